From an optimization exercise on the open Yosys and OpenROAD flow, aimed at a short achievable clock period and few clock cycles; shortcuts taken in it are not production practice.
The RTL was checked by simulation tests, not by an equivalence proof against the original design.
Runs are listed by start time; runs that overlapped did not see each other's results, and the first one shown may already differ from the original design.
Not every run is shown, and edits may drop behaviour that the tests do not exercise.
No activity file was given, so power comes from the tool's default toggle rates.

[flow/config.mk]
export PLATFORM = sky130hd
export DESIGN_NAME = exec_ctrl
export DESIGN_NICKNAME = exec_ctrl
export VERILOG_FILES = /design/flow/design.v
export SDC_FILE = /design/flow/constraint.sdc
export NUM_CORES = 4
export LEC_CHECK = 0
export CAP_MARGIN = 20
export CORE_MARGIN = 2
export CORE_UTILIZATION = 40
export SLEW_MARGIN = 20
[flow/constraint.sdc]
create_clock -name core_clock -period 10.0 [get_ports {clk}]
set_input_delay 2.0000 -clock core_clock [delete_from_list [all_inputs] [get_ports {clk}]]
set_output_delay 2.0000 -clock core_clock [all_outputs]
set_load 0.01 [all_outputs]
[flow/design.v]
module exec_ctrl #(
  parameter int INST_CAP   = 20,
  parameter int DATA_LEN   = 8,
  parameter int DMEM_DEPTH = 256,
  parameter int TIMEOUT    = 15
) (
  input  logic                clk,
  input  logic                rstn,
  input  logic                IS_ready,
  input  logic [3:0]          control_bus,
  input  logic [DATA_LEN-1:0] data,
  output logic                en,
  output logic [$clog2(INST_CAP):0] pc,
  output logic [DATA_LEN-1:0] acc,
  output logic                zf,
  output logic                cf,
  output logic                halted,
  output logic                err
);
  localparam int PC_W  = $clog2(INST_CAP) + 1;
  localparam int AW    = $clog2(DMEM_DEPTH);
  localparam int CNT_W = $clog2(TIMEOUT + 1);
  typedef enum logic [2:0] {S_IDLE, S_REQ, S_WAIT, S_EXEC, S_HALT} state_e;
  typedef enum logic [3:0] {
    OP_NOP = 4'h0, OP_LDI, OP_LD, OP_ST, OP_ADD, OP_SUB, OP_AND, OP_OR,
    OP_HALT, OP_JMP, OP_JZ, OP_JC, OP_ADDI, OP_NOT
  } op_e;
  state_e              state, state_n;
  op_e                 op_q;
  logic [DATA_LEN-1:0] imm_q;
  logic [PC_W-1:0]     pc_q, pc_n, pc_inc, tgt;
  logic [DATA_LEN-1:0] acc_n, mem_rd;
  logic                zf_n, cf_n, halted_n, err_n;
  logic [CNT_W-1:0]    cnt_q, cnt_n, cnt_inc;
  logic                ld_inst, st_we, acc_wr, take_jmp, tgt_ok;
  logic [DATA_LEN:0]   res;
  logic [DATA_LEN-1:0] dmem [DMEM_DEPTH];
  function automatic logic [DATA_LEN:0] add_sub(input logic [DATA_LEN-1:0] a,
                                                 input logic [DATA_LEN-1:0] b,
                                                 input logic                sub);
    if (sub) add_sub = {1'b0, a} - {1'b0, b};
    else     add_sub = {1'b0, a} + {1'b0, b};
  endfunction
  assign en  = (state == S_REQ);
  assign pc  = pc_q;
  assign mem_rd  = dmem[imm_q[AW-1:0]];
  assign cnt_inc = cnt_q + CNT_W'(1);
  assign pc_inc  = (pc_q == PC_W'(INST_CAP - 1)) ? '0 : pc_q + PC_W'(1);
  assign tgt     = PC_W'(imm_q);
  assign tgt_ok  = (tgt < PC_W'(INST_CAP));
  always_ff @(posedge clk or negedge rstn) begin
    if (!rstn) state <= S_IDLE;
    else       state <= state_n;
  end
  always_comb begin
    state_n  = state;
    pc_n     = pc_q;
    acc_n    = acc;
    zf_n     = zf;
    cf_n     = cf;
    halted_n = halted;
    err_n    = err;
    cnt_n    = cnt_q;
    ld_inst  = 1'b0;
    st_we    = 1'b0;
    acc_wr   = 1'b0;
    take_jmp = 1'b0;
    res      = '0;
    case (state)
      S_IDLE: state_n = S_REQ;
      S_REQ:  state_n = S_WAIT;
      S_WAIT: begin
        if (IS_ready) begin
          ld_inst = 1'b1;
          state_n = S_EXEC;
        end else begin
          cnt_n = cnt_inc;
          if (cnt_inc == CNT_W'(TIMEOUT)) begin
            err_n    = 1'b1;
            halted_n = 1'b1;
            state_n  = S_HALT;
          end
        end
      end
      S_EXEC: begin
        cnt_n   = '0;
        state_n = S_REQ;
        pc_n    = pc_inc;
        case (op_q)
          OP_NOP:  ;
          OP_LDI:  begin acc_n = imm_q;  cf_n = 1'b0; acc_wr = 1'b1; end
          OP_LD:   begin acc_n = mem_rd; cf_n = 1'b0; acc_wr = 1'b1; end
          OP_ST:   st_we = 1'b1;
          OP_ADD:  begin res = add_sub(acc, mem_rd, 1'b0); acc_n = res[DATA_LEN-1:0]; cf_n = res[DATA_LEN]; acc_wr = 1'b1; end
          OP_SUB:  begin res = add_sub(acc, mem_rd, 1'b1); acc_n = res[DATA_LEN-1:0]; cf_n = res[DATA_LEN]; acc_wr = 1'b1; end
          OP_AND:  begin acc_n = acc & mem_rd; cf_n = 1'b0; acc_wr = 1'b1; end
          OP_OR:   begin acc_n = acc | mem_rd; cf_n = 1'b0; acc_wr = 1'b1; end
          OP_HALT: begin pc_n = pc_q; halted_n = 1'b1; state_n = S_HALT; end
          OP_JMP:  take_jmp = 1'b1;
          OP_JZ:   take_jmp = zf;
          OP_JC:   take_jmp = cf;
          OP_ADDI: begin res = add_sub(acc, imm_q, 1'b0); acc_n = res[DATA_LEN-1:0]; cf_n = res[DATA_LEN]; acc_wr = 1'b1; end
          OP_NOT:  begin acc_n = ~acc; cf_n = 1'b0; acc_wr = 1'b1; end
          default: begin pc_n = pc_q; err_n = 1'b1; halted_n = 1'b1; state_n = S_HALT; end
        endcase
        if (take_jmp) begin
          if (tgt_ok) begin
            pc_n = tgt;
          end else begin
            pc_n     = pc_q;
            err_n    = 1'b1;
            halted_n = 1'b1;
            state_n  = S_HALT;
          end
        end
        if (acc_wr) zf_n = (acc_n == '0);
      end
      default: ;
    endcase
  end
  always_ff @(posedge clk or negedge rstn) begin
    if (!rstn) begin
      pc_q   <= '0;
      acc    <= '0;
      zf     <= 1'b0;
      cf     <= 1'b0;
      halted <= 1'b0;
      err    <= 1'b0;
      cnt_q  <= '0;
    end else begin
      pc_q   <= pc_n;
      acc    <= acc_n;
      zf     <= zf_n;
      cf     <= cf_n;
      halted <= halted_n;
      err    <= err_n;
      cnt_q  <= cnt_n;
    end
  end
  always_ff @(posedge clk) begin
    if (ld_inst) begin
      op_q  <= op_e'(control_bus);
      imm_q <= data;
    end
  end
  always_ff @(posedge clk) begin
    if (st_we) dmem[imm_q[AW-1:0]] <= acc;
  end
endmodule
[flow/run.sh]
#!/bin/bash
# synth_recipe.tcl (not shown) runs the flow's synth.tcl, then flattens the netlist and writes it again
# the make line also repeats each setting of config.mk as NAME=value (left out here)
make -C /OpenROAD-flow-scripts/flow DESIGN_CONFIG=/design/flow/config.mk WORK_HOME=/design/flow/orfs CLKGATE_MAP_FILE= SYNTH_SCRIPT=/design/flow/synth_recipe.tcl finish
==> flow_metrics.env, run 1 <==
export IMPL_ctsHtreeMaxLevel=4
export IMPL_wirelength_um=247600
export IMPL_grt_pass1_wl_um=345400
export IMPL_grt_pass1_vias=43224
export IMPL_fin_util_pct=45.11
export IMPL_initial_core_util_pct=40.25
export IMPL_syn_to_final_growth_pct=12.08
export IMPL_layout_common_cells="edfxtp_1 (2060), mux4_2 (479), nor2_1 (318), clkbuf_16 (204), nand2_1 (174)"
export IMPL_die_area_um2=212000
export IMPL_cts_tree="done"
export IMPL_grt_overflow_total=0
export IMPL_cts_buffer_depth=3
export IMPL_synthArstFlopShare_pct=1.194
export IMPL_yosysUniqueCellTypes=83
export IMPL_cp_slowest_cell="dfxtp_4"
export IMPL_wl_per_cell_um=33.92
export IMPL_ctsHoldBuffers=0
export IMPL_yosysWarningCount=1
export IMPL_final_common_cell="edfxtp_1"
export IMPL_n_fill_cell=17427
export IMPL_grt_max_degree=237
export IMPL_drive_gt1_share_pct=21.02
export IMPL_die_width_um=460.5
export IMPL_status="finished clean"
export IMPL_skew_ps=61.48
export IMPL_syn_inst=4227
export IMPL_period_share_pct=66.91
export IMPL_cp_start_kind="register"
export IMPL_cap_violations=0
export IMPL_required_ps=10790
export IMPL_cts_sinks=2093
export IMPL_cp_max_fo=79
export IMPL_vias=44109
export IMPL_ctsResizeCount=0
export IMPL_grt_use_total_pct=23.26
export IMPL_nets=4387
export IMPL_endpoint_kind="register"
export IMPL_synth_seq_cells=2093
export IMPL_synth_nets=4281
export IMPL_placed_area_um2=86980
export IMPL_portBuffers=33
export IMPL_synthFlopType="edfxtp_1"
export IMPL_ys_seq_area_share_pct=75.17
export IMPL_hold_violations=0
export IMPL_routabilityCongestion=0.9121
export IMPL_stdcell_area_um2=93410
export IMPL_max_slew_worst_pin_slew_ps=1168
export IMPL_core_area_um2=207100
export IMPL_root_buffer="clkbuf_16"
export IMPL_worstPathCellList="buf_12, mux4_2, mux2i_1, o22ai_1, a2111oi_0, buf_4, a211o_1, inv_1, ha_1, fa_1, a21oi_1, o21bai_1, a22o_1, o21ai_0, and3_1, and4_1, nand4b_1, or3_1, o31ai_2"
export IMPL_dp_cells=6913
export IMPL_clk_pin_slew_worst_paths_ps=70
export IMPL_crit_type="reg2reg"
export IMPL_drc=0
export IMPL_rows=167
export IMPL_cpLargestDelayFamily="compound AO/OA/AOI/OAI gates"
export IMPL_antenna_found_initial=11
export IMPL_finalSetupTns_ps=0
export IMPL_setup_violations=0
export IMPL_period_needed_ps=6691
export IMPL_slew_headroom_pct=21.83
export IMPL_post_cts_buffers=0
export IMPL_first_iter_violations=6405
export IMPL_dp_hpwl_um=155000
export IMPL_cts_buffers=204
export IMPL_drtPass1Iterations=5
export IMPL_fin_cells=7301
export IMPL_insertion_delay_ps=880
export IMPL_hp_class="reg2reg"
export IMPL_ios=34
export IMPL_cp_slowest_stage_delay_ps=840
export IMPL_clock_fmax_ghz=0.1494
export IMPL_synth_edf_count=2060
export IMPL_antenna_left=0
export IMPL_drv_slew=0
export IMPL_cp_num_buf_inv=3
export IMPL_vias_per_cell=6.042
export IMPL_rsz0062_at_grt="false"
export IMPL_synth_area_um2=83340
export IMPL_die_height_um=460.5
export IMPL_crit_arrival_ps=7480
export IMPL_avgSynthCellArea_um2=19.72
worst register-to-register path: cells and delay by family (launching register included):
kind                       cells  cell delay, ps
buffers and inverters          3             910
DFF                            1             840
AOI/OAI and AO/OA              8            1890
and+or+nand+nor                4             930
muxes                          2            1320
adders and majority gates      2             730
cells by family (layout without fill, tap and decap cells):
group	Yosys count	in the layout	share of synthesized area, %
buffers and inverters	282	560	1.724
other	0	8	0
DFF	2093	2093	75.17
AOI/OAI and AO/OA	456	456	3.806
adders and majority gates	39	39	0.6125
muxes	616	616	14.63
and+or+nand+nor	732	732	3.964
xor gates and xnor gates	9	9	0.09458
final timing paths:
| check | slack, ps | cells past startpoint | start | end |
|---|---|---|---|---|
| hold reg to reg | 460 | 1 | halted$_DFFE_PN0P_ | halted$_DFFE_PN0P_ |
| setup / recovery | 3310 | 19 | register | zf$_DFFE_PN0P_ |
| setup reg to reg | 3310 | 19 | register | zf$_DFFE_PN0P_ |
| max in group asynchronous | 8140 | 2 | rstn | acc[5]$_DFFE_PN0P_ |
| min in group asynchronous | 1530 | 2 | rstn | acc[2]$_DFFE_PN0P_ |
| hold / removal | 460 | 1 | halted$_DFFE_PN0P_ | halted$_DFFE_PN0P_ |
cell usage after synthesis, drive strengths merged, types with 12 or more instances:
| master | count | share of area, % |
|---|---|---|
| nor3 | 33 | 0.20 |
| dfrtp | 25 | 0.75 |
| inv | 36 | 0.16 |
| mux2 | 27 | 0.36 |
| o21ai | 69 | 0.41 |
| and2 | 13 | 0.098 |
| buf | 139 | 1.1 |
| a21oi | 81 | 0.49 |
| a22o | 17 | 0.18 |
| a211oi | 18 | 0.16 |
| nor2 | 320 | 1.4 |
| nor2b | 37 | 0.28 |
| o22ai | 54 | 0.41 |
| a311oi | 12 | 0.13 |
| nand3 | 53 | 0.32 |
| nor4 | 13 | 0.098 |
| o211ai | 12 | 0.11 |
| o221ai | 14 | 0.15 |
| edfxtp | 2060 | 74 |
| nand2 | 174 | 0.78 |
| mux4 | 479 | 13 |
| nand4 | 19 | 0.14 |
| nand2b | 25 | 0.19 |
| ha | 36 | 0.54 |
| clkbuf | 107 | 0.48 |
| a221oi | 25 | 0.26 |
| a31oi | 17 | 0.13 |
| mux2i | 110 | 1.3 |
| a22oi | 41 | 0.37 |
registers in the layout (all words and copies together) (netlist names), 3 cells and up, named ones only:
name   cells
dmem    2048
acc        8
imm_q      8
pc_q       6
cnt_q      4
op_q       4
state      3
cell type report:
class | instances | area [um2] | share of cell area (%)
Sequential cell | 2093 | 62700 | 67.12
Inverter | 36 | 135.1 | 0.1447
Tap cell | 2788 | 3488 | 3.734
Antenna cell | 8 | 20.02 | 0.02143
Timing Repair Buffer | 146 | 1398 | 1.496
Clock buffer | 257 | 5364 | 5.742
Multi-Input combinational cell | 1852 | 19320 | 20.68
Clock inverter | 121 | 991.0 | 1.061
per-stage QoR:
| step | hold WS (ps) | setup WS (ps) |
|---|---|---|
| floorplan | 491.3 | 3737 |
| global placement | 442.3 | 3367 |
| detailed placement | 451.4 | 3412 |
| CTS | 469.9 | 3400 |
| global route | 481.2 | 3003 |
| finish | 462.4 | 3309 |
layer usage:
layer	track usage [%]	wire length, um
met5	0	29
met4	9.818	11280
met3	6.505	26490
met2	34.33	110700
met1	32.42	99100
Testbench counts, summed over its fixed seeds: cycles 54,798.
Power of run 1 is not shown: the default activity estimate is doubtful for this run.
==> run 2, diff against run 1 <==
==> flow/design.v (replaced) <==
module exec_ctrl #(
  parameter int INST_CAP   = 20,
  parameter int DATA_LEN   = 8,
  parameter int DMEM_DEPTH = 256,
  parameter int TIMEOUT    = 15
) (
  input  logic                clk,
  input  logic                rstn,
  input  logic                IS_ready,
  input  logic [3:0]          control_bus,
  input  logic [DATA_LEN-1:0] data,
  output logic                en,
  output logic [$clog2(INST_CAP):0] pc,
  output logic [DATA_LEN-1:0] acc,
  output logic                zf,
  output logic                cf,
  output logic                halted,
  output logic                err
);
  localparam int PC_W  = $clog2(INST_CAP) + 1;
  localparam int AW    = $clog2(DMEM_DEPTH);
  localparam int CNT_W = $clog2(TIMEOUT + 1);
  localparam logic [3:0] OP_NOP = 4'h0, OP_LDI = 4'h1, OP_LD = 4'h2, OP_ST = 4'h3,
                         OP_ADD = 4'h4, OP_SUB = 4'h5, OP_AND = 4'h6, OP_OR = 4'h7,
                         OP_HALT = 4'h8, OP_JMP = 4'h9, OP_JZ = 4'hA, OP_JC = 4'hB,
                         OP_ADDI = 4'hC, OP_NOT = 4'hD;
  logic                  start_q;    
  logic                  en_q;       
  logic                  wait_q;     
  logic [CNT_W-1:0]      cnt_q;
  logic [PC_W-1:0]       pc_q;
  logic [DATA_LEN-1:0]   acc_q;
  logic                  zf_q, cf_q, halted_q, err_q;
  logic [DMEM_DEPTH-1:0][DATA_LEN-1:0] dmem;
  assign en     = en_q;
  assign pc     = pc_q;
  assign acc    = acc_q;
  assign zf     = zf_q;
  assign cf     = cf_q;
  assign halted = halted_q;
  assign err    = err_q;
  logic [DMEM_DEPTH-1:0][DATA_LEN:0] padd_q, psub_q;
  logic [DMEM_DEPTH-1:0]             zadd_q, zsub_q, zld_q, zand_q;
  logic [DATA_LEN-1:0]               negacc;
  assign negacc = -acc_q;
  always_ff @(posedge clk) begin
    for (int i = 0; i < DMEM_DEPTH; i++) begin
      padd_q[i] <= {1'b0, acc_q} + {1'b0, dmem[i]};
      psub_q[i] <= {1'b0, acc_q} - {1'b0, dmem[i]};
      zadd_q[i] <= (dmem[i] == negacc);
      zsub_q[i] <= (dmem[i] == acc_q);
      zld_q[i]  <= (dmem[i] == '0);
      zand_q[i] <= ((dmem[i] & acc_q) == '0);
    end
  end
  logic                  ans;
  logic [PC_W-1:0]       pc_inc, tgt;
  logic                  tgt_ok, take, stop, stop_err, tmo;
  logic [DMEM_DEPTH-1:0] sel;
  assign ans    = wait_q & IS_ready;
  assign pc_inc = (pc_q == PC_W'(INST_CAP - 1)) ? '0 : pc_q + PC_W'(1);
  assign tgt    = PC_W'(data);
  assign tgt_ok = (tgt < PC_W'(INST_CAP));
  assign take   = (control_bus == OP_JMP) | ((control_bus == OP_JZ) & zf_q) |
                  ((control_bus == OP_JC) & cf_q);
  assign stop_err = (control_bus == 4'hE) | (control_bus == 4'hF) | (take & !tgt_ok);
  assign stop   = (control_bus == OP_HALT) | stop_err;
  assign tmo    = wait_q & !IS_ready & (cnt_q == CNT_W'(TIMEOUT - 1));
  always_comb
    for (int i = 0; i < DMEM_DEPTH; i++) sel[i] = (data == AW'(i));
  logic [DATA_LEN-1:0] mem_rd;
  logic [DATA_LEN:0]   rd_add, rd_sub, addi;
  logic                rz_add, rz_sub, rz_ld, rz_and;
  always_comb begin
    mem_rd = '0;
    rd_add = '0;
    rd_sub = '0;
    rz_add = 1'b0;
    rz_sub = 1'b0;
    rz_ld  = 1'b0;
    rz_and = 1'b0;
    for (int i = 0; i < DMEM_DEPTH; i++) begin
      mem_rd = mem_rd | (dmem[i]   & {DATA_LEN{sel[i]}});
      rd_add = rd_add | (padd_q[i] & {(DATA_LEN+1){sel[i]}});
      rd_sub = rd_sub | (psub_q[i] & {(DATA_LEN+1){sel[i]}});
      rz_add = rz_add | (zadd_q[i] & sel[i]);
      rz_sub = rz_sub | (zsub_q[i] & sel[i]);
      rz_ld  = rz_ld  | (zld_q[i]  & sel[i]);
      rz_and = rz_and | (zand_q[i] & sel[i]);
    end
  end
  assign addi = {1'b0, acc_q} + {1'b0, data};
  always_ff @(posedge clk or negedge rstn) begin
    if (!rstn) begin
      start_q  <= 1'b1;
      en_q     <= 1'b0;
      wait_q   <= 1'b0;
      cnt_q    <= '0;
      pc_q     <= '0;
      acc_q    <= '0;
      zf_q     <= 1'b0;
      cf_q     <= 1'b0;
      halted_q <= 1'b0;
      err_q    <= 1'b0;
    end else begin
      start_q <= 1'b0;
      en_q    <= start_q | (ans & !stop);
      if (en_q)        wait_q <= 1'b1;
      else if (ans)    wait_q <= 1'b0;
      else if (tmo)    wait_q <= 1'b0;
      if (en_q)        cnt_q  <= '0;
      else if (wait_q) cnt_q  <= cnt_q + CNT_W'(1);
      if (tmo) begin
        halted_q <= 1'b1;
        err_q    <= 1'b1;
      end
      if (ans) begin
        if (stop) begin
          halted_q <= 1'b1;
          err_q    <= stop_err;
        end else if (take) begin
          pc_q <= tgt;
        end else begin
          pc_q <= pc_inc;
        end
        case (control_bus)
          OP_LDI:  begin acc_q <= data;                   zf_q <= (data == '0);           cf_q <= 1'b0; end
          OP_LD:   begin acc_q <= mem_rd;                 zf_q <= rz_ld;                  cf_q <= 1'b0; end
          OP_ADD:  begin acc_q <= rd_add[DATA_LEN-1:0];   zf_q <= rz_add;                 cf_q <= rd_add[DATA_LEN]; end
          OP_SUB:  begin acc_q <= rd_sub[DATA_LEN-1:0];   zf_q <= rz_sub;                 cf_q <= rd_sub[DATA_LEN]; end
          OP_AND:  begin acc_q <= acc_q & mem_rd;         zf_q <= rz_and;                 cf_q <= 1'b0; end
          OP_OR:   begin acc_q <= acc_q | mem_rd;         zf_q <= rz_ld & (acc_q == '0);  cf_q <= 1'b0; end
          OP_ADDI: begin acc_q <= addi[DATA_LEN-1:0];     zf_q <= (data == negacc);       cf_q <= addi[DATA_LEN]; end
          OP_NOT:  begin acc_q <= ~acc_q;                 zf_q <= (acc_q == '1);          cf_q <= 1'b0; end
          default: ;
        endcase
      end
    end
  end
  always_ff @(posedge clk) begin
    for (int i = 0; i < DMEM_DEPTH; i++)
      if (ans & (control_bus == OP_ST) & sel[i]) dmem[i] <= acc_q;
  end
endmodule
--- a/flow/config.mk
+++ b/flow/config.mk
@@ -5,7 +5,9 @@
 export SDC_FILE = /design/flow/constraint.sdc
 export NUM_CORES = 4
 export LEC_CHECK = 0
+export ABC_CLOCK_PERIOD_IN_PS = 2000
 export CAP_MARGIN = 20
 export CORE_MARGIN = 2
-export CORE_UTILIZATION = 40
+export CORE_UTILIZATION = 55
+export SETUP_SLACK_MARGIN = 5
 export SLEW_MARGIN = 20
==> run 2 against run 1 <==
Compared with the run above: the flow now stops in global routing (5_1_grt); synthesized cell count increased to 9.7 times the previous value; synthesized area rose to 4.8 times the previous value.
==> flow_metrics.env, run 2 <==
export IMPL_grt_pass1_vias=456851
export IMPL_status="aborted with a tool error"
export IMPL_error="[ERROR GRT-0116] Global routing finished with congestion. Check the congestion regions in the DRC Viewer."
export IMPL_synth_area_leaders="dfxtp_1 (27%), edfxtp_1 (15%), ha_1 (13%), xnor2_1 (7.9%), a22oi_1 (4.4%)"
export IMPL_synthArstFlopShare_pct=0.3356
export IMPL_haltStage="global routing (5_1_grt)"
export IMPL_dp_slack_ps=1305
export IMPL_avgSynthCellArea_um2=9.839
export IMPL_synth_top_cell_area_share_pct=26.65
export IMPL_ctsHtreeMaxLevel=6
export IMPL_grt_use_total_pct=125.7
export IMPL_synth_seq_cells=7449
export IMPL_rows=314
export IMPL_synthFlopType="dfxtp_1"
export IMPL_synth_nets=45681
export IMPL_dp_hpwl_um=3486000
export IMPL_routabilityCongestion=2.826
export IMPL_root_buffer="clkbuf_16"
export IMPL_synth_common_cells="dfxtp_1 (5376), inv_1 (4637), ha_1 (4109)"
export IMPL_synth_area_um2=403800
export IMPL_die_height_um=860.9
export IMPL_syn_inst=41044
export IMPL_cts_sinks=7449
export IMPL_cts_buffer_depth=4
export IMPL_yosysUniqueCellTypes=91
export IMPL_ios=34
export IMPL_synth_edf_count=2048
export IMPL_grt_pass1_wl_um=6042000
export IMPL_portBuffers=33
export IMPL_grt_max_degree=114
export IMPL_yosysTopAreaCell="dfxtp_1"
export IMPL_initial_core_util_pct=55.20
export IMPL_yosysWarningCount=1
export IMPL_die_width_um=860.9
export IMPL_placed_area_um2=425100
export IMPL_synth_most_common_cell="dfxtp_1"
export IMPL_cts_buffers=776
export IMPL_grt_overflow_total=181706
export IMPL_ys_seq_area_share_pct=42.04
## run 2: cell types whose count changed after synthesis, moves of 510 or more
cell and change:
dfxtp_1 +5368, inv_1 +4602, ha_1 +4073, xnor2_1 +3628, nor2_1 +3347, a21oi_1 +2485, a22oi_1 +2302, o21bai_1 +1567
nand4_1 +1143, clkbuf_1 +1021, xor2_1 +996, or4_1 +814, nand3_1 +811, fa_1 +510
## run 2: through the flow
stage,instances,hold WS (ps)
3_3_place_gp,50488,438.5
2_1_floorplan,41044,493.2
4_1_cts,52165,464.7
3_5_place_dp,50581,449.6
## run 2: logic make-up after synthesis
| logic type | count (synthesis) | share of synthesized area [%] |
|---|---|---|
| AO/OA/AOI/OAI | 9289 | 15.67 |
| XOR/XNOR | 4633 | 10.05 |
| adder cells (fa/ha/maj) | 4622 | 15.27 |
| buffers and inverters | 6327 | 6.006 |
| flip-flops | 7449 | 42.04 |
| multiplexers | 22 | 0.05856 |
| other | 1 | 0.0009286 |
| AND/OR/NAND/NOR | 8701 | 10.90 |
## run 2: worst max-delay path by stage
stage                                       to  cells past startpoint                 start  slack, ps
after detailed placement  acc_q[2]$_DFFE_PN0P_                     12               data[1]       1310
after CTS                 acc_q[2]$_DFFE_PN0P_                     13               data[6]       4790
after global placement    acc_q[2]$_DFFE_PN0P_                     12               data[1]       1400
after floorplan            zadd_q[107]$_DFF_P_                      8  acc_q[1]$_DFFE_PN0P_     -27710
## run 2: timing repair
item	in CTS
setup buffers	91
gates resized for setup	323
hold buffers	0
gates cloned	16
pin swaps	53
setup endpoints to repair	316
## run 2: power groups by stage
stage,sequential (mW),combinational (mW),clock [mW]
after floorplan,46.1,30.1,0
after CTS,75.8,52.3,30.8
after detailed placement,76.2,51.7,0
after global placement,77.0,51.0,0
## run 2: layer usage
metal	global-route usage, %	overflow
met3	104.4	18964
met5	90.41	1748
met2	157.1	93169
met1	122.7	52840
met4	108.8	14985
Testbench counts for the RTL of run 2, summed over its fixed seeds: cycles 39,357.
==> run 3, diff against run 2 <==
==> flow/design.v (replaced) <==
module exec_ctrl #(
  parameter int INST_CAP   = 20,
  parameter int DATA_LEN   = 8,
  parameter int DMEM_DEPTH = 256,
  parameter int TIMEOUT    = 15
) (
  input  logic                clk,
  input  logic                rstn,
  input  logic                IS_ready,
  input  logic [3:0]          control_bus,
  input  logic [DATA_LEN-1:0] data,
  output logic                en,
  output logic [$clog2(INST_CAP):0] pc,
  output logic [DATA_LEN-1:0] acc,
  output logic                zf,
  output logic                cf,
  output logic                halted,
  output logic                err
);
  localparam int PC_W  = $clog2(INST_CAP) + 1;
  localparam int CNT_W = $clog2(TIMEOUT + 1);
  localparam int NGRP  = DMEM_DEPTH / 16;
  localparam logic [3:0] OP_NOP = 4'h0, OP_LDI = 4'h1, OP_LD = 4'h2, OP_ST = 4'h3,
                         OP_ADD = 4'h4, OP_SUB = 4'h5, OP_AND = 4'h6, OP_OR = 4'h7,
                         OP_HALT = 4'h8, OP_JMP = 4'h9, OP_JZ = 4'hA, OP_JC = 4'hB,
                         OP_ADDI = 4'hC, OP_NOT = 4'hD;
  logic                  start_q;    
  logic                  en_q;       
  logic                  wait_q;     
  logic                  slow_q;     
  logic                  st_q;       
  logic [CNT_W-1:0]      cnt_q;
  logic [PC_W-1:0]       pc_q;
  logic [DATA_LEN-1:0]   acc_q;
  logic                  zf_q, cf_q, halted_q, err_q;
  logic [2:0]                     op_q;      
  logic [15:0]                    lsel_q, hsel_q;
  logic [NGRP-1:0][DATA_LEN-1:0]  grp_q;
  logic [DMEM_DEPTH-1:0][DATA_LEN-1:0] dmem;
  assign en     = en_q;
  assign pc     = pc_q;
  assign acc    = acc_q;
  assign zf     = zf_q;
  assign cf     = cf_q;
  assign halted = halted_q;
  assign err    = err_q;
  logic                      ans;
  logic [PC_W-1:0]           pc_inc, tgt;
  logic                      tgt_ok, take, is_mem, stop, stop_err, tmo;
  logic [15:0]               lo_sel, hi_sel;
  logic [NGRP-1:0][DATA_LEN-1:0] grp_d;
  logic [DATA_LEN:0]         addi;
  logic [DATA_LEN-1:0]       negacc;
  assign ans    = wait_q & IS_ready;
  assign pc_inc = (pc_q == PC_W'(INST_CAP - 1)) ? '0 : pc_q + PC_W'(1);
  assign tgt    = PC_W'(data);
  assign tgt_ok = (tgt < PC_W'(INST_CAP));
  assign take   = (control_bus == OP_JMP) | ((control_bus == OP_JZ) & zf_q) |
                  ((control_bus == OP_JC) & cf_q);
  assign is_mem = (control_bus == OP_LD) | (control_bus == OP_ADD) | (control_bus == OP_SUB) |
                  (control_bus == OP_AND) | (control_bus == OP_OR);
  assign stop_err = (control_bus == 4'hE) | (control_bus == 4'hF) | (take & !tgt_ok);
  assign stop   = (control_bus == OP_HALT) | stop_err;
  assign tmo    = wait_q & !IS_ready & (cnt_q == CNT_W'(TIMEOUT - 1));
  assign negacc = -acc_q;
  assign addi   = {1'b0, acc_q} + {1'b0, data};
  always_comb
    for (int k = 0; k < 16; k++) begin
      lo_sel[k] = (data[3:0] == 4'(k));
      hi_sel[k] = (data[7:4] == 4'(k));
    end
  always_comb
    for (int g = 0; g < NGRP; g++) begin
      grp_d[g] = '0;
      for (int k = 0; k < 16; k++)
        grp_d[g] = grp_d[g] | (dmem[16*g + k] & {DATA_LEN{lo_sel[k]}});
    end
  logic [DATA_LEN-1:0] m, s_acc;
  logic [DATA_LEN:0]   sum;
  logic                s_zf, s_cf;
  always_comb begin
    m = '0;
    for (int g = 0; g < NGRP; g++) m = m | (grp_q[g] & {DATA_LEN{hsel_q[g]}});
  end
  assign sum = (op_q == OP_SUB[2:0]) ? ({1'b0, acc_q} - {1'b0, m}) : ({1'b0, acc_q} + {1'b0, m});
  always_comb begin
    s_acc = m;
    s_zf  = (m == '0);
    s_cf  = 1'b0;
    case (op_q)
      OP_ADD[2:0]: begin s_acc = sum[DATA_LEN-1:0]; s_zf = (m == negacc); s_cf = sum[DATA_LEN]; end
      OP_SUB[2:0]: begin s_acc = sum[DATA_LEN-1:0]; s_zf = (m == acc_q);  s_cf = sum[DATA_LEN]; end
      OP_AND[2:0]: begin s_acc = acc_q & m;         s_zf = ((acc_q & m) == '0); end
      OP_OR[2:0]:  begin s_acc = acc_q | m;         s_zf = ((acc_q | m) == '0); end
      default: ;
    endcase
  end
  always_ff @(posedge clk or negedge rstn) begin
    if (!rstn) begin
      start_q  <= 1'b1;
      en_q     <= 1'b0;
      wait_q   <= 1'b0;
      slow_q   <= 1'b0;
      st_q     <= 1'b0;
      cnt_q    <= '0;
      pc_q     <= '0;
      acc_q    <= '0;
      zf_q     <= 1'b0;
      cf_q     <= 1'b0;
      halted_q <= 1'b0;
      err_q    <= 1'b0;
    end else begin
      start_q <= 1'b0;
      en_q    <= start_q | slow_q | (ans & !is_mem & !stop);
      slow_q  <= ans & is_mem;
      st_q    <= ans & (control_bus == OP_ST);
      if (en_q)        wait_q <= 1'b1;
      else if (ans)    wait_q <= 1'b0;
      else if (tmo)    wait_q <= 1'b0;
      if (en_q)        cnt_q  <= '0;
      else if (wait_q) cnt_q  <= cnt_q + CNT_W'(1);
      if (tmo) begin
        halted_q <= 1'b1;
        err_q    <= 1'b1;
      end
      if (ans) begin
        if (stop) begin
          halted_q <= 1'b1;
          err_q    <= stop_err;
        end else if (take) begin
          pc_q <= tgt;
        end else begin
          pc_q <= pc_inc;
        end
        case (control_bus)
          OP_LDI:  begin acc_q <= data;               zf_q <= (data == '0);   cf_q <= 1'b0; end
          OP_ADDI: begin acc_q <= addi[DATA_LEN-1:0]; zf_q <= (data == negacc); cf_q <= addi[DATA_LEN]; end
          OP_NOT:  begin acc_q <= ~acc_q;             zf_q <= (acc_q == '1);  cf_q <= 1'b0; end
          default: ;
        endcase
      end
      if (slow_q) begin
        acc_q <= s_acc;
        zf_q  <= s_zf;
        cf_q  <= s_cf;
      end
    end
  end
  always_ff @(posedge clk) begin
    op_q   <= control_bus[2:0];
    lsel_q <= lo_sel;
    hsel_q <= hi_sel;
    grp_q  <= grp_d;
  end
  always_ff @(posedge clk) begin
    for (int i = 0; i < DMEM_DEPTH; i++)
      if (st_q & lsel_q[i % 16] & hsel_q[i / 16]) dmem[i] <= acc_q;
  end
endmodule
--- a/flow/config.mk
+++ b/flow/config.mk
@@ -5,9 +5,8 @@
 export SDC_FILE = /design/flow/constraint.sdc
 export NUM_CORES = 4
 export LEC_CHECK = 0
-export ABC_CLOCK_PERIOD_IN_PS = 2000
 export CAP_MARGIN = 20
 export CORE_MARGIN = 2
-export CORE_UTILIZATION = 55
+export CORE_UTILIZATION = 40
 export SETUP_SLACK_MARGIN = 5
 export SLEW_MARGIN = 20
==> run 3 against run 2 <==
Compared with the run above: now clean on timing, DRC and antenna; synthesized area fell by 80%; synthesized cell count fell by 89%.
==> flow_metrics.env, run 3 <==
export IMPL_status="finished clean"
export IMPL_dp_hpwl_um=133300
export IMPL_fin_util_pct=45.41
export IMPL_initial_core_util_pct=40.29
export IMPL_cts_sinks=2238
export IMPL_synth_seq_cells=2238
export IMPL_whs_path_depth=2
export IMPL_cp_max_fo=54
export IMPL_crit_arrival_ps=5710
export IMPL_setup_violations=0
export IMPL_n_fill_cell=16992
export IMPL_power_mw=21.12
export IMPL_vias=46402
export IMPL_ff_latch_area_um2=65490
export IMPL_dp_slack_ps=4302
export IMPL_stdcell_area_um2=91960
export IMPL_root_buffer="clkbuf_16"
export IMPL_drc=0
export IMPL_largest_reg_flops=2048
export IMPL_drtPass1Iterations=5
export IMPL_grt_pass1_wl_um=344600
export IMPL_drv_slew=0
export IMPL_ctsHtreeMaxLevel=4
export IMPL_hold_violations=0
export IMPL_clk_pin_slew_worst_paths_ps=60
export IMPL_final_common_cell="edfxtp_1"
export IMPL_power_share_clock_pct=38.4
export IMPL_cts_tree="done"
export IMPL_cap_violations=0
export IMPL_die_width_um=455.7
export IMPL_max_slew_worst_pin_slew_ps=1197
export IMPL_synth_common_cells="edfxtp_1 (2048), a22o_1 (540), a221oi_1 (535)"
export IMPL_wl_per_cell_um=33.46
export IMPL_syn_inst=4477
export IMPL_cp_start_kind="input port"
export IMPL_p_int_mw=16.02
export IMPL_insertion_delay_ps=880
export IMPL_required_ps=10800
export IMPL_synth_nets=4532
export IMPL_vias_per_cell=6.316
export IMPL_post_cts_buffers=0
export IMPL_ctsResizeCount=0
export IMPL_reg2reg_depth=10
export IMPL_nets=4533
export IMPL_antenna_left=0
export IMPL_fin_cells=7347
export IMPL_die_area_um2=207600
export IMPL_p_switching_mw=5.099
export IMPL_rsz0062_at_grt="false"
export IMPL_pwr_share_comb_pct=7.8
export IMPL_clock_fmax_ghz=0.2036
export IMPL_skew_ps=41.45
export IMPL_synthArstFlopShare_pct=1.206
export IMPL_drive_gt1_share_pct=9.792
export IMPL_grt_max_degree=209
export IMPL_routabilityCongestion=0.8380
export IMPL_placed_area_um2=84900
export IMPL_cts_buffer_depth=3
export IMPL_grt_use_total_pct=23.10
export IMPL_ctsHoldBuffers=0
export IMPL_crit_type="in2reg"
export IMPL_slew_headroom_pct=20.20
export IMPL_synth_edf_count=2048
export IMPL_hp_class="reg2reg"
export IMPL_period_needed_ps=4912
export IMPL_yosysUniqueCellTypes=67
export IMPL_synth_area_um2=81600
export IMPL_endpoint_kind="register"
export IMPL_portBuffers=33
export IMPL_layout_common_cells="edfxtp_1 (2048), a22o_1 (540), a221oi_1 (535), and3_1 (259), clkbuf_16 (216)"
export IMPL_vdd_ir_drop_max_uv=296.1
export IMPL_yosysTopAreaCell="edfxtp_1"
export IMPL_syn_to_final_growth_pct=12.69
export IMPL_dp_cells=6935
export IMPL_synth_most_common_cell="edfxtp_1"
export IMPL_pwr_density_cell_nw_per_um2=229.6
export IMPL_rows=165
export IMPL_grt_overflow_total=0
export IMPL_cts_buffers=213
export IMPL_synth_area_leaders="edfxtp_1 (75%), a22o_1 (5.8%), a221oi_1 (5.7%), dfxtp_1 (4.0%), and3_1 (2.0%)"
export IMPL_yosysWarningCount=1
export IMPL_whs_ps=455.7
export IMPL_core_area_um2=202500
export IMPL_finalSetupTns_ps=0
export IMPL_wirelength_um=245800
export IMPL_grt_pass1_vias=44585
export IMPL_first_iter_violations=7173
export IMPL_ys_seq_area_share_pct=80.19
export IMPL_antenna_found_initial=14
export IMPL_p_leak_nw=29.84
export IMPL_swShare_pct=24.15
export IMPL_synthFlopType="edfxtp_1"
export IMPL_period_share_pct=49.12
export IMPL_ios=34
export IMPL_setup_slack_ps=5088
export IMPL_avgSynthCellArea_um2=18.23
export IMPL_seq_power_share_pct=53.8
export IMPL_synth_top_cell_area_share_pct=75.36
export IMPL_multi_input_area_um2=14800
export IMPL_die_height_um=455.7
## run 3: changes by cell type after synthesis, moves of 1024 or more
cell	previous run	this run
inv_1	4637	32
o21bai_1	1574	2
ha_1	4109	37
xnor2_1	3632	19
a22oi_1	2343	9
nand4_1	1162	138
dfxtp_1	5376	163
a21oi_1	2566	40
nor2_1	3667	49
## run 3: path summary, 6_finish.rpt
| check | to | start | slack (ps) |
|---|---|---|---|
| worst max-delay path | grp_q[110]$_DFF_P_ | data[1] | 5090 |
| worst min-delay path | grp_q[20]$_DFF_P_ | dmem[348]$_DFFE_PP_ | 460 |
| worst max register to register | acc_q[6]$_DFFE_PN0P_ | hsel_q[6]$_DFF_P_ | 5750 |
| worst min register to register | grp_q[20]$_DFF_P_ | dmem[348]$_DFFE_PP_ | 460 |
| max in group asynchronous | start_q$_DFF_PN1_ | rstn | 8170 |
| min in group asynchronous | pc_q[2]$_DFFE_PN0P_ | rstn | 1520 |
## run 3: metal layers
| metal | GRT usage [%] | vias to the layer above | part of all wire, % |
|---|---|---|---|
| li1 | - | 19018 | - |
| met1 | 31.73 | 24281 | 40 |
| met2 | 36.73 | 2697 | 47 |
| met3 | 4.817 | 398 | 10 |
| met4 | 7.621 | 8 | 3.2 |
| met5 | 0 | - | 0.023 |
## run 3: logic make-up (layout without fill, tap and decap cells)
family	count (synthesis)	count (layout)	synth area share (%)
fa+ha+maj	40	40	0.6409
simple gates	572	572	4.144
mux	9	9	0.1119
compound gates	1224	1224	12.78
flops	2238	2238	80.19
other cells	1	9	0.004595
xor+xnor	29	29	0.3205
buf+inv	364	554	1.805
## run 3: cell type report
class / instances / area share [%]
clock buffers: 302 / 6.468
repair buffers: 117 / 1.261
inverters: 33 / 0.1347
clock inverters: 102 / 1.172
multi-input cells: 1875 / 16.09
diodes: 8 / 0.02177
well taps: 2672 / 3.636
flip-flops and latches: 2238 / 71.22
## run 3: worst max-delay path: stages
cell and delay, ps:
clkdlybuf4s50_1 890, nand2_1 380, nor3_2 190, buf_4 820, buf_4 740, a22o_1 270, a221oi_1 100, nand4_1 170
## run 3: power by group through the flow
stage | logic, mW | clock network (mW) | registers [mW]
after floorplan | 0.568 | 0 | 11.7
after global placement | 1.58 | 0 | 11.5
after detailed placement | 1.63 | 0 | 11.6
after CTS | 1.63 | 8.15 | 11.4
after global routing | 1.77 | 8.51 | 11.4
final | 1.65 | 8.11 | 11.4
Testbench counts for the RTL of run 3, summed over its fixed seeds: cycles 45,835.
==> run 4, diff against run 3 <==
--- a/flow/design.v
+++ b/flow/design.v
@@ -37,6 +37,14 @@
   logic [15:0]                    lsel_q, hsel_q;
   logic [NGRP-1:0][DATA_LEN-1:0]  grp_q;
   logic [DMEM_DEPTH-1:0][DATA_LEN-1:0] dmem;
+  logic [INST_CAP-1:0][DATA_LEN-1:0] ptbl_q;
+  logic [INST_CAP-1:0][15:0]         plo_tbl_q, phi_tbl_q;
+  logic [INST_CAP-1:0]               pval_q;
+  logic [DATA_LEN-1:0]               pred_q;    
+  logic [15:0]                       plo_q, phi_q;
+  logic                              pvld_q;
+  logic [DATA_LEN-1:0]               pm_q;      
+  logic [DATA_LEN-1:0]               st_addr_q;
   assign en     = en_q;
   assign pc     = pc_q;
   assign acc    = acc_q;
@@ -64,6 +72,42 @@
   assign tmo    = wait_q & !IS_ready & (cnt_q == CNT_W'(TIMEOUT - 1));
   assign negacc = -acc_q;
   assign addi   = {1'b0, acc_q} + {1'b0, data};
+  logic [DATA_LEN-1:0] pred_inc, pred_tgt, pred_n;
+  logic [15:0]         plo_inc, plo_tgt, plo_n, phi_inc, phi_tgt, phi_n;
+  logic                pvld_inc, pvld_tgt, pvld_n;
+  always_comb begin
+    pred_inc = '0; plo_inc = '0; phi_inc = '0; pvld_inc = 1'b0;
+    pred_tgt = '0; plo_tgt = '0; phi_tgt = '0; pvld_tgt = 1'b0;
+    for (int p = 0; p < INST_CAP; p++) begin
+      if (pc_inc == PC_W'(p)) begin
+        pred_inc = ptbl_q[p]; plo_inc = plo_tbl_q[p]; phi_inc = phi_tbl_q[p]; pvld_inc = pval_q[p];
+      end
+      if (tgt == PC_W'(p)) begin
+        pred_tgt = ptbl_q[p]; plo_tgt = plo_tbl_q[p]; phi_tgt = phi_tbl_q[p]; pvld_tgt = pval_q[p];
+      end
+    end
+  end
+  assign pred_n = take ? pred_tgt : pred_inc;
+  assign plo_n  = take ? plo_tgt  : plo_inc;
+  assign phi_n  = take ? phi_tgt  : phi_inc;
+  assign pvld_n = take ? pvld_tgt : pvld_inc;
+  logic [NGRP-1:0][DATA_LEN-1:0] pgrp;
+  logic [DATA_LEN-1:0]           pm_d;
+  always_comb begin
+    for (int g = 0; g < NGRP; g++) begin
+      pgrp[g] = '0;
+      for (int k = 0; k < 16; k++)
+        pgrp[g] = pgrp[g] | (dmem[16*g + k] & {DATA_LEN{plo_q[k]}});
+    end
+    pm_d = '0;
+    for (int g = 0; g < NGRP; g++) pm_d = pm_d | (pgrp[g] & {DATA_LEN{phi_q[g]}});
+    if (st_q & (st_addr_q == pred_q)) pm_d = acc_q;
+  end
+  logic [DATA_LEN:0]   h_add, h_sub;
+  logic                hit;
+  assign h_add = {1'b0, acc_q} + {1'b0, pm_q};
+  assign h_sub = {1'b0, acc_q} - {1'b0, pm_q};
+  assign hit   = pvld_q & (data == pred_q);
   always_comb
     for (int k = 0; k < 16; k++) begin
       lo_sel[k] = (data[3:0] == 4'(k));
@@ -111,8 +155,8 @@
       err_q    <= 1'b0;
     end else begin
       start_q <= 1'b0;
-      en_q    <= start_q | slow_q | (ans & !is_mem & !stop);
-      slow_q  <= ans & is_mem;
+      en_q    <= start_q | slow_q | (ans & (is_mem ? hit : !stop));
+      slow_q  <= ans & is_mem & !hit;
       st_q    <= ans & (control_bus == OP_ST);
       if (en_q)        wait_q <= 1'b1;
       else if (ans)    wait_q <= 1'b0;
@@ -136,6 +180,11 @@
           OP_LDI:  begin acc_q <= data;               zf_q <= (data == '0);   cf_q <= 1'b0; end
           OP_ADDI: begin acc_q <= addi[DATA_LEN-1:0]; zf_q <= (data == negacc); cf_q <= addi[DATA_LEN]; end
           OP_NOT:  begin acc_q <= ~acc_q;             zf_q <= (acc_q == '1);  cf_q <= 1'b0; end
+          OP_LD:   if (hit) begin acc_q <= pm_q;              zf_q <= (pm_q == '0);           cf_q <= 1'b0; end
+          OP_ADD:  if (hit) begin acc_q <= h_add[DATA_LEN-1:0]; zf_q <= (pm_q == negacc);     cf_q <= h_add[DATA_LEN]; end
+          OP_SUB:  if (hit) begin acc_q <= h_sub[DATA_LEN-1:0]; zf_q <= (pm_q == acc_q);      cf_q <= h_sub[DATA_LEN]; end
+          OP_AND:  if (hit) begin acc_q <= acc_q & pm_q;      zf_q <= ((acc_q & pm_q) == '0); cf_q <= 1'b0; end
+          OP_OR:   if (hit) begin acc_q <= acc_q | pm_q;      zf_q <= ((acc_q | pm_q) == '0); cf_q <= 1'b0; end
           default: ;
         endcase
       end
@@ -146,7 +195,28 @@
       end
     end
   end
+  always_ff @(posedge clk or negedge rstn) begin
+    if (!rstn) begin
+      pval_q <= '0;
+      pvld_q <= 1'b0;
+    end else if (ans) begin
+      if (is_mem) pval_q[pc_q] <= 1'b1;
+      pvld_q <= pvld_n;
+    end
+  end
   always_ff @(posedge clk) begin
+    if (ans) begin
+      if (is_mem) begin
+        ptbl_q[pc_q]    <= data;
+        plo_tbl_q[pc_q] <= lo_sel;
+        phi_tbl_q[pc_q] <= hi_sel;
+      end
+      pred_q <= pred_n;
+      plo_q  <= plo_n;
+      phi_q  <= phi_n;
+    end
+    if (en_q) pm_q <= pm_d;
+    st_addr_q <= data;
     op_q   <= control_bus[2:0];
     lsel_q <= lo_sel;
     hsel_q <= hi_sel;
==> flow/flow/run.sh (new file) <==
#!/bin/bash
export SETUP_SLACK_MARGIN=7
bash standard.sh > standard.log 2>&1
==> flow/standard.sh (new file) <==
#!/bin/bash
# synth_recipe.tcl (not shown) runs the flow's synth.tcl, then flattens the netlist and writes it again
# the make line also repeats each setting of config.mk as NAME=value (left out here)
make -C /OpenROAD-flow-scripts/flow DESIGN_CONFIG=/design/flow/config.mk WORK_HOME=/design/flow/orfs CLKGATE_MAP_FILE= SYNTH_SCRIPT=/design/flow/synth_recipe.tcl "${@:-finish}"
--- a/flow/config.mk
+++ b/flow/config.mk
@@ -8,5 +8,4 @@
 export CAP_MARGIN = 20
 export CORE_MARGIN = 2
 export CORE_UTILIZATION = 40
-export SETUP_SLACK_MARGIN = 5
 export SLEW_MARGIN = 20
removed: flow/run.sh
==> run 4 against run 3 <==
Compared with the run above: the flow now stops in global routing (5_1_grt); synthesized cell count up 150%; synthesized area up 75%.
==> flow_metrics.env, run 4 <==
export IMPL_status="aborted with a tool error"
export IMPL_haltStage="global routing (5_1_grt)"
export IMPL_error="[ERROR GRT-0232] Routing congestion too high. Check the congestion heatmap in the GUI."
export IMPL_placed_area_um2=148600
export IMPL_synthArstFlopShare_pct=1.541
export IMPL_rows=219
export IMPL_synth_edf_count=2896
export IMPL_avgSynthCellArea_um2=12.75
export IMPL_grt_use_total_pct=55.54
export IMPL_synth_common_cells="edfxtp_1 (2896), o21ai_0 (940), nand2_1 (936)"
export IMPL_ctsHoldBuffers=0
export IMPL_synthFlopType="edfxtp_1"
export IMPL_synth_most_common_cell="edfxtp_1"
export IMPL_synth_nets=11251
export IMPL_die_width_um=600.7
export IMPL_grt_max_degree=162
export IMPL_synth_area_leaders="edfxtp_1 (61%), a221oi_1 (5.6%), a22o_1 (4.9%), a22oi_1 (3.8%), o21ai_0 (3.3%)"
export IMPL_portBuffers=33
export IMPL_yosysUniqueCellTypes=112
export IMPL_syn_inst=11165
export IMPL_dp_cells=15306
export IMPL_synth_seq_cells=3115
export IMPL_ios=34
export IMPL_yosysWarningCount=1
export IMPL_ys_seq_area_share_pct=64.32
export IMPL_routabilityCongestion=1.015
export IMPL_ctsHtreeMaxLevel=5
export IMPL_synth_area_um2=142400
export IMPL_dp_hpwl_um=394200
export IMPL_cts_buffers=339
export IMPL_yosysTopAreaCell="edfxtp_1"
export IMPL_initial_core_util_pct=40.10
export IMPL_grt_overflow_total=13
export IMPL_cts_sinks=3115
export IMPL_root_buffer="clkbuf_16"
export IMPL_cts_buffer_depth=4
export IMPL_die_height_um=600.7
export IMPL_synth_top_cell_area_share_pct=61.07
run 4: changes by cell type after synthesis, moves of 257 or more:
| cell | before | now |
|---|---|---|
| o21ai_0 | 33 | 940 |
| a22o_1 | 540 | 797 |
| edfxtp_1 | 2048 | 2896 |
| a22oi_1 | 9 | 730 |
| nand2_1 | 42 | 936 |
| clkbuf_1 | 220 | 808 |
| a221oi_1 | 535 | 910 |
| nor2_1 | 49 | 336 |
run 4: worst max-delay path by stage:
| stage | startpoint | end | slack, ps |
|---|---|---|---|
| 3_3_place_gp | data[1] | phi_q[4]$_DFFE_PP_ | 3250 |
| 3_5_place_dp | data[1] | phi_q[4]$_DFFE_PP_ | 3090 |
| 4_1_cts | acc_q[1]$_DFFE_PN0P_ | acc[1] | 6120 |
| 2_1_floorplan | control_bus[0] | pval_q[5]$_DFFE_PN0P_ | -6460 |
run 4: per-stage QoR:
stage               total power [mW]  setup slack [ps]
floorplan                      22.66             -6462
global placement               28.96              3253
detailed placement             29.08              3092
CTS                            49.28              6122
run 4: power by group through the flow:
stage               sequential [mW]  combinational (mW)  clock (mW)
floorplan                      16.6                6.02           0
global placement               16.8                12.2           0
detailed placement             16.8                12.3           0
CTS                            16.3                20.1        12.9
run 4: logic make-up after synthesis:
group	share of synthesized area, %
DFF	64.32
xor gates and xnor gates	0.4147
and+or+nand+nor	8.184
buffers and inverters	3.050
muxes	1.262
adders and majority gates	0.6502
AOI/OAI and AO/OA	22.12
other	0.002633
run 4: layer usage:
metal | overflow | GRT usage (%)
met1 | 0 | 56.08
met2 | 1 | 66.19
met3 | 3 | 46.09
met4 | 9 | 54.11
met5 | 0 | 21.99
run 4: timing repair:
item | 4_1_cts
gates resized for setup | 3176
gates cloned | 429
setup buffers | 882
pin swaps | 703
setup endpoints to repair | 3715
Testbench counts for the RTL of run 4, summed over its fixed seeds: cycles 40,963.
==> run 5, diff against run 4 <==
==> flow/design.v (replaced) <==
module exec_ctrl #(
  parameter int INST_CAP   = 20,
  parameter int DATA_LEN   = 8,
  parameter int DMEM_DEPTH = 256,
  parameter int TIMEOUT    = 15
) (
  input  logic                clk,
  input  logic                rstn,
  input  logic                IS_ready,
  input  logic [3:0]          control_bus,
  input  logic [DATA_LEN-1:0] data,
  output logic                en,
  output logic [$clog2(INST_CAP):0] pc,
  output logic [DATA_LEN-1:0] acc,
  output logic                zf,
  output logic                cf,
  output logic                halted,
  output logic                err
);
  localparam int PC_W  = $clog2(INST_CAP) + 1;
  localparam int CNT_W = $clog2(TIMEOUT + 1);
  localparam int NGRP  = DMEM_DEPTH / 16;
  localparam logic [3:0] OP_NOP = 4'h0, OP_LDI = 4'h1, OP_LD = 4'h2, OP_ST = 4'h3,
                         OP_ADD = 4'h4, OP_SUB = 4'h5, OP_AND = 4'h6, OP_OR = 4'h7,
                         OP_HALT = 4'h8, OP_JMP = 4'h9, OP_JZ = 4'hA, OP_JC = 4'hB,
                         OP_ADDI = 4'hC, OP_NOT = 4'hD;
  typedef struct packed {
    logic                v;
    logic [DATA_LEN-1:0] a;
    logic [15:0]         lo;
    logic [15:0]         hi;
  } pred_t;
  function automatic logic [DATA_LEN:0] cs_add(input logic [DATA_LEN-1:0] a,
                                               input logic [DATA_LEN-1:0] b,
                                               input logic                ci);
    logic [4:0] lo, hi0, hi1;
    lo  = {1'b0, a[3:0]} + {1'b0, b[3:0]} + {4'b0, ci};
    hi0 = {1'b0, a[7:4]} + {1'b0, b[7:4]};
    hi1 = {1'b0, a[7:4]} + {1'b0, b[7:4]} + 5'd1;
    cs_add = {(lo[4] ? hi1 : hi0), lo[3:0]};
  endfunction
  logic                  start_q;    
  logic                  en_q;       
  logic                  wait_q;     
  logic                  slow_q;     
  logic                  st_q;       
  logic                  tw_q;       
  logic [CNT_W-1:0]      cnt_q;
  logic [PC_W-1:0]       pc_q;
  logic [DATA_LEN-1:0]   acc_q;
  logic                  zf_q, cf_q, halted_q, err_q;
  logic [DATA_LEN-1:0]   acc_o;      
  logic                  zf_o, cf_o;
  logic                           k_ld_q, k_add_q, k_sub_q, k_and_q, k_or_q;   
  logic [DATA_LEN-1:0]            addr_q;    
  logic [15:0]                    lsel_q, hsel_q;
  logic [PC_W-1:0]                wpc_q;     
  logic [NGRP-1:0][DATA_LEN-1:0]  grp_q;
  logic [INST_CAP-1:0]            pval_q;
  logic [INST_CAP-1:0][DATA_LEN-1:0] ptbl_q;
  logic [INST_CAP-1:0][15:0]      plo_tbl_q, phi_tbl_q;
  pred_t                          pi_q, pt_q;    
  logic                           take_q;        
  logic [DATA_LEN-1:0]            pmi_q, pmt_q;  
  logic                           fwi_q, fwt_q;  
  logic [DMEM_DEPTH-1:0][DATA_LEN-1:0] dmem;
  assign en     = en_q;
  assign pc     = pc_q;
  assign acc    = acc_o;
  assign zf     = zf_o;
  assign cf     = cf_o;
  assign halted = halted_q;
  assign err    = err_q;
  logic                      ans;
  logic [PC_W-1:0]           pc_inc, tgt;
  logic                      tgt_ok, take, is_mem, stop, stop_err, tmo;
  logic [15:0]               lo_sel, hi_sel;
  logic [NGRP-1:0][DATA_LEN-1:0] grp_d;
  logic [DATA_LEN:0]         addi;
  logic [DATA_LEN-1:0]       negacc;
  assign ans    = wait_q & IS_ready;
  assign pc_inc = (pc_q == PC_W'(INST_CAP - 1)) ? '0 : pc_q + PC_W'(1);
  assign tgt    = PC_W'(data);
  assign tgt_ok = (tgt < PC_W'(INST_CAP));
  assign take   = (control_bus == OP_JMP) | ((control_bus == OP_JZ) & zf_q) |
                  ((control_bus == OP_JC) & cf_q);
  assign is_mem = (control_bus == OP_LD) | (control_bus == OP_ADD) | (control_bus == OP_SUB) |
                  (control_bus == OP_AND) | (control_bus == OP_OR);
  assign stop_err = (control_bus == 4'hE) | (control_bus == 4'hF) | (take & !tgt_ok);
  assign stop   = (control_bus == OP_HALT) | stop_err;
  assign tmo    = wait_q & !IS_ready & (cnt_q == CNT_W'(TIMEOUT - 1));
  assign negacc = -acc_q;
  assign addi   = cs_add(acc_q, data, 1'b0);
  always_comb
    for (int k = 0; k < 16; k++) begin
      lo_sel[k] = (data[3:0] == 4'(k));
      hi_sel[k] = (data[7:4] == 4'(k));
    end
  always_comb
    for (int g = 0; g < NGRP; g++) begin
      grp_d[g] = '0;
      for (int k = 0; k < 16; k++)
        grp_d[g] = grp_d[g] | (dmem[16*g + k] & {DATA_LEN{lo_sel[k]}});
    end
  pred_t pi_n, pt_n;
  always_comb begin
    pi_n = '0;
    pt_n = '0;
    for (int p = 0; p < INST_CAP; p++) begin
      if (pc_inc == PC_W'(p)) pi_n = {pval_q[p], ptbl_q[p], plo_tbl_q[p], phi_tbl_q[p]};
      if (tgt == PC_W'(p))    pt_n = {pval_q[p], ptbl_q[p], plo_tbl_q[p], phi_tbl_q[p]};
    end
  end
  logic                hit;
  logic [DATA_LEN-1:0] opnd;
  logic [DATA_LEN:0]   h_add, h_sub;
  pred_t               pc_pred;
  assign pc_pred = take_q ? pt_q : pi_q;
  assign hit     = pc_pred.v & (data == pc_pred.a);
  assign opnd    = (take_q ? fwt_q : fwi_q) ? acc_q : (take_q ? pmt_q : pmi_q);
  logic [DATA_LEN:0] h_dif;
  assign h_add   = cs_add(acc_q, opnd, 1'b0);
  assign h_dif   = cs_add(acc_q, ~opnd, 1'b1);
  assign h_sub   = {~h_dif[DATA_LEN], h_dif[DATA_LEN-1:0]};
  function automatic logic [DATA_LEN-1:0] read_word(input logic [15:0] lo, input logic [15:0] hi,
                                                    input logic [DMEM_DEPTH-1:0][DATA_LEN-1:0] mem);
    logic [DATA_LEN-1:0] w, gw;
    w = '0;
    for (int g = 0; g < NGRP; g++) begin
      gw = '0;
      for (int k = 0; k < 16; k++) gw = gw | (mem[16*g + k] & {DATA_LEN{lo[k]}});
      w = w | (gw & {DATA_LEN{hi[g]}});
    end
    read_word = w;
  endfunction
  logic [DATA_LEN-1:0] pmi_d, pmt_d;
  assign pmi_d = read_word(pi_q.lo, pi_q.hi, dmem);
  assign pmt_d = read_word(pt_q.lo, pt_q.hi, dmem);
  logic [NGRP-1:0][DATA_LEN-1:0] g_acc;
  logic [NGRP-1:0]               g_zf, g_cf;
  logic [DATA_LEN-1:0]           s_acc;
  logic                          s_zf, s_cf;
  always_comb begin
    for (int g = 0; g < NGRP; g++) begin
      logic [DATA_LEN-1:0] w;
      logic [DATA_LEN:0]   ad, df;
      w  = grp_q[g];
      ad = cs_add(acc_q, w, 1'b0);
      df = cs_add(acc_q, ~w, 1'b1);
      g_acc[g] = ({DATA_LEN{k_ld_q}}  & w) |
                 ({DATA_LEN{k_add_q}} & ad[DATA_LEN-1:0]) |
                 ({DATA_LEN{k_sub_q}} & df[DATA_LEN-1:0]) |
                 ({DATA_LEN{k_and_q}} & (acc_q & w)) |
                 ({DATA_LEN{k_or_q}}  & (acc_q | w));
      g_zf[g]  = (k_ld_q  & (w == '0)) |
                 (k_add_q & (w == negacc)) |
                 (k_sub_q & (w == acc_q)) |
                 (k_and_q & ((acc_q & w) == '0)) |
                 (k_or_q  & ((acc_q | w) == '0));
      g_cf[g]  = (k_add_q & ad[DATA_LEN]) | (k_sub_q & !df[DATA_LEN]);
    end
    s_acc = '0;
    s_zf  = 1'b0;
    s_cf  = 1'b0;
    for (int g = 0; g < NGRP; g++) begin
      s_acc = s_acc | (g_acc[g] & {DATA_LEN{hsel_q[g]}});
      s_zf  = s_zf  | (g_zf[g] & hsel_q[g]);
      s_cf  = s_cf  | (g_cf[g] & hsel_q[g]);
    end
  end
  logic [DATA_LEN-1:0] a_acc;
  logic                a_zf, a_cf, a_upd;
  always_comb begin
    a_acc = acc_q;
    a_zf  = zf_q;
    a_cf  = cf_q;
    a_upd = 1'b1;
    case (control_bus)
      OP_LDI:  begin a_acc = data;                 a_zf = (data == '0);            a_cf = 1'b0; end
      OP_ADDI: begin a_acc = addi[DATA_LEN-1:0];   a_zf = (data == negacc);        a_cf = addi[DATA_LEN]; end
      OP_NOT:  begin a_acc = ~acc_q;               a_zf = (acc_q == '1);           a_cf = 1'b0; end
      OP_LD:   begin a_acc = opnd;                 a_zf = (opnd == '0);            a_cf = 1'b0; end
      OP_ADD:  begin a_acc = h_add[DATA_LEN-1:0];  a_zf = (opnd == negacc);        a_cf = h_add[DATA_LEN]; end
      OP_SUB:  begin a_acc = h_sub[DATA_LEN-1:0];  a_zf = (opnd == acc_q);         a_cf = h_sub[DATA_LEN]; end
      OP_AND:  begin a_acc = acc_q & opnd;         a_zf = ((acc_q & opnd) == '0);  a_cf = 1'b0; end
      OP_OR:   begin a_acc = acc_q | opnd;         a_zf = ((acc_q | opnd) == '0);  a_cf = 1'b0; end
      default: a_upd = 1'b0;
    endcase
  end
  always_ff @(posedge clk or negedge rstn) begin
    if (!rstn) begin
      start_q  <= 1'b1;
      en_q     <= 1'b0;
      wait_q   <= 1'b0;
      slow_q   <= 1'b0;
      st_q     <= 1'b0;
      tw_q     <= 1'b0;
      cnt_q    <= '0;
      pc_q     <= '0;
      acc_q    <= '0;
      zf_q     <= 1'b0;
      cf_q     <= 1'b0;
      acc_o    <= '0;
      zf_o     <= 1'b0;
      cf_o     <= 1'b0;
      halted_q <= 1'b0;
      err_q    <= 1'b0;
      pval_q   <= '0;
      pi_q.v   <= 1'b0;
      pt_q.v   <= 1'b0;
    end else begin
      start_q <= 1'b0;
      en_q    <= start_q | slow_q | (ans & (is_mem ? hit : !stop));
      slow_q  <= ans & is_mem & !hit;
      st_q    <= ans & (control_bus == OP_ST);
      tw_q    <= ans & is_mem;
      if (en_q)        wait_q <= 1'b1;
      else if (ans)    wait_q <= 1'b0;
      else if (tmo)    wait_q <= 1'b0;
      if (en_q)        cnt_q  <= '0;
      else if (wait_q) cnt_q  <= cnt_q + CNT_W'(1);
      if (tmo) begin
        halted_q <= 1'b1;
        err_q    <= 1'b1;
      end
      if (ans) begin
        if (stop) begin
          halted_q <= 1'b1;
          err_q    <= stop_err;
        end else if (take) begin
          pc_q <= tgt;
        end else begin
          pc_q <= pc_inc;
        end
        if (a_upd & (!is_mem | hit)) begin
          acc_q <= a_acc;
          zf_q  <= a_zf;
          cf_q  <= a_cf;
        end
        if (a_upd) begin
          acc_o <= a_acc;
          zf_o  <= a_zf;
          cf_o  <= a_cf;
        end
        pi_q.v <= pi_n.v;
        pt_q.v <= pt_n.v;
      end
      if (slow_q) begin
        acc_q <= s_acc;
        zf_q  <= s_zf;
        cf_q  <= s_cf;
        acc_o <= s_acc;
        zf_o  <= s_zf;
        cf_o  <= s_cf;
      end
      if (tw_q) pval_q[wpc_q] <= 1'b1;
    end
  end
  always_ff @(posedge clk) begin
    k_ld_q  <= (control_bus == OP_LD);
    k_add_q <= (control_bus == OP_ADD);
    k_sub_q <= (control_bus == OP_SUB);
    k_and_q <= (control_bus == OP_AND);
    k_or_q  <= (control_bus == OP_OR);
    addr_q <= data;
    lsel_q <= lo_sel;
    hsel_q <= hi_sel;
    wpc_q  <= pc_q;
    grp_q  <= grp_d;
    if (ans) begin
      pi_q.a  <= pi_n.a;  pi_q.lo <= pi_n.lo;  pi_q.hi <= pi_n.hi;
      pt_q.a  <= pt_n.a;  pt_q.lo <= pt_n.lo;  pt_q.hi <= pt_n.hi;
      take_q  <= take;
    end
    pmi_q <= pmi_d;
    pmt_q <= pmt_d;
    fwi_q <= st_q & (addr_q == pi_q.a);
    fwt_q <= st_q & (addr_q == pt_q.a);
    if (tw_q) begin
      ptbl_q[wpc_q]    <= addr_q;
      plo_tbl_q[wpc_q] <= lsel_q;
      phi_tbl_q[wpc_q] <= hsel_q;
    end
  end
  always_ff @(posedge clk) begin
    for (int i = 0; i < DMEM_DEPTH; i++)
      if (st_q & lsel_q[i % 16] & hsel_q[i / 16]) dmem[i] <= acc_q;
  end
endmodule
==> flow/flow/run.sh (replaced) <==
#!/bin/bash
set -e
SETUP_SLACK_MARGIN=7 bash standard.sh cts > standard_cts.log 2>&1
SETUP_SLACK_MARGIN=5 bash standard.sh finish > standard_finish.log 2>&1
--- a/flow/config.mk
+++ b/flow/config.mk
@@ -6,6 +6,10 @@
 export NUM_CORES = 4
 export LEC_CHECK = 0
 export CAP_MARGIN = 20
+export CELL_PAD_IN_SITES_DETAIL_PLACEMENT = 1
+export CELL_PAD_IN_SITES_GLOBAL_PLACEMENT = 2
 export CORE_MARGIN = 2
-export CORE_UTILIZATION = 40
+export CORE_UTILIZATION = 30
+export PLACE_DENSITY = 0.4
 export SLEW_MARGIN = 20
+export TNS_END_PERCENT = 20
==> run 5 against run 4 <==
Compared with the run above: the run now finishes clean; synthesized area is 23% higher; synthesized cell count is 30% higher.
==> flow_metrics.env, run 5 <==
export IMPL_status="finished clean"
export IMPL_cts_tree="done"
export IMPL_p_leak_nw=78.83
export IMPL_pwr_density_cell_nw_per_um2=264.9
export IMPL_clk_pin_slew_worst_paths_ps=60
export IMPL_yosysTopAreaCell="edfxtp_1"
export IMPL_synth_common_cells="edfxtp_1 (2929), a221oi_1 (1541), a22o_1 (1397)"
export IMPL_setup_slack_ps=5792
export IMPL_fin_cells=23734
export IMPL_routabilityCongestion=0.9458
export IMPL_cp_start_kind="register"
export IMPL_synth_area_um2=175500
export IMPL_synth_most_common_cell="edfxtp_1"
export IMPL_grt_use_total_pct=45.19
export IMPL_skew_ps=132.7
export IMPL_grt_pass1_wl_um=1771000
export IMPL_clock_fmax_ghz=0.2376
export IMPL_syn_inst=14466
export IMPL_wl_per_cell_um=58.61
export IMPL_cts_sinks=3186
export IMPL_initial_core_util_pct=30.15
export IMPL_portBuffers=33
export IMPL_drc=0
export IMPL_vias=175264
export IMPL_antenna_left=0
export IMPL_ios=34
export IMPL_synth_seq_cells=3186
export IMPL_period_needed_ps=4208
export IMPL_insertion_delay_ps=1110
export IMPL_required_ps=10620
export IMPL_syn_to_final_growth_pct=30.15
export IMPL_max_slew_worst_pin_slew_ps=1348
export IMPL_cap_violations=0
export IMPL_largest_reg_flops=2048
export IMPL_cts_buffer_depth=4
export IMPL_hold_violations=0
export IMPL_period_share_pct=42.08
export IMPL_synthFlopType="edfxtp_1"
export IMPL_synth_nets=15016
export IMPL_holdPathEnd="halted_q$_DFF_PN0_"
export IMPL_stdcell_area_um2=228500
export IMPL_r2r_start="pt_q[28]$_DFFE_PP_"
export IMPL_fin_util_pct=39.24
export IMPL_finalSetupTns_ps=0
export IMPL_dp_slack_ps=3571
export IMPL_wirelength_um=1391000
export IMPL_die_height_um=768.9
export IMPL_synth_top_cell_area_share_pct=50.11
export IMPL_dp_hpwl_um=786400
export IMPL_crit_type="reg2reg"
export IMPL_hp_start="halted_q$_DFF_PN0_"
export IMPL_crit_arrival_ps=4830
export IMPL_final_common_cell="edfxtp_1"
export IMPL_reg2reg_depth=8
export IMPL_hp_class="reg2reg"
export IMPL_nets=15988
export IMPL_whs_ps=469.5
export IMPL_drv_slew=0
export IMPL_core_area_um2=582300
export IMPL_drtPass1Iterations=10
export IMPL_cts_buffers=391
export IMPL_avgSynthCellArea_um2=12.13
export IMPL_rows=280
export IMPL_die_width_um=768.9
export IMPL_first_iter_violations=32323
export IMPL_grt_overflow_total=0
export IMPL_r2r_setup_slack_ps=5790
export IMPL_vias_per_cell=7.385
export IMPL_setup_violations=0
export IMPL_slew_headroom_pct=10.15
export IMPL_cp_max_fo=12
export IMPL_drive_gt1_share_pct=28.34
export IMPL_yosysUniqueCellTypes=98
export IMPL_synth_edf_count=2929
export IMPL_vdd_ir_drop_max_uv=242.9
export IMPL_whs_path_depth=1
export IMPL_die_area_um2=591200
export IMPL_yosysWarningCount=1
export IMPL_antenna_found_initial=193
export IMPL_synthArstFlopShare_pct=1.883
export IMPL_layout_common_cells="edfxtp_1 (2929), a22o_1 (1392), a221oi_1 (1314), buf_4 (954), mux2_2 (793)"
export IMPL_grt_max_degree=200
export IMPL_ctsHtreeMaxLevel=5
export IMPL_synth_area_leaders="edfxtp_1 (50%), a221oi_1 (7.7%), a22o_1 (7.0%), mux2_2 (5.1%), ha_1 (3.3%)"
export IMPL_r2r_end="pmt_q[5]$_DFF_P_"
export IMPL_root_buffer="clkbuf_16"
export IMPL_placed_area_um2=187400
export IMPL_dp_cells=21631
export IMPL_grt_pass1_vias=165147
export IMPL_endpoint_kind="register"
export IMPL_power_mw=60.51
export IMPL_rsz0062_at_grt="false"
export IMPL_ys_seq_area_share_pct=53.21
==> run 5: cell count changes after synthesis, moves of 224 or more <==
cell / previous run / this run
a221oi_1: 910 / 1541
a22o_1: 797 / 1397
clkbuf_1: 808 / 1032
ha_1: 66 / 465
inv_1: 84 / 328
mux2_2: 140 / 795
nand2_1: 936 / 481
o21ai_0: 940 / 453
==> run 5: layer usage <==
| layer | wire length [um] | share of wire, % | up-vias | global-route usage, % |
|---|---|---|---|---|
| met1 | 521400 | 37 | 91552 | 56.09 |
| met5 | 1625 | 0.12 | - | 0 |
| li1 | - | - | 62843 | - |
| met3 | 182200 | 13 | 4745 | 17.76 |
| met2 | 560300 | 40 | 16034 | 63.42 |
| met4 | 125600 | 9.0 | 90 | 32.84 |
==> run 5: worst max path at each step <==
stage	start	to	slack, ps	cells after the start
final	pt_q[28]$_DFFE_PP_	pmt_q[5]$_DFF_P_	5790	8
after global routing	acc_q[4]$_DFFE_PN0P_	zf_o$_DFFE_PN0P_	5900	13
after CTS	pc_q[4]$_DFFE_PN0P_	pc[4]	6110	2
after detailed placement	data[1]	pt_q[28]$_DFFE_PP_	3570	9
after global placement	data[1]	pt_q[28]$_DFFE_PP_	3520	9
after floorplan	tw_q$_DFF_PN0_	pval_q[10]$_DFFE_PN0P_	3300	3
==> run 5: logic make-up after synthesis <==
| logic type | Yosys count | share of synthesized area (%) |
|---|---|---|
| AND/OR/NAND/NOR | 2442 | 7.273 |
| multiplexers | 846 | 5.448 |
| AO/OA/AOI/OAI | 5399 | 24.28 |
| flip-flops | 3186 | 53.21 |
| other | 1 | 0.002136 |
| adder cells (fa/ha/maj) | 535 | 4.113 |
| buffers and inverters | 1676 | 3.625 |
| XOR/XNOR | 381 | 2.047 |
==> run 5: final cells by class <==
| class | instances | area [um2] |
|---|---|---|
| fill | 59637 | 353800 |
| sequential | 3186 | 93710 |
| multi-input combinational | 9609 | 82910 |
| timing repair buffer | 1914 | 26970 |
| clock buffer | 489 | 10490 |
| tap | 7755 | 9703 |
| clock inverter | 245 | 2743 |
| inverter | 334 | 1398 |
| antenna | 200 | 500.5 |
| timing repair inverter | 2 | 17.52 |
==> run 5: worst max-delay path: stages (launching register included) <==
cell and delay (ps):
edfxtp_1 360, buf_4 190, buf_12 180, buf_16 220, a22o_1 200, a221oi_1 280
nand4_1 870, a22oi_2 580, nand4_1 790
==> run 5: power breakdown <==
part / internal (mW) / leakage (nW) / switching (mW)
sequential: 16.1 / 29.1 / 0.969
combinational: 9.34 / 43.4 / 18.8
clock: 8.74 / 6.40 / 6.55
total: 34.2 / 78.8 / 26.3
==> run 5: repair_timing <==
action	4_1_cts	5_1_grt
hold buffers	0	0
resized for setup	2759	0
setup buffers	960	0
setup endpoints to repair	2537	0
Testbench counts for the RTL of run 5, summed over its fixed seeds: cycles 40,963.
==> run 6, diff against run 5 <==
==> flow/design.v: back to that of run 3 <==
==> flow/flow/run.sh (replaced) <==
#!/bin/bash
set -e
SETUP_SLACK_MARGIN=6.5 bash standard.sh cts > standard_cts.log 2>&1
SETUP_SLACK_MARGIN=5 bash standard.sh finish > standard_finish.log 2>&1
==> flow/config.mk (replaced) <==
export PLATFORM = sky130hd
export DESIGN_NAME = exec_ctrl
export DESIGN_NICKNAME = exec_ctrl
export VERILOG_FILES = /design/flow/design.v
export SDC_FILE = /design/flow/constraint.sdc
export NUM_CORES = 4
export LEC_CHECK = 0
export CAP_MARGIN = 20
export CORE_MARGIN = 2
export CORE_UTILIZATION = 35
export PLACE_DENSITY = 0.5
export SLEW_MARGIN = 20
==> run 6 against run 5 <==
Compared with the run above: still clean; design area shrank 59%; synthesized cell count shrank 69%; routed wire length shrank 80%; hold slack lost 21 ps; sequential power shrank 35%; combinational power shrank 93%; clock-buffer cell count shrank 163; clock power shrank 48%; flip-flop and latch count shrank 948; global-route usage shrank 22 points; critical path type is now reg2out; highest routed layer is now met4.
==> flow_metrics.env, run 6 <==
export IMPL_synth_edf_count=2048
export IMPL_dp_cells=7317
export IMPL_first_iter_violations=6258
export IMPL_rsz0062_at_grt="false"
export IMPL_ios=34
export IMPL_hold_violations=0
export IMPL_layout_common_cells="edfxtp_1 (2048), a22o_1 (534), a221oi_1 (515), and3_1 (259), clkbuf_16 (222)"
export IMPL_power_mw=21.29
export IMPL_dp_slack_ps=4206
export IMPL_status="finished clean"
export IMPL_period_needed_ps=3807
export IMPL_crit_type="reg2out"
export IMPL_finalSetupTns_ps=0
export IMPL_ctsHtreeMaxLevel=4
export IMPL_hp_class="reg2reg"
export IMPL_yosysWarningCount=1
export IMPL_syn_inst=4477
export IMPL_holdPathEnd="halted_q$_DFF_PN0_"
export IMPL_ys_seq_area_share_pct=80.19
export IMPL_final_common_cell="edfxtp_1"
export IMPL_drv_slew=0
export IMPL_grt_use_total_pct=23.10
export IMPL_fin_cells=7803
export IMPL_crit_arrival_ps=1810
export IMPL_antenna_found_initial=26
export IMPL_grt_pass1_vias=45382
export IMPL_cts_tree="done"
export IMPL_r2r_start="hsel_q[1]$_DFF_P_"
export IMPL_hp_start="halted_q$_DFF_PN0_"
export IMPL_core_area_um2=232300
export IMPL_synth_area_leaders="edfxtp_1 (75%), a22o_1 (5.8%), a221oi_1 (5.7%), dfxtp_1 (4.0%), and3_1 (2.0%)"
export IMPL_synth_compound_area_share_pct=12.78
export IMPL_vdd_ir_drop_max_uv=133.9
export IMPL_seq_power_share_pct=52.8
export IMPL_skew_ps=23.92
export IMPL_vias=47110
export IMPL_pwr_share_comb_pct=9.5
export IMPL_antenna_left=0
export IMPL_routabilityCongestion=0.8154
export IMPL_endpoint_kind="output pin"
export IMPL_drc=0
export IMPL_die_height_um=486.9
export IMPL_synthXorXnorAreaFrac_pct=0.3205
export IMPL_setup_violations=0
export IMPL_yosysTopAreaCell="edfxtp_1"
export IMPL_yosysUniqueCellTypes=67
export IMPL_vias_per_cell=6.037
export IMPL_cts_sinks=2238
export IMPL_power_share_clock_pct=37.7
export IMPL_r2r_setup_slack_ps=6350
export IMPL_synth_most_common_cell="edfxtp_1"
export IMPL_required_ps=8000
export IMPL_synth_top_cell_area_share_pct=75.36
export IMPL_synth_fa_ha_area_share_pct=0.6409
export IMPL_grt_overflow_total=0
export IMPL_synth_area_mux_share_pct=0.1119
export IMPL_synth_comb_area_leader="compound AO/OA/AOI/OAI gates"
export IMPL_cp_max_fo=3
export IMPL_nets=4599
export IMPL_grt_max_degree=114
export IMPL_whs_path_depth=1
export IMPL_synth_simple_area_share_pct=4.144
export IMPL_synth_common_cells="edfxtp_1 (2048), a22o_1 (540), a221oi_1 (535)"
export IMPL_clock_fmax_ghz=0.2627
export IMPL_pwr_density_cell_nw_per_um2=227.7
export IMPL_initial_core_util_pct=35.13
export IMPL_clk_pin_slew_worst_paths_ps=60
export IMPL_synth_area_um2=81600
export IMPL_drtPass1Iterations=8
export IMPL_cts_buffer_depth=3
export IMPL_die_width_um=486.9
export IMPL_p_int_mw=16.00
export IMPL_max_slew_worst_pin_slew_ps=1188
export IMPL_slew_headroom_pct=20.77
export IMPL_drive_gt1_share_pct=12.43
export IMPL_portBuffers=33
export IMPL_synthArstFlopShare_pct=1.206
export IMPL_die_area_um2=237000
export IMPL_largest_reg_flops=2048
export IMPL_syn_to_final_growth_pct=14.61
export IMPL_wl_per_cell_um=35.73
export IMPL_p_leak_nw=30.38
export IMPL_cp_start_kind="register"
export IMPL_cts_buffers=219
export IMPL_synth_nets=4532
export IMPL_avgSynthCellArea_um2=18.23
export IMPL_swShare_pct=24.86
export IMPL_synth_seq_cells=2238
export IMPL_cap_violations=0
export IMPL_grt_pass1_wl_um=382900
export IMPL_wirelength_um=278800
export IMPL_setup_slack_ps=6193
export IMPL_root_buffer="clkbuf_16"
export IMPL_r2r_end="cf_q$_DFFE_PN0P_"
export IMPL_reg2reg_depth=10
export IMPL_insertion_delay_ps=870
export IMPL_synthFlopType="edfxtp_1"
export IMPL_rows=177
export IMPL_period_share_pct=38.07
export IMPL_dp_hpwl_um=143800
export IMPL_p_switching_mw=5.295
-- run 6: cell types whose count changed in the layout (fill, tap and decap cells not counted), sizes merged, moves of 428 or more --
cell    previous run  this run
buf             1769       159
a22oi            615         9
a22o            1397       540
edfxtp          2929      2048
nand2            481        42
a221oi          1542       540
ha               465        37
mux2             795         1
-- run 6: power groups by stage --
stage	clock network [mW]	registers [mW]	logic, mW
floorplan	0	11.7	0.570
global route	8.45	11.2	2.16
detailed placement	0	11.5	1.77
finish	8.03	11.2	2.02
global placement	0	11.5	1.74
CTS	8.10	11.2	2.01
-- run 6: critical path, stage by stage, from the launching register on --
cell	delay (ps)
dfrtp_4	600
buf_12	190
buf_6	120
-- run 6: per-layer routing --
layer	vias up	global-route usage, %	part of all wire [%]
li1	19184	-	-
met1	25054	32.03	41
met2	2457	37.09	47
met3	415	3.855	8.3
met4	0	7.341	2.9
met5	-	0	0
-- run 6: per-stage QoR --
| stage | cell area [um2] | hold WS, ps | utilization [%] |
|---|---|---|---|
| finish | 93520 | 448.1 | 40.26 |
| global route | 93470 | 483.9 | 40.23 |
| CTS | 93450 | 454.9 | 40.23 |
| detailed placement | 85400 | 444.9 | 36.76 |
| global placement | 85400 | 443.4 | 36.76 |
| floorplan | 81650 | 447.0 | - |
-- run 6: logic make-up (layout without fill, tap and decap cells) --
logic type      Yosys count  after routing
compound gates         1224           1224
other cells               1             24
mux                       9              9
buf+inv                 364            623
flops                  2238           2238
simple gates            572            573
fa+ha+maj                40             40
xor+xnor                 29             29
-- run 6: how the worst max path moves through the flow --
stage / to / slack [ps] / start / cells past startpoint
final: acc[1] / 6190 / acc_q[1]$_DFFE_PN0P_ / 2
after global routing: acc[1] / 6150 / acc_q[1]$_DFFE_PN0P_ / 2
after CTS: acc[1] / 6130 / acc_q[1]$_DFFE_PN0P_ / 2
after detailed placement: grp_q[106]$_DFF_P_ / 4210 / data[1] / 8
after global placement: grp_q[111]$_DFF_P_ / 4200 / data[1] / 8
after floorplan: acc_q[6]$_DFFE_PN0P_ / 6240 / data[0] / 9
-- run 6: area by class of cell --
type / count / area [um2]
clock inverters: 88 / 695.7
fillers: 20566 / 138800
multi-input cells: 1876 / 15100
inverters: 33 / 123.9
repair buffers: 176 / 2001
diodes: 23 / 57.56
flip-flops and latches: 2238 / 65500
well taps: 3043 / 3807
clock buffers: 326 / 6236
-- run 6: what timing repair did --
item	in CTS	in global routing
setup buffers	41	0
gates resized for setup	246	0
hold buffers	0	0
endpoints found under the setup margin	682	0
Testbench counts for the RTL of run 6, summed over its fixed seeds: cycles 45,835.
==> run 7, diff against run 6 <==
--- a/flow/design.v
+++ b/flow/design.v
@@ -24,6 +24,15 @@
                          OP_ADD = 4'h4, OP_SUB = 4'h5, OP_AND = 4'h6, OP_OR = 4'h7,
                          OP_HALT = 4'h8, OP_JMP = 4'h9, OP_JZ = 4'hA, OP_JC = 4'hB,
                          OP_ADDI = 4'hC, OP_NOT = 4'hD;
+  function automatic logic [DATA_LEN:0] cs_add(input logic [DATA_LEN-1:0] a,
+                                               input logic [DATA_LEN-1:0] b,
+                                               input logic                ci);
+    logic [4:0] lo, hi0, hi1;
+    lo  = {1'b0, a[3:0]} + {1'b0, b[3:0]} + {4'b0, ci};
+    hi0 = {1'b0, a[7:4]} + {1'b0, b[7:4]};
+    hi1 = {1'b0, a[7:4]} + {1'b0, b[7:4]} + 5'd1;
+    cs_add = {(lo[4] ? hi1 : hi0), lo[3:0]};
+  endfunction
   logic                  start_q;    
   logic                  en_q;       
   logic                  wait_q;     
@@ -33,7 +42,7 @@
   logic [PC_W-1:0]       pc_q;
   logic [DATA_LEN-1:0]   acc_q;
   logic                  zf_q, cf_q, halted_q, err_q;
-  logic [2:0]                     op_q;      
+  logic                           k_ld_q, k_add_q, k_sub_q, k_and_q, k_or_q;   
   logic [15:0]                    lsel_q, hsel_q;
   logic [NGRP-1:0][DATA_LEN-1:0]  grp_q;
   logic [DMEM_DEPTH-1:0][DATA_LEN-1:0] dmem;
@@ -62,8 +71,8 @@
   assign stop_err = (control_bus == 4'hE) | (control_bus == 4'hF) | (take & !tgt_ok);
   assign stop   = (control_bus == OP_HALT) | stop_err;
   assign tmo    = wait_q & !IS_ready & (cnt_q == CNT_W'(TIMEOUT - 1));
-  assign negacc = -acc_q;
-  assign addi   = {1'b0, acc_q} + {1'b0, data};
+  always_ff @(posedge clk) negacc <= -acc_q;
+  assign addi   = cs_add(acc_q, data, 1'b0);
   always_comb
     for (int k = 0; k < 16; k++) begin
       lo_sel[k] = (data[3:0] == 4'(k));
@@ -75,25 +84,37 @@
       for (int k = 0; k < 16; k++)
         grp_d[g] = grp_d[g] | (dmem[16*g + k] & {DATA_LEN{lo_sel[k]}});
     end
-  logic [DATA_LEN-1:0] m, s_acc;
-  logic [DATA_LEN:0]   sum;
-  logic                s_zf, s_cf;
+  logic [NGRP-1:0][DATA_LEN-1:0] g_acc;
+  logic [NGRP-1:0]               g_zf, g_cf;
+  logic [DATA_LEN-1:0]           s_acc;
+  logic                          s_zf, s_cf;
   always_comb begin
-    m = '0;
-    for (int g = 0; g < NGRP; g++) m = m | (grp_q[g] & {DATA_LEN{hsel_q[g]}});
-  end
-  assign sum = (op_q == OP_SUB[2:0]) ? ({1'b0, acc_q} - {1'b0, m}) : ({1'b0, acc_q} + {1'b0, m});
-  always_comb begin
-    s_acc = m;
-    s_zf  = (m == '0);
+    for (int g = 0; g < NGRP; g++) begin
+      logic [DATA_LEN-1:0] w;
+      logic [DATA_LEN:0]   ad, df;
+      w  = grp_q[g];
+      ad = cs_add(acc_q, w, 1'b0);
+      df = cs_add(acc_q, ~w, 1'b1);
+      g_acc[g] = ({DATA_LEN{k_ld_q}}  & w) |
+                 ({DATA_LEN{k_add_q}} & ad[DATA_LEN-1:0]) |
+                 ({DATA_LEN{k_sub_q}} & df[DATA_LEN-1:0]) |
+                 ({DATA_LEN{k_and_q}} & (acc_q & w)) |
+                 ({DATA_LEN{k_or_q}}  & (acc_q | w));
+      g_zf[g]  = (k_ld_q  & (w == '0)) |
+                 (k_add_q & (w == negacc)) |
+                 (k_sub_q & (w == acc_q)) |
+                 (k_and_q & ((acc_q & w) == '0)) |
+                 (k_or_q  & ((acc_q | w) == '0));
+      g_cf[g]  = (k_add_q & ad[DATA_LEN]) | (k_sub_q & !df[DATA_LEN]);
+    end
+    s_acc = '0;
+    s_zf  = 1'b0;
     s_cf  = 1'b0;
-    case (op_q)
-      OP_ADD[2:0]: begin s_acc = sum[DATA_LEN-1:0]; s_zf = (m == negacc); s_cf = sum[DATA_LEN]; end
-      OP_SUB[2:0]: begin s_acc = sum[DATA_LEN-1:0]; s_zf = (m == acc_q);  s_cf = sum[DATA_LEN]; end
-      OP_AND[2:0]: begin s_acc = acc_q & m;         s_zf = ((acc_q & m) == '0); end
-      OP_OR[2:0]:  begin s_acc = acc_q | m;         s_zf = ((acc_q | m) == '0); end
-      default: ;
-    endcase
+    for (int g = 0; g < NGRP; g++) begin
+      s_acc = s_acc | (g_acc[g] & {DATA_LEN{hsel_q[g]}});
+      s_zf  = s_zf  | (g_zf[g] & hsel_q[g]);
+      s_cf  = s_cf  | (g_cf[g] & hsel_q[g]);
+    end
   end
   always_ff @(posedge clk or negedge rstn) begin
     if (!rstn) begin
@@ -147,7 +168,11 @@
     end
   end
   always_ff @(posedge clk) begin
-    op_q   <= control_bus[2:0];
+    k_ld_q  <= (control_bus == OP_LD);
+    k_add_q <= (control_bus == OP_ADD);
+    k_sub_q <= (control_bus == OP_SUB);
+    k_and_q <= (control_bus == OP_AND);
+    k_or_q  <= (control_bus == OP_OR);
     lsel_q <= lo_sel;
     hsel_q <= hi_sel;
     grp_q  <= grp_d;
==> run 7 against run 6 <==
Compared with the run above: design area up 24%; non-clock buffer count up 156; synthesized area up 22%; die area up 21%; register-to-register slack worse by 350 ps; setup slack worse by 220 ps; synthesized cell count up 53%; hold slack worse by 21 ps; clock skew up 72 ps; critical path depth up 1; critical path type unchanged; highest routed layer is now met5.
==> flow_metrics.env, run 7 <==
export IMPL_status="finished clean"
export IMPL_syn_to_final_growth_pct=16.54
export IMPL_cp_start_kind="register"
export IMPL_core_area_um2=282300
export IMPL_max_slew_worst_pin_slew_ps=1206
export IMPL_cp_max_fo=3
export IMPL_cp_startpoint="acc_q[1]$_DFFE_PN0P_"
export IMPL_grt_use_total_pct=25.86
export IMPL_cap_violations=0
export IMPL_period_needed_ps=4029
export IMPL_whs_ps=426.6
export IMPL_r2r_setup_slack_ps=6000
export IMPL_reg2reg_depth=13
export IMPL_final_common_cell="edfxtp_1"
export IMPL_routabilityCongestion=0.9438
export IMPL_r2r_end="cf_q$_DFFE_PN0P_"
export IMPL_worstPathCellList="buf_16, buf_16, buf_8"
export IMPL_rsz0062_at_grt="false"
export IMPL_synth_common_cells="edfxtp_1 (2048), a221oi_1 (533), a22o_1 (529)"
export IMPL_vias_per_cell=6.090
export IMPL_insertion_delay_ps=950
export IMPL_nets=7476
export IMPL_slew_headroom_pct=19.58
export IMPL_first_iter_violations=9188
export IMPL_dp_hpwl_um=209800
export IMPL_syn_inst=6857
export IMPL_synth_area_leaders="edfxtp_1 (62%), ha_1 (5.4%), a221oi_1 (4.7%), a22o_1 (4.7%), dfxtp_1 (3.5%)"
export IMPL_layout_common_cells="edfxtp_1 (2048), a22o_1 (528), a221oi_1 (511), ha_1 (407), xnor2_1 (275)"
export IMPL_drc=0
export IMPL_root_buffer="clkbuf_16"
export IMPL_yosysTopAreaCell="edfxtp_1"
export IMPL_synth_edf_count=2048
export IMPL_grt_overflow_total=0
export IMPL_crit_type="reg2out"
export IMPL_ys_seq_area_share_pct=66.11
export IMPL_cp_num_buf_inv=3
export IMPL_wl_per_cell_um=34.77
export IMPL_die_width_um=536.6
export IMPL_grt_pass1_wl_um=526400
export IMPL_synth_most_common_cell="edfxtp_1"
export IMPL_cts_sinks=2248
export IMPL_multi_input_area_um2=31800
export IMPL_rows=195
export IMPL_grt_pass1_vias=64240
export IMPL_synth_top_cell_area_share_pct=61.94
export IMPL_synthFlopType="edfxtp_1"
export IMPL_cts_buffer_depth=4
export IMPL_whs_path_depth=2
export IMPL_antenna_left=0
export IMPL_clk_pin_slew_worst_paths_ps=70
export IMPL_pwr_density_cell_nw_per_um2=231.1
export IMPL_die_area_um2=288000
export IMPL_wirelength_um=380900
export IMPL_p_leak_nw=40.07
export IMPL_cpLargestDelayFamily="flip-flops"
export IMPL_ios=34
export IMPL_drive_gt1_share_pct=12.28
export IMPL_clock_fmax_ghz=0.2482
export IMPL_synthArstFlopShare_pct=1.201
export IMPL_portBuffers=33
export IMPL_ff_latch_area_um2=65730
export IMPL_die_height_um=536.6
export IMPL_hp_class="reg2reg"
export IMPL_r2r_start="acc_q[7]$_DFFE_PN0P_"
export IMPL_finalSetupTns_ps=0
export IMPL_vdd_ir_drop_max_uv=155.7
export IMPL_hold_violations=0
export IMPL_hp_start="dmem[1129]$_DFFE_PP_"
export IMPL_endpoint_kind="output pin"
export IMPL_cts_buffers=231
export IMPL_ctsHtreeMaxLevel=4
export IMPL_cp_slowest_cell="dfrtp_4"
export IMPL_antenna_found_initial=29
export IMPL_yosysUniqueCellTypes=71
export IMPL_drv_slew=0
export IMPL_synth_nets=7368
export IMPL_grt_max_degree=118
export IMPL_initial_core_util_pct=35.17
export IMPL_period_share_pct=40.29
export IMPL_yosysWarningCount=1
export IMPL_crit_arrival_ps=2030
export IMPL_drtPass1Iterations=9
export IMPL_cts_tree="done"
export IMPL_avgSynthCellArea_um2=14.48
export IMPL_largest_reg_flops=2048
export IMPL_synth_area_um2=99290
export IMPL_vias=66718
export IMPL_required_ps=8000
export IMPL_stdcell_area_um2=115700
export IMPL_cp_common_cell="buf_16"
export IMPL_holdPathEnd="grp_q[65]$_DFF_P_"
export IMPL_n_fill_cell=25659
export IMPL_skew_ps=95.49
export IMPL_synth_seq_cells=2248
export IMPL_cp_slowest_stage_delay_ps=570
export IMPL_placed_area_um2=104100
export IMPL_setup_violations=0
==> run 7: per-layer routing <==
layer / track usage, % / wire length [um] / vias to the layer above
li1: - / - / 27677
met1: 35.89 / 160300 / 34972
met2: 40.77 / 174400 / 3403
met3: 4.376 / 31740 / 650
met4: 9.169 / 14330 / 16
met5: 0.4441 / 111 / -
==> run 7: kinds of logic after synthesis <==
group                    Yosys count  share of synthesized area (%)
AND/OR/NAND/NOR                 1249                          6.743
other                              1                       0.003777
multiplexers                      27                         0.2760
adder cells (fa/ha/maj)          496                          6.749
flip-flops                      2248                          66.11
buffers and inverters            728                          2.801
AO/OA/AOI/OAI                   1707                          13.78
XOR/XNOR                         401                          3.537
==> run 7: area by class of cell <==
class,count,share of cell area (%)
clock buffer,328,5.554
sequential,2248,56.80
multi-input combinational,3882,27.49
antenna,53,0.1146
timing repair buffer,332,4.175
inverter,270,0.8953
clock inverter,99,0.9267
tap,3743,4.047
==> run 7: worst register-to-register path, delay by kind of cell, from the launching register on <==
family | cells | cell delay [ps]
adder cells (fa/ha/maj) | 1 | 450
flip-flops | 1 | 480
buffers and inverters | 5 | 1050
AO/OA/AOI/OAI | 3 | 980
AND/OR/NAND/NOR | 2 | 500
XOR/XNOR | 2 | 380
==> run 7: where the power goes <==
group          internal, mW  switching (mW)  total, mW
sequential             11.0           0.379       11.4
combinational          2.55            4.19       6.74
clock                  4.92            3.73       8.65
total                  18.4            8.30       26.7
==> run 7: worst max path at each step <==
stage          slack (ps)  depth (start not counted)                end
3_5_place_dp         4340                          8  grp_q[83]$_DFF_P_
3_3_place_gp         4350                          8  grp_q[83]$_DFF_P_
4_1_cts              5920                          3             acc[1]
6_report             5970                          3             acc[1]
2_1_floorplan        4880                         12   cf_q$_DFFE_PN0P_
5_1_grt              5890                         13   cf_q$_DFFE_PN0P_
==> run 7: what timing repair did <==
action,4_1_cts,5_1_grt
endpoints found under the hold margin,0,0
endpoints found under the setup margin,212,0
setup buffers,112,0
hold buffers,0,0
resized for setup,464,0
==> run 7: through the flow <==
stage	setup slack (ps)	power (mW)	instances	utilization (%)
floorplan	4882	14.88	6857	-
global placement	4351	16.85	10316	36.86
detailed placement	4341	16.91	10316	36.86
CTS	5922	26.69	10902	40.94
global route	5891	27.56	10913	40.95
finish	5971	26.74	10955	40.99
Testbench counts for the RTL of run 7, summed over its fixed seeds: cycles 45,835.

static timing again, ports no longer ideal:
In the flow no input, the clock included, has a driving cell. The finished layouts below were timed again as built, in two steps. Step 1: set_driving_cell puts a clkbuf_16 on clk and a buf_2 on each other input, an assumption about the parent block. Step 2, shift: input delay + t, output delay - t, t = (earliest + latest rising clock arrival at the registers) / 2. This alone moves slack from input paths to output paths. Three values: ideal, step 1, step 2; two values: the first two.
run	t (ns)	setup WS [ns]	hold slack, ns
run 1	0.941	3.309 / 3.309 / 3.309	0.462 / 0.462 / 0.462
run 3	0.956	5.088 / 5.151 / 4.195	0.456 / 0.456 / 0.456
run 5	1.173	5.792 / 5.792 / 4.999	0.470 / 0.470 / 0.470
run 6	0.958	6.193 / 6.099 / 5.459	0.448 / 0.448 / 0.448
run 7	1.006	5.971 / 5.864 / 5.359	0.427 / 0.427 / 0.427
After both steps setup and hold are still met in every run listed. For run 3, which loses most, drivers alone change the setup slack by +0.063 ns; drivers and shift together by -0.893 ns.
